This design comes from an exercise in tuning for small area and a short achievable clock period on the open sky130 flow, not from production work.
RTL that was checked went through simulation tests only; none was proved equivalent to the original.
The runs stand in the order in which they began. Some may have run side by side, so a run need not build on the results above it, and the first need not be the original design.
Not every run is shown, and edits may drop behaviour that the tests do not exercise.
No functional check of the RTL was part of runs 7 and 13.

`flow/config.mk`:
```
export PLATFORM = sky130hd
export DESIGN_NAME = wide_mult_result_serializer
export DESIGN_NICKNAME = wide_mult_result_serializer
export VERILOG_FILES = /design/flow/design.v
export SDC_FILE = /design/flow/constraint.sdc
export NUM_CORES = 4
export LEC_CHECK = 0
export CAP_MARGIN = 20
export CORE_MARGIN = 2
export CORE_UTILIZATION = 40
export SLEW_MARGIN = 20
```
`flow/constraint.sdc`:
```
create_clock -name core_clock -period 5.5 [get_ports {clock}]
set_input_delay 1.1000 -clock core_clock [delete_from_list [all_inputs] [get_ports {clock}]]
set_output_delay 1.1000 -clock core_clock [all_outputs]
set_load 0.01 [all_outputs]
```
`flow/design.v`:
```
module wide_mult_result_serializer #(
  parameter int LATENCY = 7,
  parameter int DEPTH   = 8
) (
  input  logic         clock,
  input  logic         resetn,
  input  logic         start,
  input  logic [255:0] return_val,
  input  logic         clear,
  output logic [63:0]  out_data,
  output logic         out_valid,
  input  logic         out_ready,
  output logic         out_last,
  output logic [7:0]   out_tag,
  output logic [4:0]   fifo_count,
  output logic         overflow
);
  localparam int PW = $clog2(DEPTH);
  logic [LATENCY-1:0] tracker;
  logic [LATENCY-1:0] tracker_next;
  logic               capture;
  logic [263:0]       mem [DEPTH];
  logic [PW-1:0]      wr_ptr;
  logic [PW-1:0]      rd_ptr;
  logic [1:0]         beat;
  logic [7:0]         seq;
  logic [263:0]       head;
  logic [63:0]        word;
  logic               full;
  logic               pop;
  logic               wr_en;
  logic               drop;
  generate
    if (LATENCY > 1) begin : g_shift
      assign tracker_next = {tracker[LATENCY-2:0], start};
    end else begin : g_single
      assign tracker_next = start;
    end
  endgenerate
  assign capture = tracker[LATENCY-1];
  assign full    = (fifo_count == 5'(DEPTH));
  assign pop     = out_valid & out_ready & (beat == 2'd3);
  assign wr_en   = capture & (~full | pop);
  assign drop    = capture & full & ~pop;
  always_ff @(posedge clock or negedge resetn) begin
    if (!resetn) begin
      tracker    <= '0;
      wr_ptr     <= '0;
      rd_ptr     <= '0;
      beat       <= 2'd0;
      seq        <= 8'd0;
      fifo_count <= 5'd0;
      overflow   <= 1'b0;
    end else if (clear) begin
      tracker    <= '0;
      wr_ptr     <= '0;
      rd_ptr     <= '0;
      beat       <= 2'd0;
      seq        <= 8'd0;
      fifo_count <= 5'd0;
      overflow   <= 1'b0;
    end else begin
      tracker <= tracker_next;
      if (capture) seq <= seq + 8'd1;
      if (wr_en) wr_ptr <= wr_ptr + 1'b1;
      if (pop) rd_ptr <= rd_ptr + 1'b1;
      if (out_valid && out_ready) beat <= beat + 2'd1;
      if (wr_en && !pop) fifo_count <= fifo_count + 5'd1;
      else if (pop && !wr_en) fifo_count <= fifo_count - 5'd1;
      if (drop) overflow <= 1'b1;
    end
  end
  always_ff @(posedge clock) begin
    if (wr_en && !clear) mem[wr_ptr] <= {return_val, seq};
  end
  assign head = mem[rd_ptr];
  always_comb begin
    word = 64'd0;
    case (beat)
      2'd0: word = head[71:8];
      2'd1: word = head[135:72];
      2'd2: word = head[199:136];
      2'd3: word = head[263:200];
      default: word = 64'd0;
    endcase
  end
  assign out_valid = (fifo_count != 5'd0);
  assign out_data  = out_valid ? word : 64'd0;
  assign out_last  = out_valid & (beat == 2'd3);
  assign out_tag   = out_valid ? head[7:0] : 8'd0;
endmodule
```
`flow/run.sh`:
```
#!/bin/bash
# synth_recipe.tcl (not shown) runs the flow's synth.tcl, then flattens the netlist and writes it again
# the make line also repeats each setting of config.mk as NAME=value (left out here)
make -C /OpenROAD-flow-scripts/flow DESIGN_CONFIG=/design/flow/config.mk WORK_HOME=/design/flow/orfs CLKGATE_MAP_FILE= SYNTH_SCRIPT=/design/flow/synth_recipe.tcl finish
```
==> impl_metrics.toml, run 1 <==
[outcome]
status = "complete, no violations"

[clocking]
cts_htree_levels = 4
cts_inserted_buffers = 217
cts_buffer_depth = 3
cts_tree = "done"
cts.sinks = 2141
cts_root_buf = "clkbuf_16"
cts.clk_slew.worst_paths_ns = 0.06
hold_buffers = 0
clk_latency_ns = 0.88

[die]
die_y_um = 458
start_util = 0.402
dieArea_um2 = 210000
num_rows = 166
die_x_um = 458
core_um2 = 205000
pin_count = 341

[cells_and_area]
final_util = 0.474
fill_cells = 16700
drive_gt1_frac = 0.270
nets = 4316
syn2layout_area_growth_pct = 17.8
final_cell_mix = "2,112 x edfxtp_1, 464 x mux4_2, 340 x clkdlybuf4s50_1, 222 x clkbuf_16, 193 x mux2i_1"
regArea_um2 = 64200
layout_commonest_cell = "edfxtp_1"
multi_input_area_um2 = 17400

[worst_setup_path]
start_kind = "flop"
critPathLaunch = "rd_ptr[0]"
reg2reg_depth = 8
cp_num_buf_inv = 4
crit_end = "out_data[9]"
r2r_slack_ns = 1.50
critPathMaxFanout = 25
reg2reg_from = "beat[0]"
cp_num_cells = 7
cp_slowest_cell = "dfrtp_4"
path_cells = "buf_12 > buf_4 > mux4_2 > a221oi_1 > a221oi_1 > buf_4 > clkdlybuf4s50_1"
cp.required_ns = 4.40
cp-end-kind = "output port"
crit_type = "reg -> out"
path_delay_family = "buffers and inverters"
critical-path-max-stage-delay_ns = 0.78
r2r_end = "mem[7][186]"
crit_arrival_ns = 4.19

[synth]
seq_area_frac_synth = 0.778
synth-seq-cells = 2141
syn_avg_cell_area_um2 = 23.2
synthArstFlopShare = 0.0135
synth-edff-count = 2112
syn_area_um2 = 82400
synth-warning-count = 1
synth_cell_types = 52
syn_nets = 3819
yosys_most_used_dff = "edfxtp_1"
synthCells = 3546

[timing]
hold_viol = 0
clock_skew_ns = 0.0667
max_freq_ghz = 0.189
layout_min_cycle_time_ns = 5.29
finalSetupViolations = 0
tightest_slew_ns = 0.999
maxSlewHeadroom = 0.334
slew_violations = 0
period_share = 0.962
rsz0062_at_grt = "false"

[global_routing]
grt_usage = 0.187
grt-ovfl-total = 0
grt_max_degree = 114
antenna_found_initial = 71
grt_pass1_vias = 40400
grt_pass1_wl_mm = 286

[detailed_routing]
wl_per_cell_um = 28.5
num_vias = 38600
wl_mm = 198
first_pass_iters = 7
drtIter0Drc = 3371
via_per_inst = 5.56
drtAntennaViolNets = 0
route.detailed.drc = 0

[placed_design]
io_buffers = 340
place.gp.congestion = 0.713
hpwl_mm = 110

[hold_path]
hp-class = "reg -> reg"
min_path_cells = 1

[job]
maxCapViolCount = 0
## final cells by class
| cell class | count | share of cell area |
|---|---|---|
| diodes | 26 | 0.000670 |
| clock buffers | 282 | 0.0604 |
| clock inverters | 120 | 0.0111 |
| inverters | 8 | 0.000413 |
| multi-input cells | 1195 | 0.179 |
| flip-flops and latches | 2141 | 0.661 |
| well taps | 2688 | 0.0347 |
| repair buffers | 480 | 0.0529 |
## repair_timing
item,4_1_cts,5_1_grt
setup buffers,1,1
resized for setup,1,0
setup endpoints to repair,4,10
pin swaps,2,0
gates cloned,0,1
## kinds of logic after synthesis
family | after synthesis | synth area share
AND/OR/NAND/NOR | 156 | 0.00835
XOR/XNOR | 11 | 0.00117
AO/OA/AOI/OAI | 226 | 0.0277
buffers and inverters | 211 | 0.0142
adder cells (fa/ha/maj) | 12 | 0.00191
multiplexers | 789 | 0.168
flip-flops | 2141 | 0.778
## layer usage
| metal | GRT usage | routed length, um | up-vias | part of all wire |
|---|---|---|---|---|
| li1 | - | - | 16300 | - |
| met1 | 0.243 | 80500 | 20700 | 0.41 |
| met2 | 0.316 | 99800 | 1148 | 0.50 |
| met3 | 0.0420 | 12300 | 350 | 0.062 |
| met4 | 0.0550 | 4690 | 54 | 0.024 |
| met5 | 0 | 353 | - | 0.0018 |
## through the flow
| stage | instances | setup TNS, ns | cell area [um2] | worst slack [ns] | hold WS [ns] |
|---|---|---|---|---|---|
| 6_report | 6940 | 0 | 97100 | 0.211 | 0.458 |
| 5_1_grt | 6929 | 0 | 97000 | 0.00607 | 0.494 |
| 4_1_cts | 6912 | 0 | 97000 | 0.00181 | 0.463 |
| 3_5_place_dp | 6509 | 0 | 90000 | 0.926 | 0.449 |
| 3_3_place_gp | 6509 | 0 | 90000 | 0.946 | 0.448 |
| 2_1_floorplan | 3546 | -7638.36 | 82500 | -4.87 | 0.439 |
## state kept, by name, summed over array words and instances (netlist names)
signal / flops
wr_ptr: 3
rd_ptr: 3
seq: 8
tracker: 7
overflow: 1
beat: 2
fifo_count: 5
mem: 2112
## synth_stat cells (3+ instances only)
cell type	count	area [um2]
edfxtp_1	2112	63400
mux4_2	464	10500
mux2i_1	193	1930
mux2_2	125	1410
nand2_1	91	342
buf_2	83	415
clkbuf_1	63	236
a221oi_1	62	543
a221oi_2	62	931
o221ai_1	62	543
dfrtp_1	29	726
nor2_1	24	90.1
buf_4	23	173
buf_6	21	236
a21oi_1	15	75.1
nor2b_1	13	81.3
buf_1	11	41.3
ha_1	11	138
nand3_1	10	50.1
xnor2_1	7	61.3
inv_1	6	22.5
mux2_4	4	60.1
nand3b_1	4	30.0
nor3_1	4	20.0
xor2_1	4	35.0
a211oi_1	3	22.5
a21o_1	3	22.5
a31oi_1	3	18.8
a41oi_1	3	26.3
mux2_1	3	33.8
o21ai_0	3	15.0
## worst register-to-register path, cell delays in order (launching register included)
cell and delay (ns):
dfrtp_1 0.46, ha_4 0.40, buf_4 0.74, nand2_8 0.14
a31oi_4 0.25, nand2_2 0.20, nor2_4 0.66, buf_4 0.50
buf_4 0.33
## worst min-delay path by stage
stage / from / slack, ns / endpoint
after floorplan: tracker[0] / 0.44 / tracker[1]
after global placement: tracker[4] / 0.45 / tracker[5]
after detailed placement: tracker[3] / 0.45 / tracker[4]
after CTS: tracker[3] / 0.46 / tracker[4]
after global routing: tracker[3] / 0.49 / tracker[4]
final: tracker[3] / 0.46 / tracker[4]
Power of run 1 is not shown: the default activity estimate is doubtful for this run.
==> run 2: changes to the inputs <==
==> flow/design.v (replaced) <==
module wide_mult_result_serializer #(
  parameter int LATENCY = 7,
  parameter int DEPTH   = 8
) (
  input  logic         clock,
  input  logic         resetn,
  input  logic         start,
  input  logic [255:0] return_val,
  input  logic         clear,
  output logic [63:0]  out_data,
  output logic         out_valid,
  input  logic         out_ready,
  output logic         out_last,
  output logic [7:0]   out_tag,
  output logic [4:0]   fifo_count,
  output logic         overflow
);
  localparam int PW = $clog2(DEPTH);
  logic [LATENCY-1:0] tracker;
  logic [LATENCY-1:0] tracker_next;
  logic               capture;
  logic [255:0]       mem_d [DEPTH];
  logic [7:0]         mem_t [DEPTH];
  logic [PW-1:0]      wr_ptr;
  logic [PW-1:0]      rd_ptr;
  logic [PW-1:0]      ra_ent;
  logic [1:0]         ra_word;
  logic [1:0]         beat;
  logic [7:0]         seq;
  logic [4:0]         count;
  logic               valid_r;
  logic               full_r;
  logic               multi_r;    
  logic [63:0]        data_r;
  logic [7:0]         tag_r;
  logic               last_r;
  logic               ovf_r;
  logic               xfer;
  logic               pop;
  logic               store;
  logic               we;
  logic [1:0]         beat_n;
  logic [PW-1:0]      rd_ptr_n;
  logic [4:0]         count_n;
  logic [63:0]        rd_word;
  logic [7:0]         rd_tag;
  logic               sel_rd;
  logic               sel_rv;
  logic               sel_hold;
  logic               tsel_rd;
  logic               tsel_hold;
  generate
    if (LATENCY > 1) begin : g_shift
      assign tracker_next = {tracker[LATENCY-2:0], start};
    end else begin : g_single
      assign tracker_next = start;
    end
  endgenerate
  assign capture = tracker[LATENCY-1];
  assign xfer    = valid_r & out_ready;
  assign pop     = xfer & (beat == 2'd3);
  assign store   = capture & (~full_r | pop);
  assign we      = capture & (~full_r | (beat == 2'd3));
  assign beat_n   = xfer ? beat + 2'd1 : beat;
  assign rd_ptr_n = pop ? rd_ptr + 1'b1 : rd_ptr;
  always_comb begin
    count_n = count;
    if (store && !pop) count_n = count + 5'd1;
    else if (pop && !store) count_n = count - 5'd1;
  end
  assign rd_word = mem_d[ra_ent][64*ra_word +: 64];
  assign rd_tag  = mem_t[ra_ent];
  assign sel_rd    = xfer & ((beat != 2'd3) | multi_r);
  assign sel_rv    = capture & ((pop & ~multi_r) | ~valid_r);
  assign sel_hold  = ~xfer & valid_r;
  assign tsel_rd   = pop & multi_r;
  assign tsel_hold = valid_r & ~pop;
  always_ff @(posedge clock or negedge resetn) begin
    if (!resetn) begin
      tracker <= '0;
      wr_ptr  <= '0;
      rd_ptr  <= '0;
      ra_ent  <= '0;
      ra_word <= 2'd1;
      beat    <= 2'd0;
      seq     <= 8'd0;
      count   <= 5'd0;
      valid_r <= 1'b0;
      full_r  <= 1'b0;
      multi_r <= 1'b0;
      data_r  <= '0;
      tag_r   <= '0;
      last_r  <= 1'b0;
      ovf_r   <= 1'b0;
    end else if (clear) begin
      tracker <= '0;
      wr_ptr  <= '0;
      rd_ptr  <= '0;
      ra_ent  <= '0;
      ra_word <= 2'd1;
      beat    <= 2'd0;
      seq     <= 8'd0;
      count   <= 5'd0;
      valid_r <= 1'b0;
      full_r  <= 1'b0;
      multi_r <= 1'b0;
      data_r  <= '0;
      tag_r   <= '0;
      last_r  <= 1'b0;
      ovf_r   <= 1'b0;
    end else begin
      tracker <= tracker_next;
      if (capture) seq <= seq + 8'd1;
      if (store) wr_ptr <= wr_ptr + 1'b1;
      rd_ptr  <= rd_ptr_n;
      beat    <= beat_n;
      ra_ent  <= (beat_n == 2'd3) ? rd_ptr_n + 1'b1 : rd_ptr_n;
      ra_word <= beat_n + 2'd1;
      count   <= count_n;
      valid_r <= (count_n != 5'd0);
      full_r  <= (count_n == 5'(DEPTH));
      multi_r <= (count_n > 5'd1);
      last_r  <= (count_n != 5'd0) & (beat_n == 2'd3);
      if (capture & full_r & ~pop) ovf_r <= 1'b1;
      data_r  <= (rd_word & {64{sel_rd}}) | (return_val[63:0] & {64{sel_rv}}) |
                 (data_r & {64{sel_hold}});
      tag_r   <= (rd_tag & {8{tsel_rd}}) | (seq & {8{sel_rv}}) |
                 (tag_r & {8{tsel_hold}});
    end
  end
  always_ff @(posedge clock) begin
    if (we) begin
      mem_d[wr_ptr] <= return_val;
      mem_t[wr_ptr] <= seq;
    end
  end
  assign out_data   = data_r;
  assign out_valid  = valid_r;
  assign out_last   = last_r;
  assign out_tag    = tag_r;
  assign fifo_count = count;
  assign overflow   = ovf_r;
endmodule
==> run 2 against run 1 <==
  * Utilization down 0.39 points
  * Hold slack worse by 0.10 ns
  * Cell count up 3.8%
  * Synthesized cell count up 5.0%
  * Critical path depth down 1
  * Final area up 2.5%
  * Clock-buffer cell count down 2
  * Clock skew down 0.016 ns
  * First-iteration DRC count up 8.8%
  * Routed wire length up 3.9%
  * Global-route usage up 0.19 points
==> impl_metrics.toml, run 2 <==
[synth]
yosysMostFrequentCell = "edfxtp_1"
syn_avg_cell_area_um2 = 22.8
synth-warning-count = 1
yosys.area.top_type = "edfxtp_1"
synth_simple_gate_area_frac = 0.00982
synthAdderAreaFrac = 0.00118
synthCells = 3724
synth-seq-cells = 2222
synth_compound_area_frac = 0.0250
synth_common_cells = "2,112 x edfxtp_1, 524 x mux4_2, 200 x mux2i_1"
syn_area_um2 = 84900
syn_nets = 3993
synth_comb_area_leader = "multiplexers"
synthMuxAreaShare = 0.172
ys_top_cells_by_area = "edfxtp_1 75%, mux4_2 14%, dfrtp_1 3.2%, mux2i_1 2.4%, mux2_2 0.93%"
seq_area_frac_synth = 0.779
synth_cell_types = 45
synthXorXnorAreaFrac = 0.00155
yosys_most_used_dff = "edfxtp_1"
yosysTopAreaCellShare = 0.747
synth-edff-count = 2112
synthArstFlopShare = 0.0495

[clocking]
cts_resized = 0
post_cts_buffers = 0
hold_buffers = 0
cts_htree_levels = 4
clk_latency_ns = 0.87
cts_buffer_depth = 3
cts.sinks = 2222
cts_inserted_buffers = 221
cts_root_buf = "clkbuf_16"
cts.clk_slew.worst_paths_ns = 0.06
cts_tree = "done"

[timing]
hold_viol = 0
layout_min_cycle_time_ns = 3.44
holdWs_ns = 0.357
rsz0062_at_grt = "false"
fin_tns_setup_ns = 0
finalSetupViolations = 0
tightest_slew_ns = 1.21
maxSlewHeadroom = 0.195
slew_violations = 0
max_freq_ghz = 0.290
clock_skew_ns = 0.0506
period_share = 0.626

[cells_and_area]
reg.largest.list = "mem_d: 2048 flops, data_r: 64 flops, mem_t: 64 flops"
multi_input_area_um2 = 17900
fill_cells = 17200
syn2layout_area_growth_pct = 17.1
top_register = "mem_d"
final_cell_mix = "2,112 x edfxtp_1, 524 x mux4_2, 338 x clkdlybuf4s50_1, 221 x clkbuf_16, 200 x mux2i_1"
layout_commonest_cell = "edfxtp_1"
final_util = 0.470
nets = 4436
largest_reg_flops = 2048
final_cells = 7201
drive_gt1_frac = 0.235
regArea_um2 = 66200

[worst_setup_path]
crit_arrival_ns = 4.14
cp-end-kind = "flop"
reg2reg_depth = 6
crit_type = "reg -> reg"
r2r_slack_ns = 2.06
start_kind = "flop"
r2r_end = "data_r[47]"
critPathMaxFanout = 32
cp.required_ns = 6.19
reg2reg_from = "ra_ent[0]"

[global_routing]
antenna_found_initial = 84
grt_usage = 0.189
grt_max_degree = 100
grt_pass1_vias = 41000
grt-ovfl-total = 0
grt_pass1_wl_mm = 297

[detailed_routing]
drtIter0Drc = 3669
num_vias = 40000
via_per_inst = 5.55
wl_per_cell_um = 28.5
wl_mm = 206
first_pass_iters = 6
drtAntennaViolNets = 0
route.detailed.drc = 0

[die]
pin_count = 341
die_x_um = 465
core_um2 = 212000
start_util = 0.401
num_rows = 169
die_y_um = 465
dieArea_um2 = 216000

[placed_design]
hpwl_mm = 116
place.gp.congestion = 0.743
dp_cells = 6765
io_buffers = 340

[outcome]
status = "complete, no violations"

[job]
maxCapViolCount = 0

[hold_path]
hp-class = "in -> async"
## run 2: critical path, stage by stage, from the launching register on
cell and delay (ns):
dfrtp_4 0.99, buf_4 0.43, mux4_2 0.55, mux2i_1 0.15, nor2_1 0.05, a21oi_1 0.80, o221ai_1 0.19
## run 2: routing by layer
metal,global-route usage,vias up,part of all wire
met1,0.269,21600,0.44
met3,0.0415,363,0.063
met5,0,-,0.0018
met2,0.292,1187,0.47
li1,-,16800,-
met4,0.0611,60,0.026
## run 2: kinds of logic after synthesis
kind of cell,Yosys count
buffers and inverters,221
DFF,2222
and+or+nand+nor,180
muxes,794
adders and majority gates,8
AOI/OAI and AO/OA,284
xor gates and xnor gates,15
## run 2: area by class of cell
class / instances / area share
Antenna cell: 28 / 0.000704
Sequential cell: 2222 / 0.665
Tap cell: 2821 / 0.0355
Clock buffer: 280 / 0.0582
Clock inverter: 128 / 0.0125
Inverter: 7 / 0.000264
Multi-Input combinational cell: 1281 / 0.180
Timing Repair Buffer: 434 / 0.0477
## run 2: worst max path at each step
stage	startpoint	end	slack (ns)	cells past startpoint
floorplan	beat[0]	mem_d[1][0]	-2.31	4
global placement	out_ready	data_r[33]	1.55	6
detailed placement	out_ready	data_r[23]	1.42	6
CTS	ra_ent[0]	data_r[29]	1.98	6
global route	ra_ent[0]	data_r[29]	1.92	6
finish	ra_ent[0]	data_r[47]	2.06	6
## run 2: through the flow
step | setup WS [ns] | instance area, um2
2_1_floorplan | -2.31 | 85000
3_3_place_gp | 1.55 | 92400
3_5_place_dp | 1.42 | 92400
4_1_cts | 1.98 | 99400
5_1_grt | 1.92 | 99500
6_report | 2.06 | 99500
Power of run 2 is not shown: the default activity estimate is doubtful for this run.
==> run 3: changes to the inputs <==
--- a/flow/config.mk
+++ b/flow/config.mk
@@ -8,4 +8,8 @@
 export CAP_MARGIN = 20
 export CORE_MARGIN = 2
-export CORE_UTILIZATION = 40
+export CORE_UTILIZATION = 60
+export CTS_CLUSTER_DIAMETER = 60
+export CTS_CLUSTER_SIZE = 30
+export SETUP_SLACK_MARGIN = 2.5
 export SLEW_MARGIN = 20
+export TNS_END_PERCENT = 10
==> run 3 against run 2 <==
  * Still clean on timing, DRC and antenna
  * Sequential share of layout area up 2.0 points
  * Hold slack better by 0.071 ns
  * Setup slack better by 0.23 ns
  * Area after synthesis unchanged
==> impl_metrics.toml, run 3 <==
[outcome]
status = "complete, no violations"

[global_routing]
antenna_found_initial = 59
grt-ovfl-total = 0
grt_usage = 0.270
grt_max_degree = 112
grt_pass1_wl_mm = 280
grt_pass1_vias = 40700

[clocking]
cts_buffer_depth = 3
cts.sinks = 2222
cts_tree = "done"
cts_root_buf = "clkbuf_16"
cts.clk_slew.worst_paths_ns = 0.08
cts_htree_levels = 4
cts_inserted_buffers = 145
clk_latency_ns = 0.80

[worst_setup_path]
cp.required_ns = 5.93
start_kind = "flop"
crit_arrival_ns = 3.65
path_cells = "o211ai_1 > nor2_4 > buf_12"
r2r_slack_ns = 2.29
critical-path-max-stage-delay_ns = 0.89
cp_num_buf_inv = 1
critPathMaxFanout = 68
path_delay_family = "simple AND/OR/NAND/NOR gates"
critPathLaunch = "tracker[6]"
r2r_end = "mem_d[5][120]"
cp_slowest_cell = "nor2_4"
crit_type = "reg -> reg"
cp-end-kind = "flop"
reg2reg_depth = 3
reg2reg_from = "tracker[6]"

[die]
pin_count = 341
start_util = 0.602
die_y_um = 380
core_um2 = 141000
die_x_um = 380
num_rows = 138
dieArea_um2 = 145000

[cells_and_area]
reg.largest.list = "mem_d: 2048 flops, data_r: 64 flops, mem_t: 64 flops"
syn2layout_area_growth_pct = 13.7
fill_cells = 8683
largest_reg_flops = 2048
multi_input_area_um2 = 17900
regArea_um2 = 66200
final_cell_mix = "2,112 x edfxtp_1, 524 x mux4_2, 338 x clkdlybuf4s50_1, 200 x mux2i_1, 157 x clkbuf_16"
drive_gt1_frac = 0.236
layout_commonest_cell = "edfxtp_1"
top_register = "mem_d"
nets = 4377

[synth]
synth-warning-count = 1
syn_avg_cell_area_um2 = 22.8
seq_area_frac_synth = 0.779
ys_top_cells_by_area = "edfxtp_1 75%, mux4_2 14%, dfrtp_1 3.2%, mux2i_1 2.4%, mux2_2 0.93%"
syn_area_um2 = 84900
syn_nets = 3993
yosys.area.top_type = "edfxtp_1"
synth-edff-count = 2112
synth_cell_types = 45
synthCells = 3724
yosys_most_used_dff = "edfxtp_1"
synthArstFlopShare = 0.0495
yosysMostFrequentCell = "edfxtp_1"
yosysTopAreaCellShare = 0.747
synth-seq-cells = 2222
synth_common_cells = "2,112 x edfxtp_1, 524 x mux4_2, 200 x mux2i_1"

[detailed_routing]
route.detailed.drc = 0
wl_mm = 193
drtAntennaViolNets = 0
num_vias = 39900
via_per_inst = 6.49
wl_per_cell_um = 31.5
drtIter0Drc = 4127
first_pass_iters = 8

[timing]
tightest_slew_ns = 1.11
period_share = 0.584
maxSlewHeadroom = 0.257
layout_min_cycle_time_ns = 3.21
max_freq_ghz = 0.311
hold_viol = 0
finalSetupViolations = 0
fin_tns_setup_ns = 0
slew_violations = 0
rsz0062_at_grt = "true"
clock_skew_ns = 0.0234

[placed_design]
hpwl_mm = 108
io_buffers = 340
place.gp.congestion = 0.815

[hold_path]
hp-class = "in -> async"

[job]
maxCapViolCount = 0
==> run 3: cell counts after synthesis <==
Identical to the previous run, type by type.
==> run 3: worst max-delay path by stage <==
stage                     to  cells after the start
6_report       mem_d[5][120]                      3
5_1_grt        mem_d[5][113]                      3
4_1_cts        mem_d[2][140]                      3
3_5_place_dp      data_r[52]                      6
3_3_place_gp      data_r[40]                      6
2_1_floorplan    mem_d[1][0]                      4
==> run 3: timing repair <==
item                                    in CTS  in global routing
hold buffers                                 0                  0
cloned                                       1                  1
pin swaps                                    1                  3
resized for setup                           14                  0
endpoints found under the setup margin    1148               1065
setup buffers                               14                 15
==> run 3: layer usage <==
| metal | vias up | global-route usage | wire length, um |
|---|---|---|---|
| met2 | 1565 | 0.413 | 91700 |
| met5 | - | 0 | 313 |
| li1 | 16600 | - | - |
| met4 | 50 | 0.0728 | 4460 |
| met1 | 21400 | 0.400 | 80300 |
| met3 | 292 | 0.0606 | 16600 |
==> run 3: cell families (layout without fill, tap and decap cells) <==
logic type                 after synthesis  after routing  share of synthesized area
DFF                                   2222           2222                      0.779
muxes                                  794            794                      0.172
AOI/OAI and AO/OA                      284            284                     0.0250
buffers and inverters                  221            726                     0.0117
and+or+nand+nor                        180            181                    0.00982
xor gates and xnor gates                15             15                    0.00155
adders and majority gates                8              8                    0.00118
other                                    0             24                          0
==> run 3: worst register-to-register path: stages, from the launching register on <==
cell and delay, ns:
dfrtp_1 0.81, o211ai_1 0.55, nor2_4 0.90, buf_12 0.53
==> run 3: stage by stage <==
stage          worst slack [ns]  cells  cell area, um2  hold slack (ns)   util
4_1_cts                    2.23   6103           96300            0.412  0.683
5_1_grt                    2.13   6131           96600            0.479  0.685
2_1_floorplan             -2.31   3724           85000            0.439      -
6_report                   2.29   6144           96600            0.428  0.685
3_3_place_gp               1.63   5819           91000            0.446  0.645
3_5_place_dp               1.51   5819           91000            0.456  0.645
==> run 3: layout make-up <==
type,instances,share of cell area
Sequential cell,2222,0.685
Multi-Input combinational cell,1282,0.186
Timing Repair Buffer,450,0.0514
Clock buffer,161,0.0409
Tap cell,1890,0.0245
Clock inverter,108,0.0116
Antenna cell,24,0.000622
Inverter,7,0.000272
Power of run 3 is not shown: the default activity estimate is doubtful for this run.
==> run 4: changes to the inputs <==
--- a/flow/config.mk
+++ b/flow/config.mk
@@ -11,5 +11,4 @@
 export CTS_CLUSTER_DIAMETER = 60
 export CTS_CLUSTER_SIZE = 30
-export SETUP_SLACK_MARGIN = 2.5
+export SETUP_SLACK_MARGIN = 3.0
 export SLEW_MARGIN = 20
-export TNS_END_PERCENT = 10
==> run 4 against run 3 <==
  * Synthesized cell count unchanged
  * Sequential cell count is the same
  * Setup slack gained 0.67 ns
  * Sequential share of layout area down 2.3 points
  * Hold slack lost 0.11 ns
  * Utilization rose by 2.4 points
  * Maximum frequency increased by 26%
  * Still clean
  * Routed wire length up 8.9%
  * Largest cell class unchanged
  * Via count up 3.6%
  * Clock-buffer cell count increased by 3
  * Critical path depth is 5 higher
  * Global-route usage rose by 1.2 points
==> impl_metrics.toml, run 4 <==
[die]
dieArea_um2 = 145000
core_um2 = 141000
die_x_um = 380
pin_count = 341
die_y_um = 380
start_util = 0.602
num_rows = 138

[global_routing]
grt_max_degree = 109
grt_pass1_vias = 41500
grt_pass1_wl_mm = 291
grt_usage = 0.282
antenna_found_initial = 58
grt-ovfl-total = 0

[cells_and_area]
nets = 4532
top_register = "mem_d"
drive_gt1_frac = 0.305
syn2layout_area_growth_pct = 17.8
final_util = 0.709
largest_reg_flops = 2048
fill_cells = 8389
reg.largest.list = "mem_d: 2048 flops, data_r: 64 flops, mem_t: 64 flops"
final_cell_mix = "2,112 x edfxtp_1, 524 x mux4_2, 257 x clkdlybuf4s50_1, 187 x clkbuf_16, 183 x mux2i_1"
layout_commonest_cell = "edfxtp_1"

[clocking]
cts_inserted_buffers = 145
cts_buffer_depth = 3
cts_tree = "done"
cts_htree_levels = 4
cts.clk_slew.worst_paths_ns = 0.08
cts.sinks = 2222
cts_root_buf = "clkbuf_16"
clk_latency_ns = 0.80

[synth]
synth-edff-count = 2112
seq_area_frac_synth = 0.779
syn_area_um2 = 84900
synthCells = 3724
syn_avg_cell_area_um2 = 22.8
yosysTopAreaCellShare = 0.747
yosysMostFrequentCell = "edfxtp_1"
synth_common_cells = "2,112 x edfxtp_1, 524 x mux4_2, 200 x mux2i_1"
synthArstFlopShare = 0.0495
synth_cell_types = 45
synth-seq-cells = 2222
yosys_most_used_dff = "edfxtp_1"
syn_nets = 3993
synth-warning-count = 1
ys_top_cells_by_area = "edfxtp_1 75%, mux4_2 14%, dfrtp_1 3.2%, mux2i_1 2.4%, mux2_2 0.93%"
yosys.area.top_type = "edfxtp_1"

[placed_design]
io_buffers = 340
place.gp.congestion = 0.805
hpwl_mm = 109

[timing]
rsz0062_at_grt = "true"
clock_skew_ns = 0.0255
period_share = 0.462
maxSlewHeadroom = 0.418
slew_violations = 0
finalSetupViolations = 0
hold_viol = 0
layout_min_cycle_time_ns = 2.54
tightest_slew_ns = 0.872
max_freq_ghz = 0.393

[worst_setup_path]
cp.required_ns = 6.14
crit_type = "reg -> reg"
cp-end-kind = "flop"
crit_arrival_ns = 3.19
critical-path-max-stage-delay_ns = 0.54
cp_slowest_cell = "dfrtp_4"
path_cells = "buf_16 > buf_12 > clkbuf_16 > mux4_2 > mux2i_2 > nor2_2 > a21oi_4 > o221ai_2"
critPathMaxFanout = 7
start_kind = "flop"

[detailed_routing]
num_vias = 41300
route.detailed.drc = 0
wl_per_cell_um = 33.5
wl_mm = 211
drtIter0Drc = 4448
first_pass_iters = 7
drtAntennaViolNets = 0
via_per_inst = 6.57

[hold_path]
hp-class = "in -> async"

[job]
maxCapViolCount = 0

[outcome]
status = "complete, no violations"
run 4: cell counts after synthesis:
No cell type changed its count.
run 4: worst paths after layout:
path	from	to	slack, ns	depth (start not counted)
min reg2reg	tracker[0]	tracker[1]	0.48	1
max reg2reg	ra_ent[0]	data_r[0]	2.96	8
max in group asynchronous	resetn	data_r[34]	4.12	2
max	ra_ent[0]	data_r[0]	2.96	8
min	resetn	count[3]	0.31	1
min in group core_clock	tracker[0]	tracker[1]	0.48	1
run 4: routing by layer:
| layer | up-vias | track usage | wire length [um] |
|---|---|---|---|
| met3 | 308 | 0.0679 | 19300 |
| met4 | 58 | 0.0714 | 4630 |
| li1 | 17000 | - | - |
| met5 | - | 0 | 361 |
| met2 | 1739 | 0.447 | 103000 |
| met1 | 22200 | 0.402 | 83300 |
run 4: worst max-delay path: cells and delay by family (launching register included):
kind,cells,cell delay [ns]
AOI/OAI and AO/OA,2,0.52
buffers and inverters,3,0.54
and+or+nand+nor,1,0.07
muxes,2,0.68
DFF,1,0.54
run 4: cells by family (layout without fill, tap and decap cells):
family	Yosys count	after routing	share of synthesized area
fa+ha+maj	8	8	0.00118
compound gates	284	284	0.0250
simple gates	180	180	0.00982
buf+inv	221	882	0.0117
flops	2222	2222	0.779
mux	794	794	0.172
other cells	0	14	0
xor+xnor	15	15	0.00155
run 4: stage by stage:
step	area [um2]	std cells	setup slack [ns]	TNS [ns]	hold slack, ns
after global placement	91000	5824	1.55	0	0.453
after detailed placement	91000	5824	1.41	0	0.467
after CTS	98100	6175	2.81	0	0.289
after global routing	100000	6283	2.91	0	0.335
after floorplan	85000	3724	-2.30	-1204.50	0.439
final	100000	6289	2.96	0	0.314
run 4: layout make-up:
cell class | count | area (um2) | area share
Sequential cell | 2222 | 66200 | 0.662
Antenna cell | 14 | 35.0 | 0.000350
Timing Repair Buffer | 606 | 7470 | 0.0747
Multi-Input combinational cell | 1281 | 18700 | 0.187
Tap cell | 1890 | 2360 | 0.0236
Clock inverter | 105 | 1270 | 0.0127
Clock buffer | 164 | 3960 | 0.0395
Inverter | 7 | 26.3 | 0.000263
run 4: timing repair:
action	4_1_cts	5_1_grt
hold endpoints to repair	0	0
gates resized for setup	541	115
pin swaps	7	22
hold buffers	0	0
setup endpoints to repair	2257	840
gates cloned	20	38
setup buffers	62	62
Power of run 4 is not shown: the default activity estimate is doubtful for this run.
==> run 5: changes to the inputs <==
==> flow/design.v (replaced) <==
module wide_mult_result_serializer #(
  parameter int LATENCY = 7,
  parameter int DEPTH   = 8
) (
  input  logic         clock,
  input  logic         resetn,
  input  logic         start,
  input  logic [255:0] return_val,
  input  logic         clear,
  output logic [63:0]  out_data,
  output logic         out_valid,
  input  logic         out_ready,
  output logic         out_last,
  output logic [7:0]   out_tag,
  output logic [4:0]   fifo_count,
  output logic         overflow
);
  localparam int PW = $clog2(DEPTH);
  localparam int NW = 4 * DEPTH;
  logic [LATENCY-1:0] tracker;
  logic [LATENCY-1:0] tracker_next;
  logic               capture;
  logic               capture_next;
  logic [255:0]       mem_d [DEPTH];
  logic [7:0]         mem_t [DEPTH];
  logic [PW-1:0]      wr_ptr;
  logic [1:0]         beat;
  logic [7:0]         seq;
  logic [4:0]         count;
  logic               valid_r;
  logic               full_r;
  logic               multi_r;    
  logic [NW-1:0]      rsel;       
  logic [DEPTH-1:0]   we_r;       
  logic [63:0]        data_r;
  logic [7:0]         tag_r;
  logic               last_r;
  logic               ovf_r;
  logic               xfer;
  logic               pop;
  logic               store;
  logic [1:0]         beat_n;
  logic [PW-1:0]      wr_ptr_n;
  logic [4:0]         count_n;
  logic [63:0]        rd_word;
  logic [7:0]         rd_tag;
  logic               a_rd;       
  logic               a_rv;       
  logic               a_tag_rd;   
  logic               a_tag_hold;
  logic               b_rv;       
  logic [63:0]        data_a;
  logic [63:0]        data_b;
  logic [7:0]         tag_a;
  logic [7:0]         tag_b;
  generate
    if (LATENCY > 1) begin : g_shift
      assign tracker_next = {tracker[LATENCY-2:0], start};
      assign capture_next = tracker[LATENCY-2];
    end else begin : g_single
      assign tracker_next = start;
      assign capture_next = start;
    end
  endgenerate
  assign capture = tracker[LATENCY-1];
  assign xfer    = valid_r & out_ready;
  assign pop     = xfer & (beat == 2'd3);
  assign store   = capture & (~full_r | pop);
  assign beat_n   = xfer ? beat + 2'd1 : beat;
  assign wr_ptr_n = store ? wr_ptr + 1'b1 : wr_ptr;
  always_comb begin
    count_n = count;
    if (store && !pop) count_n = count + 5'd1;
    else if (pop && !store) count_n = count - 5'd1;
  end
  always_comb begin
    rd_word = '0;
    for (int i = 0; i < NW; i++)
      rd_word = rd_word | (mem_d[i/4][64*(i%4) +: 64] & {64{rsel[i]}});
    rd_tag = '0;
    for (int i = 0; i < DEPTH; i++)
      rd_tag = rd_tag | (mem_t[i] & {8{rsel[4*i]}});
  end
  assign a_rd       = valid_r & ((beat != 2'd3) | multi_r);
  assign a_rv       = capture & ~a_rd;
  assign a_tag_rd   = valid_r & (beat == 2'd3) & multi_r;
  assign a_tag_hold = valid_r & (beat != 2'd3);
  assign b_rv       = capture & ~valid_r;
  assign data_a = (rd_word & {64{a_rd}}) | (return_val[63:0] & {64{a_rv}});
  assign data_b = (data_r & {64{valid_r}}) | (return_val[63:0] & {64{b_rv}});
  assign tag_a  = (rd_tag & {8{a_tag_rd}}) | (tag_r & {8{a_tag_hold}}) |
                  (seq & {8{a_rv}});
  assign tag_b  = (tag_r & {8{valid_r}}) | (seq & {8{b_rv}});
  always_ff @(posedge clock or negedge resetn) begin
    if (!resetn) begin
      tracker <= '0;
      wr_ptr  <= '0;
      beat    <= 2'd0;
      seq     <= 8'd0;
      count   <= 5'd0;
      valid_r <= 1'b0;
      full_r  <= 1'b0;
      multi_r <= 1'b0;
      rsel    <= NW'(2);
      we_r    <= '0;
      data_r  <= '0;
      tag_r   <= '0;
      last_r  <= 1'b0;
      ovf_r   <= 1'b0;
    end else if (clear) begin
      tracker <= '0;
      wr_ptr  <= '0;
      beat    <= 2'd0;
      seq     <= 8'd0;
      count   <= 5'd0;
      valid_r <= 1'b0;
      full_r  <= 1'b0;
      multi_r <= 1'b0;
      rsel    <= NW'(2);
      we_r    <= '0;
      data_r  <= '0;
      tag_r   <= '0;
      last_r  <= 1'b0;
      ovf_r   <= 1'b0;
    end else begin
      tracker <= tracker_next;
      if (capture) seq <= seq + 8'd1;
      wr_ptr  <= wr_ptr_n;
      beat    <= beat_n;
      count   <= count_n;
      valid_r <= (count_n != 5'd0);
      full_r  <= (count_n == 5'(DEPTH));
      multi_r <= (count_n > 5'd1);
      last_r  <= (count_n != 5'd0) & (beat_n == 2'd3);
      if (xfer) rsel <= {rsel[NW-2:0], rsel[NW-1]};
      for (int e = 0; e < DEPTH; e++)
        we_r[e] <= capture_next & (wr_ptr_n == PW'(e)) &
                   ((count_n != 5'(DEPTH)) | (beat_n == 2'd3));
      if (capture & full_r & ~pop) ovf_r <= 1'b1;
      data_r  <= out_ready ? data_a : data_b;
      tag_r   <= out_ready ? tag_a : tag_b;
    end
  end
  always_ff @(posedge clock) begin
    for (int e = 0; e < DEPTH; e++)
      if (we_r[e]) begin
        mem_d[e] <= return_val;
        mem_t[e] <= seq;
      end
  end
  assign out_data   = data_r;
  assign out_valid  = valid_r;
  assign out_last   = last_r;
  assign out_tag    = tag_r;
  assign fifo_count = count;
  assign overflow   = ovf_r;
endmodule
--- a/flow/config.mk
+++ b/flow/config.mk
@@ -8,5 +8,5 @@
 export CAP_MARGIN = 20
 export CORE_MARGIN = 2
-export CORE_UTILIZATION = 60
+export CORE_UTILIZATION = 45
 export CTS_CLUSTER_DIAMETER = 60
 export CTS_CLUSTER_SIZE = 30
==> run 5 against run 4 <==
  * Clock-buffer cell count fell by 11
  * Synthesized cell count rose by 19%
  * Clock skew rose by 0.019 ns
  * Setup slack got worse by 0.042 ns
  * Still clean
  * Routed wire length rose by 36%
  * Die area rose by 27%
  * Sequential cell count rose by 32
  * Area after synthesis fell by 4.5%
  * Critical path type is now reg -> out
  * Sequential share of layout area rose by 5.5 points
  * Critical endpoint is now out_data[54]
==> impl_metrics.toml, run 5 <==
[placed_design]
hpwl_mm = 131
io_buffers = 340
dp_cells = 6880
place.gp.congestion = 0.786
dp_slack_ns = 1.93

[hold_path]
hp-class = "in -> async"

[cells_and_area]
final_cells = 7244
syn2layout_area_growth_pct = 15.4
nets = 5017
reg.largest.list = "mem_d: 2048 flops, data_r: 64 flops, mem_t: 64 flops"
top_register = "mem_d"
layout_commonest_cell = "edfxtp_1"
largest_reg_flops = 2048
drive_gt1_frac = 0.118
final_util = 0.524
final_cell_mix = "2,112 x edfxtp_1, 1,056 x a22oi_1, 268 x nand4_1, 257 x clkdlybuf4s50_1, 157 x nand2_1"

[worst_setup_path]
r2r_slack_ns = 3.00
crit_type = "reg -> out"
r2r_end = "data_r[61]"
cp_num_buf_inv = 1
reg2reg_depth = 5
critPathMaxFanout = 2
path_delay_family = "flip-flops"
start_kind = "flop"
cp_slowest_cell = "dfrtp_2"
crit_arrival_ns = 1.49
cp-end-kind = "output port"
path_cells = "buf_6"
cp_num_cells = 1
reg2reg_from = "rsel[15]"
cp.required_ns = 4.40
critical-path-max-stage-delay_ns = 0.50

[global_routing]
grt_pass1_vias = 48000
grt-ovfl-total = 0
antenna_found_initial = 54
grt_pass1_wl_mm = 385
grt_max_degree = 138
grt_usage = 0.299

[synth]
ys_top_cells_by_area = "edfxtp_1 78%, a22oi_1 9.8%, dfrtp_1 4.3%, nand4_1 2.1%, clkbuf_1 1.0%"
syn_avg_cell_area_um2 = 18.4
synth_cell_types = 49
synthArstFlopShare = 0.0630
synth_simple_gate_area_frac = 0.0326
synthCells = 4417
synth-seq-cells = 2254
yosysTopAreaCellShare = 0.781
synth_compound_area_frac = 0.125
seq_area_frac_synth = 0.825
syn_area_um2 = 81200
synth-warning-count = 3
synth_comb_area_leader = "compound AO/OA/AOI/OAI gates"
synthAdderAreaFrac = 0.000771
yosysMostFrequentCell = "edfxtp_1"
yosys_most_used_dff = "edfxtp_1"
synth_common_cells = "2,112 x edfxtp_1, 1,056 x a22oi_1, 268 x nand4_1"
syn_nets = 4683
synthMuxAreaShare = 0.000247
yosys.area.top_type = "edfxtp_1"
synthXorXnorAreaFrac = 0.00119
synth-edff-count = 2112

[detailed_routing]
first_pass_iters = 6
wl_mm = 287
via_per_inst = 6.86
drtIter0Drc = 7563
wl_per_cell_um = 39.6
drtAntennaViolNets = 0
num_vias = 49700
route.detailed.drc = 0

[clocking]
cts_tree = "done"
cts.sinks = 2254
hold_buffers = 0
cts_inserted_buffers = 134
cts_buffer_depth = 3
clk_latency_ns = 0.84
cts_root_buf = "clkbuf_16"
cts.clk_slew.worst_paths_ns = 0.09
cts_htree_levels = 4

[timing]
rsz0062_at_grt = "true"
period_share = 0.470
max_freq_ghz = 0.387
worst_slack_ns = 2.91
tightest_slew_ns = 1.11
clock_skew_ns = 0.0440
hold_viol = 0
fin_tns_setup_ns = 0
slew_violations = 0
maxSlewHeadroom = 0.257
layout_min_cycle_time_ns = 2.59
finalSetupViolations = 0

[outcome]
status = "complete, no violations"

[job]
maxCapViolCount = 0

[die]
pin_count = 341
core_um2 = 179000
die_x_um = 429
num_rows = 155
start_util = 0.454
die_y_um = 429
dieArea_um2 = 184000
-- run 5: cell count changes in the layout (fill, tap and decap cells not counted), sizes merged, moves of 62 or more --
cell,delta
a221oi,+74
a22oi,+988
a311oi,+64
buf,-62
mux2,-70
mux2i,-198
mux4,-524
nand2,+136
nand4,+264
nor2,-73
o41ai,+64
-- run 5: cell families after synthesis --
logic type	Yosys count
flops	2254
compound gates	1334
simple gates	496
buf+inv	315
xor+xnor	11
fa+ha+maj	5
mux	2
-- run 5: cell type report --
class | instances | area, um2
Antenna cell | 30 | 75.1
Clock buffer | 153 | 3600
Clock inverter | 91 | 1030
Fill cell | 14100 | 85200
Inverter | 7 | 27.5
Multi-Input combinational cell | 1848 | 13100
Sequential cell | 2254 | 67200
Tap cell | 2355 | 2950
Timing Repair Buffer | 506 | 5640
-- run 5: worst max path at each step --
stage          startpoint      endpoint  slack (ns)
5_1_grt        data_r[54]  out_data[54]        2.89
6_report       data_r[54]  out_data[54]        2.91
3_3_place_gp    out_ready       we_r[2]        2.04
3_5_place_dp    out_ready       we_r[5]        1.93
4_1_cts        data_r[54]  out_data[54]        2.89
2_1_floorplan   out_ready        full_r        2.91
-- run 5: metal layers --
layer | GRT usage | wire [um] | part of all wire | vias to the layer above
li1 | - | - | - | 19400
met1 | 0.412 | 107000 | 0.37 | 26100
met2 | 0.466 | 132000 | 0.46 | 3533
met3 | 0.0658 | 35600 | 0.12 | 608
met4 | 0.118 | 12600 | 0.044 | 32
met5 | 0 | 198 | 0.00069 | -
-- run 5: metrics by stage --
stage	area [um2]	hold WS [ns]
floorplan	81200	0.439
global placement	87400	0.445
detailed placement	87400	0.449
CTS	92900	0.215
global route	93600	0.220
finish	93600	0.231
-- run 5: what timing repair did --
item                       CTS  global route
pin swaps                    1             3
gates resized for setup    429            42
setup endpoints to repair  165           143
setup buffers               54            35
cloned                       0             1
Power of run 5 is not shown: the default activity estimate is doubtful for this run.
==> run 6: changes to the inputs <==
==> flow/flow/run.sh (new file) <==
#!/bin/bash
set -euo pipefail
export BUFFER_PORTS_ARGS="-buffer_cell sky130_fd_sc_hd__buf_1"
bash standard.sh > standard_flow.log 2>&1
==> flow/standard.sh (new file) <==
#!/bin/bash
# synth_recipe.tcl (not shown) runs the flow's synth.tcl, then flattens the netlist and writes it again
# the make line also repeats each setting of config.mk as NAME=value (left out here)
make -C /OpenROAD-flow-scripts/flow DESIGN_CONFIG=/design/flow/config.mk WORK_HOME=/design/flow/orfs CLKGATE_MAP_FILE= SYNTH_SCRIPT=/design/flow/synth_recipe.tcl "${@:-finish}"
removed: flow/run.sh
==> run 6 against run 5 <==
  * Highest routed layer unchanged
  * Synthesized cell count is the same
  * Sequential share of layout area grew 1.2 points
  * Sequential cell count is the same
  * Die area is the same
  * Non-clock buffer count grew 2
  * Still clean on timing, DRC and antenna
==> impl_metrics.toml, run 6 <==
[outcome]
status = "complete, no violations"

[synth]
yosys.area.top_type = "edfxtp_1"
syn_area_um2 = 81200
synthCells = 4417
synth-warning-count = 3
yosys_most_used_dff = "edfxtp_1"
synth-edff-count = 2112
yosysMostFrequentCell = "edfxtp_1"
yosysTopAreaCellShare = 0.781
seq_area_frac_synth = 0.825
synth_common_cells = "2,112 x edfxtp_1, 1,056 x a22oi_1, 268 x nand4_1"
synth-seq-cells = 2254
syn_nets = 4683
synth_cell_types = 49
syn_avg_cell_area_um2 = 18.4
synthArstFlopShare = 0.0630
ys_top_cells_by_area = "edfxtp_1 78%, a22oi_1 9.8%, dfrtp_1 4.3%, nand4_1 2.1%, clkbuf_1 1.0%"

[clocking]
cts.sinks = 2254
clk_latency_ns = 0.85
cts_root_buf = "clkbuf_16"
cts.clk_slew.worst_paths_ns = 0.09
cts_inserted_buffers = 131
cts_tree = "done"
cts_htree_levels = 4
cts_buffer_depth = 3

[detailed_routing]
drtIter0Drc = 7675
drtAntennaViolNets = 0
first_pass_iters = 9
via_per_inst = 6.90
wl_per_cell_um = 39.1
num_vias = 50000
wl_mm = 284
route.detailed.drc = 0

[timing]
finalSetupViolations = 0
layout_min_cycle_time_ns = 2.58
hold_viol = 0
maxSlewHeadroom = 0.269
tightest_slew_ns = 1.10
clock_skew_ns = 0.0314
max_freq_ghz = 0.387
rsz0062_at_grt = "true"
fin_tns_setup_ns = 0
period_share = 0.469
slew_violations = 0

[worst_setup_path]
path_cells = "buf_6"
critical-path-max-stage-delay_ns = 0.51
cp_slowest_cell = "dfrtp_4"
cp-end-kind = "output port"
critPathMaxFanout = 2
crit_type = "reg -> out"
start_kind = "flop"
path_delay_family = "flip-flops"
cp_num_buf_inv = 1
cp.required_ns = 4.40
crit_arrival_ns = 1.48

[die]
dieArea_um2 = 184000
num_rows = 155
die_y_um = 429
core_um2 = 179000
die_x_um = 429
pin_count = 341
start_util = 0.454

[cells_and_area]
syn2layout_area_growth_pct = 13.4
largest_reg_flops = 2048
multi_input_area_um2 = 13100
final_util = 0.515
top_register = "mem_d"
drive_gt1_frac = 0.115
final_cell_mix = "2,112 x edfxtp_1, 1,056 x a22oi_1, 268 x nand4_1, 257 x buf_1, 156 x nand2_1"
layout_commonest_cell = "edfxtp_1"
reg.largest.list = "mem_d: 2048 flops, data_r: 64 flops, mem_t: 64 flops"
fill_cells = 14400
nets = 5018
regArea_um2 = 67200

[global_routing]
grt_pass1_vias = 46500
grt_max_degree = 123
grt_usage = 0.297
antenna_found_initial = 79
grt-ovfl-total = 0
grt_pass1_wl_mm = 383

[placed_design]
place.gp.congestion = 0.774
hpwl_mm = 130
io_buffers = 340

[hold_path]
hp-class = "in -> async"

[job]
maxCapViolCount = 0
## run 6: area by class of cell
class | count | share of cell area
Antenna cell | 37 | 0.00101
Timing Repair Buffer | 508 | 0.0429
Inverter | 7 | 0.000340
Multi-Input combinational cell | 1850 | 0.143
Clock buffer | 149 | 0.0375
Sequential cell | 2254 | 0.730
Tap cell | 2355 | 0.0320
Clock inverter | 93 | 0.0139
## run 6: kinds of logic after synthesis
family | Yosys count | synth area share
flip-flops | 2254 | 0.825
AO/OA/AOI/OAI | 1334 | 0.125
AND/OR/NAND/NOR | 496 | 0.0326
buffers and inverters | 315 | 0.0148
XOR/XNOR | 11 | 0.00119
adder cells (fa/ha/maj) | 5 | 0.000771
multiplexers | 2 | 0.000247
## run 6: path summary, 6_finish.rpt
kind,endpoint,depth (start not counted),slack [ns],startpoint
worst min register to register,tracker[5],1,0.46,tracker[4]
worst min-delay path,rsel[6],1,0.25,resetn
worst max-delay path,out_valid,1,2.92,valid_r
min in group core_clock,tracker[5],1,0.46,tracker[4]
worst max register to register,data_r[34],5,3.02,rsel[16]
max in group asynchronous,data_r[58],2,4.03,resetn
## run 6: per-layer routing
metal | up-vias | routed length (um) | track usage | part of all wire
met5 | - | 379 | 0 | 0.0013
met4 | 62 | 11600 | 0.112 | 0.041
met3 | 618 | 34200 | 0.0706 | 0.12
met2 | 3529 | 132000 | 0.464 | 0.46
met1 | 26400 | 106000 | 0.407 | 0.37
li1 | 19400 | - | - | -
## run 6: timing repair
action,4_1_cts,5_1_grt
gates resized for setup,181,33
setup endpoints to repair,165,115
hold buffers,0,0
setup buffers,67,28
pin swaps,3,1
cloned,2,0
## run 6: metrics by stage
step	setup WS, ns	hold slack (ns)	area, um2	std cells
2_1_floorplan	2.91	0.439	81200	4417
3_3_place_gp	1.37	0.443	85300	6876
3_5_place_dp	1.64	0.454	85300	6877
4_1_cts	2.87	0.211	91500	7188
5_1_grt	2.88	0.251	92000	7240
6_report	2.92	0.251	92000	7253
Power of run 6 is not shown: the default activity estimate is doubtful for this run.
==> run 7: changes to the inputs <==
--- a/flow/design.v
+++ b/flow/design.v
@@ -37,21 +37,18 @@
   logic               last_r;
   logic               ovf_r;
-  logic               xfer;
-  logic               pop;
-  logic               store;
-  logic [1:0]         beat_n;
-  logic [PW-1:0]      wr_ptr_n;
-  logic [4:0]         count_n;
   logic [63:0]        rd_word;
   logic [7:0]         rd_tag;
-  logic               a_rd;       
-  logic               a_rv;       
-  logic               a_tag_rd;   
-  logic               a_tag_hold;
-  logic               b_rv;       
-  logic [63:0]        data_a;
-  logic [63:0]        data_b;
-  logic [7:0]         tag_a;
-  logic [7:0]         tag_b;
+  logic [1:0]         n_beat   [2];
+  logic [PW-1:0]      n_wr_ptr [2];
+  logic [4:0]         n_count  [2];
+  logic               n_valid  [2];
+  logic               n_full   [2];
+  logic               n_multi  [2];
+  logic               n_last   [2];
+  logic               n_ovf    [2];
+  logic [NW-1:0]      n_rsel   [2];
+  logic [DEPTH-1:0]   n_we     [2];
+  logic [63:0]        n_data   [2];
+  logic [7:0]         n_tag    [2];
   generate
     if (LATENCY > 1) begin : g_shift
@@ -64,14 +61,4 @@
   endgenerate
   assign capture = tracker[LATENCY-1];
-  assign xfer    = valid_r & out_ready;
-  assign pop     = xfer & (beat == 2'd3);
-  assign store   = capture & (~full_r | pop);
-  assign beat_n   = xfer ? beat + 2'd1 : beat;
-  assign wr_ptr_n = store ? wr_ptr + 1'b1 : wr_ptr;
-  always_comb begin
-    count_n = count;
-    if (store && !pop) count_n = count + 5'd1;
-    else if (pop && !store) count_n = count - 5'd1;
-  end
   always_comb begin
     rd_word = '0;
@@ -82,14 +69,41 @@
       rd_tag = rd_tag | (mem_t[i] & {8{rsel[4*i]}});
   end
-  assign a_rd       = valid_r & ((beat != 2'd3) | multi_r);
-  assign a_rv       = capture & ~a_rd;
-  assign a_tag_rd   = valid_r & (beat == 2'd3) & multi_r;
-  assign a_tag_hold = valid_r & (beat != 2'd3);
-  assign b_rv       = capture & ~valid_r;
-  assign data_a = (rd_word & {64{a_rd}}) | (return_val[63:0] & {64{a_rv}});
-  assign data_b = (data_r & {64{valid_r}}) | (return_val[63:0] & {64{b_rv}});
-  assign tag_a  = (rd_tag & {8{a_tag_rd}}) | (tag_r & {8{a_tag_hold}}) |
-                  (seq & {8{a_rv}});
-  assign tag_b  = (tag_r & {8{valid_r}}) | (seq & {8{b_rv}});
+  for (genvar r = 0; r < 2; r++) begin : g_next
+    logic xfer;
+    logic pop;
+    logic store;
+    logic show_rd;
+    logic show_rv;
+    logic tag_rd;
+    logic tag_hold;
+    assign xfer  = valid_r & (r == 1);
+    assign pop   = xfer & (beat == 2'd3);
+    assign store = capture & (~full_r | pop);
+    assign show_rd  = xfer & ((beat != 2'd3) | multi_r);
+    assign show_rv  = capture & ~(valid_r & ~pop) & ~show_rd;
+    assign tag_rd   = pop & multi_r;
+    assign tag_hold = valid_r & ~pop;
+    always_comb begin
+      n_beat[r]   = xfer ? beat + 2'd1 : beat;
+      n_wr_ptr[r] = store ? wr_ptr + 1'b1 : wr_ptr;
+      n_count[r]  = count;
+      if (store && !pop) n_count[r] = count + 5'd1;
+      else if (pop && !store) n_count[r] = count - 5'd1;
+      n_valid[r]  = (n_count[r] != 5'd0);
+      n_full[r]   = (n_count[r] == 5'(DEPTH));
+      n_multi[r]  = (n_count[r] > 5'd1);
+      n_last[r]   = n_valid[r] & (n_beat[r] == 2'd3);
+      n_ovf[r]    = ovf_r | (capture & full_r & ~pop);
+      n_rsel[r]   = xfer ? {rsel[NW-2:0], rsel[NW-1]} : rsel;
+      for (int e = 0; e < DEPTH; e++)
+        n_we[r][e] = capture_next & (n_wr_ptr[r] == PW'(e)) &
+                     ((n_count[r] != 5'(DEPTH)) | (n_beat[r] == 2'd3));
+      n_data[r]   = (rd_word & {64{show_rd}}) |
+                    (return_val[63:0] & {64{show_rv}}) |
+                    (data_r & {64{~xfer & valid_r}});
+      n_tag[r]    = (rd_tag & {8{tag_rd}}) | (tag_r & {8{tag_hold}}) |
+                    (seq & {8{show_rv}});
+    end
+  end
   always_ff @(posedge clock or negedge resetn) begin
     if (!resetn) begin
@@ -126,18 +140,16 @@
       tracker <= tracker_next;
       if (capture) seq <= seq + 8'd1;
-      wr_ptr  <= wr_ptr_n;
-      beat    <= beat_n;
-      count   <= count_n;
-      valid_r <= (count_n != 5'd0);
-      full_r  <= (count_n == 5'(DEPTH));
-      multi_r <= (count_n > 5'd1);
-      last_r  <= (count_n != 5'd0) & (beat_n == 2'd3);
-      if (xfer) rsel <= {rsel[NW-2:0], rsel[NW-1]};
-      for (int e = 0; e < DEPTH; e++)
-        we_r[e] <= capture_next & (wr_ptr_n == PW'(e)) &
-                   ((count_n != 5'(DEPTH)) | (beat_n == 2'd3));
-      if (capture & full_r & ~pop) ovf_r <= 1'b1;
-      data_r  <= out_ready ? data_a : data_b;
-      tag_r   <= out_ready ? tag_a : tag_b;
+      wr_ptr  <= n_wr_ptr[out_ready];
+      beat    <= n_beat[out_ready];
+      count   <= n_count[out_ready];
+      valid_r <= n_valid[out_ready];
+      full_r  <= n_full[out_ready];
+      multi_r <= n_multi[out_ready];
+      last_r  <= n_last[out_ready];
+      rsel    <= n_rsel[out_ready];
+      we_r    <= n_we[out_ready];
+      ovf_r   <= n_ovf[out_ready];
+      data_r  <= n_data[out_ready];
+      tag_r   <= n_tag[out_ready];
     end
   end
==> run 7 against run 6 <==
  * Setup slack lost 0.0065 ns
  * Non-clock buffer count up 69
  * Area after synthesis rose by 0.29%
  * Maximum frequency down 0.25%
  * Final area grew 1.2%
  * Routed wire length grew 3.0%
  * Sequential cell count is the same
  * Largest cell class unchanged
  * Die area increased by 0.28%
  * Hold slack gained 0.19 ns
==> impl_metrics.toml, run 7 <==
[outcome]
status = "complete, no violations"

[die]
start_util = 0.452
num_rows = 156
die_x_um = 429
dieArea_um2 = 184000
core_um2 = 180000
die_y_um = 429
pin_count = 341

[detailed_routing]
wl_mm = 292
routed-wl-met2_mm = 134
via_per_inst = 6.87
wl_per_cell_um = 39.5
route.detailed.drc = 0
drtAntennaViolNets = 0
drt-met1-wl_mm = 108
wl_met3_mm = 34.9
num_vias = 50800
routed.top_layer = "met5"
first_pass_iters = 6
drtIter0Drc = 7934

[placed_design]
place.gp.congestion = 0.822
dp_slack_ns = 2.05
hpwl_mm = 137
io_buffers = 340
dp_cells = 6949

[synth]
synthCells = 4464
synth-edff-count = 2112
seq_area_frac_synth = 0.823
ys_top_cells_by_area = "edfxtp_1 78%, a22oi_1 11%, dfrtp_1 4.3%, nand4_1 2.1%, clkbuf_1 0.95%"
yosys_most_used_dff = "edfxtp_1"
yosys.area.top_type = "edfxtp_1"
synthArstFlopShare = 0.0630
yosysMostFrequentCell = "edfxtp_1"
synth_cell_types = 53
yosysTopAreaCellShare = 0.779
synth-seq-cells = 2254
syn_area_um2 = 81400
synth_common_cells = "2,112 x edfxtp_1, 1,185 x a22oi_1, 267 x nand4_1"
synth-warning-count = 15
syn_nets = 4730
syn_avg_cell_area_um2 = 18.2

[cells_and_area]
nets = 5145
fill_cells = 14400
top_register = "mem_d"
regArea_um2 = 67200
multi_input_area_um2 = 13300
reg.largest.list = "mem_d: 2048 flops, data_r: 64 flops, mem_t: 64 flops"
final_cell_mix = "2,112 x edfxtp_1, 1,185 x a22oi_1, 267 x nand4_1, 258 x buf_1, 142 x clkbuf_16"
final_cells = 7401
layout_commonest_cell = "edfxtp_1"
syn2layout_area_growth_pct = 14.4
drive_gt1_frac = 0.130
largest_reg_flops = 2048

[worst_setup_path]
cp_num_buf_inv = 1
cp-end-kind = "output port"
start_kind = "flop"
critPathMaxFanout = 4
r2r_end = "data_r[34]"
path_cells = "buf_6"
critical-path-max-stage-delay_ns = 0.52
cp_slowest_cell = "dfrtp_4"
crit_type = "reg -> out"
reg2reg_depth = 6
crit_arrival_ns = 1.49
cp.required_ns = 4.40
r2r_slack_ns = 3.02
path_delay_family = "flip-flops"
reg2reg_from = "rsel[19]"

[clocking]
cts_buffer_depth = 3
cts.clk_slew.worst_paths_ns = 0.07
cts_inserted_buffers = 136
cts.sinks = 2254
cts_tree = "done"
cts_root_buf = "clkbuf_16"
clk_latency_ns = 0.84
cts_htree_levels = 4

[global_routing]
grt_pass1_vias = 47600
antenna_found_initial = 68
grt-ovfl-total = 0
grt_pass1_wl_mm = 395
grt_max_degree = 130
grt_usage = 0.308

[timing]
hold_viol = 0
period_share = 0.470
slew_violations = 0
tightest_slew_ns = 1.15
layout_min_cycle_time_ns = 2.59
rsz0062_at_grt = "true"
worst_slack_ns = 2.91
clock_skew_ns = 0.0417
fin_tns_setup_ns = 0
maxSlewHeadroom = 0.237
max_freq_ghz = 0.386
finalSetupViolations = 0

[job]
maxCapViolCount = 0

[hold_path]
hp-class = "in -> async"
## run 7: cell types whose count changed in the layout (fill, tap and decap cells not counted), moves of 14 or more
cell	before	now
a221oi_1	73	8
a22oi_1	1056	1185
a311oi_1	64	0
buf_12	55	77
buf_4	72	119
dfrtp_1	86	68
dfrtp_2	14	33
nand2_1	156	102
nor2_1	23	37
o22ai_1	0	66
o41ai_1	60	0
or4_1	0	64
## run 7: how the worst max path moves through the flow
stage	startpoint	endpoint	slack [ns]	cells after the start
finish	valid_r	out_valid	2.91	1
floorplan	we_r[0]	mem_d[0][0]	2.97	0
global route	valid_r	out_valid	2.90	1
detailed placement	valid_r	tag_r[7]	2.05	5
global placement	out_ready	data_r[43]	2.18	4
CTS	valid_r	data_r[0]	2.87	5
## run 7: layer usage
layer	up-vias	track usage
met3	665	0.0693
met2	3685	0.469
met1	26700	0.424
li1	19700	-
met5	-	0
met4	42	0.144
## run 7: kinds of logic (layout without fill, tap and decap cells)
kind of cell | count (synthesis) | in the layout | synth area share
mux | 3 | 3 | 0.000369
simple gates | 524 | 528 | 0.0373
xor+xnor | 21 | 21 | 0.00226
compound gates | 1344 | 1344 | 0.122
buf+inv | 313 | 838 | 0.0146
flops | 2254 | 2254 | 0.823
other cells | 0 | 38 | 0
fa+ha+maj | 5 | 5 | 0.000769
## run 7: what timing repair did
item,4_1_cts,5_1_grt
gates resized for setup,208,59
gates cloned,2,3
endpoints found under the setup margin,201,133
pin swaps,1,1
hold buffers,0,0
setup buffers,111,46
## run 7: metrics by stage
step           utilization  hold slack (ns)  instance area (um2)
2_1_floorplan            -            0.439                81400
3_3_place_gp         0.475            0.457                85500
3_5_place_dp         0.475            0.451                85500
4_1_cts              0.513            0.458                92400
5_1_grt              0.517            0.497                93100
6_report             0.517            0.440                93100
## run 7: layout make-up
| type | instances | area share |
|---|---|---|
| diodes | 38 | 0.00102 |
| well taps | 2370 | 0.0319 |
| clock buffers | 155 | 0.0389 |
| flip-flops and latches | 2254 | 0.722 |
| inverters | 9 | 0.000363 |
| clock inverters | 97 | 0.0122 |
| multi-input cells | 1901 | 0.143 |
| repair buffers | 577 | 0.0507 |
Power of run 7 is not shown: the default activity estimate is doubtful for this run.
==> run 8: changes to the inputs <==
==> flow/design.v: back to that of run 5 <==
--- a/flow/config.mk
+++ b/flow/config.mk
@@ -11,4 +11,4 @@
 export CTS_CLUSTER_DIAMETER = 60
 export CTS_CLUSTER_SIZE = 30
-export SETUP_SLACK_MARGIN = 3.0
+export SETUP_SLACK_MARGIN = 2.8
 export SLEW_MARGIN = 20
==> run 8 against run 7 <==
  * Maximum frequency shrank 2.8%
  * Utilization decreased by 1.0 points
  * Die area is 0.28% lower
  * First-iteration DRC count down 17%
  * Global-route usage is 1.9 points lower
  * Non-clock buffer count fell by 133
  * Clock skew down 0.0017 ns
  * Hold slack lost 0.080 ns
  * Final area decreased by 2.7%
  * Synthesized cell count fell by 1.1%
  * Setup slack worse by 0.076 ns
  * Area after synthesis fell by 0.28%
  * Critical path type unchanged
==> impl_metrics.toml, run 8 <==
[synth]
yosys.area.top_type = "edfxtp_1"
yosysMostFrequentCell = "edfxtp_1"
synth_cell_types = 49
synthXorXnorAreaFrac = 0.00119
syn_area_um2 = 81200
synthCells = 4417
synthAdderAreaFrac = 0.000771
seq_area_frac_synth = 0.825
synth_comb_area_leader = "compound AO/OA/AOI/OAI gates"
synth_common_cells = "2,112 x edfxtp_1, 1,056 x a22oi_1, 268 x nand4_1"
yosys_most_used_dff = "edfxtp_1"
synthMuxAreaShare = 0.000247
yosysTopAreaCellShare = 0.781
syn_avg_cell_area_um2 = 18.4
synth_simple_gate_area_frac = 0.0326
ys_top_cells_by_area = "edfxtp_1 78%, a22oi_1 9.8%, dfrtp_1 4.3%, nand4_1 2.1%, clkbuf_1 1.0%"
syn_nets = 4683
synthArstFlopShare = 0.0630
synth-warning-count = 3
synth-seq-cells = 2254
synth-edff-count = 2112
synth_compound_area_frac = 0.125

[worst_setup_path]
start_kind = "flop"
path_cells = "buf_1"
reg2reg_from = "rsel[17]"
cp-end-kind = "output port"
critPathMaxFanout = 2
critPathLaunch = "data_r[34]"
cp_num_buf_inv = 1
critical-path-max-stage-delay_ns = 0.38
path_delay_family = "flip-flops"
crit_arrival_ns = 1.56
cp_slowest_cell = "dfrtp_1"
cp.required_ns = 4.40
crit_type = "reg -> out"

[global_routing]
grt_usage = 0.289
grt_pass1_vias = 47300
grt_pass1_wl_mm = 375
grt_max_degree = 130
antenna_found_initial = 60
grt-ovfl-total = 0

[clocking]
cts_buffer_depth = 3
cts_htree_levels = 4
cts_root_buf = "clkbuf_16"
cts_inserted_buffers = 135
cts_tree = "done"
cts.clk_slew.worst_paths_ns = 0.10
clk_latency_ns = 0.83
cts.sinks = 2254

[die]
pin_count = 341
core_um2 = 179000
num_rows = 155
die_y_um = 429
dieArea_um2 = 184000
start_util = 0.454
die_x_um = 429

[detailed_routing]
drtIter0Drc = 6596
first_pass_iters = 6
num_vias = 48900
route.detailed.drc = 0
drtAntennaViolNets = 0
wl_per_cell_um = 37.9
via_per_inst = 6.81
wl_mm = 272

[cells_and_area]
top_register = "mem_d"
syn2layout_area_growth_pct = 11.6
drive_gt1_frac = 0.0852
fill_cells = 14500
nets = 4956
layout_commonest_cell = "edfxtp_1"
final_cell_mix = "2,112 x edfxtp_1, 1,056 x a22oi_1, 321 x buf_1, 268 x nand4_1, 157 x nand2_1"
largest_reg_flops = 2048
reg.largest.list = "mem_d: 2048 flops, data_r: 64 flops, mem_t: 64 flops"

[placed_design]
io_buffers = 340
hpwl_mm = 134
place.gp.congestion = 0.809

[timing]
period_share = 0.484
rsz0062_at_grt = "false"
maxSlewHeadroom = 0.279
hold_viol = 0
fin_tns_setup_ns = 0
max_freq_ghz = 0.375
clock_skew_ns = 0.0400
tightest_slew_ns = 1.08
finalSetupViolations = 0
layout_min_cycle_time_ns = 2.66
slew_violations = 0

[job]
maxCapViolCount = 0

[outcome]
status = "complete, no violations"

[hold_path]
hp-class = "in -> async"
## run 8: final timing paths
check                                    end  slack, ns  cells past startpoint
worst max register to register    data_r[13]       2.85                      5
min in group core_clock           tracker[3]       0.46                      1
worst min register to register    tracker[3]       0.46                      1
worst max-delay path            out_data[34]       2.84                      1
max in group asynchronous           rsel[21]       3.80                      2
worst min-delay path              tracker[0]       0.36                      1
## run 8: metal layers
metal  wire length (um)  GRT usage
met1             104000      0.390
met2             130000      0.465
met3              28000     0.0614
met4              10100      0.103
met5                203          0
## run 8: repair_timing
action | in CTS | in global routing
gates cloned | 0 | 0
setup buffers | 8 | 2
hold buffers | 0 | 0
setup endpoints to repair | 97 | 51
resized for setup | 19 | 12
## run 8: kinds of logic (layout without fill, tap and decap cells)
family	count (synthesis)	in the layout
buf+inv	315	697
fa+ha+maj	5	5
mux	2	2
simple gates	496	496
flops	2254	2254
compound gates	1334	1334
other cells	0	28
xor+xnor	11	11
## run 8: final cells by class
cell class / count / area [um2] / area share
timing repair buffer: 444 / 2580 / 0.0285
antenna: 28 / 70.1 / 0.000773
clock buffer: 152 / 3620 / 0.0400
inverter: 7 / 30.0 / 0.000331
clock inverter: 94 / 1190 / 0.0131
multi-input combinational: 1848 / 13000 / 0.144
tap: 2355 / 2950 / 0.0325
sequential: 2254 / 67100 / 0.741
## run 8: per-stage QoR
| stage | hold slack, ns | instances | worst slack [ns] | utilization | cell area [um2] |
|---|---|---|---|---|---|
| floorplan | 0.439 | 4417 | 1.80 | - | 81200 |
| global placement | 0.443 | 6898 | 1.75 | 0.478 | 85500 |
| detailed placement | 0.453 | 6898 | 1.78 | 0.478 | 85500 |
| CTS | 0.366 | 7152 | 2.80 | 0.506 | 90500 |
| global route | 0.402 | 7173 | 2.80 | 0.507 | 90600 |
| finish | 0.359 | 7182 | 2.84 | 0.507 | 90600 |
## run 8: worst register-to-register path: stages, from the launching register on
cell      delay (ns)
dfrtp_4         0.84
buf_4           0.49
a22oi_1         0.32
nand4_1         0.15
o41ai_1         0.53
a311oi_1        0.17
Power of run 8 is not shown: the default activity estimate is doubtful for this run.
==> run 9: changes to the inputs <==
--- a/flow/config.mk
+++ b/flow/config.mk
@@ -8,7 +8,7 @@
 export CAP_MARGIN = 20
 export CORE_MARGIN = 2
-export CORE_UTILIZATION = 45
+export CORE_UTILIZATION = 52
 export CTS_CLUSTER_DIAMETER = 60
 export CTS_CLUSTER_SIZE = 30
-export SETUP_SLACK_MARGIN = 2.8
+export SETUP_SLACK_MARGIN = 3.0
 export SLEW_MARGIN = 20
==> run 9 against run 8 <==
  * Critical path type unchanged
  * Hold slack lost 0.044 ns
  * Utilization grew 8.2 points
  * Clock-buffer cell count grew 9
  * First-iteration DRC count shrank 1.4%
  * Final area grew 0.46%
  * Cell count shrank 3.6%
==> impl_metrics.toml, run 9 <==
[synth]
syn_area_um2 = 81200
syn_nets = 4683
synthArstFlopShare = 0.0630
synthCells = 4417
synth_cell_types = 49
seq_area_frac_synth = 0.825
yosysTopAreaCellShare = 0.781
synth-edff-count = 2112
synth_common_cells = "2,112 x edfxtp_1, 1,056 x a22oi_1, 268 x nand4_1"
syn_avg_cell_area_um2 = 18.4
yosysMostFrequentCell = "edfxtp_1"
synth-seq-cells = 2254
ys_top_cells_by_area = "edfxtp_1 78%, a22oi_1 9.8%, dfrtp_1 4.3%, nand4_1 2.1%, clkbuf_1 1.0%"
yosys.area.top_type = "edfxtp_1"
yosys_most_used_dff = "edfxtp_1"
synth-warning-count = 3

[worst_setup_path]
critical-path-max-stage-delay_ns = 0.49
cp.required_ns = 4.40
crit_arrival_ns = 1.44
cp_slowest_cell = "dfrtp_2"
critPathMaxFanout = 2
cp-end-kind = "output port"
path_delay_family = "flip-flops"
cp_num_buf_inv = 1
crit_type = "reg -> out"
start_kind = "flop"
path_cells = "buf_6"

[cells_and_area]
fill_cells = 11600
layout_commonest_cell = "edfxtp_1"
reg.largest.list = "mem_d: 2048 flops, data_r: 64 flops, mem_t: 64 flops"
nets = 4996
drive_gt1_frac = 0.110
design_area_um2 = 91000
largest_reg_flops = 2048
top_register = "mem_d"
syn2layout_area_growth_pct = 12.1
final_cell_mix = "2,112 x edfxtp_1, 1,056 x a22oi_1, 268 x nand4_1, 266 x buf_1, 157 x nand2_1"

[clocking]
cts.sinks = 2254
cts.clk_slew.worst_paths_ns = 0.09
cts_inserted_buffers = 139
cts_root_buf = "clkbuf_16"
cts_htree_levels = 4
cts_buffer_depth = 3
hold_buffers = 0
clk_latency_ns = 0.81
cts_tree = "done"

[placed_design]
hpwl_mm = 128
io_buffers = 340
dpl_cell_area_um2 = 85000
place.gp.congestion = 0.814
dp_slack_ns = 2.44

[timing]
slew_violations = 0
hold_viol = 0
period_share = 0.462
tightest_slew_ns = 1.27
layout_min_cycle_time_ns = 2.54
fin_tns_setup_ns = 0
finalSetupViolations = 0
rsz0062_at_grt = "true"
max_freq_ghz = 0.393
maxSlewHeadroom = 0.154
clock_skew_ns = 0.0328
worst_slack_ns = 2.96
holdWs_ns = 0.315

[job]
maxCapViolCount = 0

[detailed_routing]
wl_per_cell_um = 39.4
route.detailed.drc = 0
drtAntennaViolNets = 0
drtIter0Drc = 6506
num_vias = 49600
via_per_inst = 7.15
wl_mm = 273
first_pass_iters = 6

[hold_path]
hp-class = "in -> async"

[global_routing]
antenna_found_initial = 64
grt-ovfl-total = 0
grt_usage = 0.335
grt_pass1_wl_mm = 372
grt_pass1_vias = 47400
grt_max_degree = 134

[die]
core_um2 = 155000
pin_count = 341
die_x_um = 399
dieArea_um2 = 159000
start_util = 0.525
die_y_um = 399
num_rows = 144

[outcome]
status = "complete, no violations"
[run 9: repair_timing]
item	CTS	global route
setup buffers	30	17
pin swaps	1	1
endpoints found under the setup margin	156	102
endpoints found under the hold margin	0	0
gates resized for setup	107	48
cloned	0	1
[run 9: per-layer routing]
layer / share of wire / global-route usage
met1: 0.38 / 0.460
met2: 0.47 / 0.534
met3: 0.11 / 0.0691
met4: 0.041 / 0.126
met5: 0.0013 / 0
[run 9: layout make-up]
cell class / count / area [um2] / share of cell area
sequential: 2254 / 67200 / 0.738
multi-input combinational: 1848 / 13100 / 0.144
clock buffer: 161 / 3750 / 0.0412
timing repair buffer: 480 / 3220 / 0.0353
tap: 2044 / 2560 / 0.0281
clock inverter: 95 / 1120 / 0.0123
antenna: 38 / 95.1 / 0.00104
inverter: 7 / 27.5 / 0.000302
[run 9: through the flow]
step / std cells / util
floorplan: 4417 / -
global placement: 6585 / 0.550
detailed placement: 6585 / 0.550
CTS: 6871 / 0.586
global route: 6914 / 0.588
finish: 6927 / 0.589
[run 9: final timing paths]
check / start / end / slack [ns] / depth (start not counted)
max: data_r[49] / out_data[49] / 2.96 / 1
min in group core_clock: tracker[1] / tracker[2] / 0.47 / 1
min: resetn / data_r[21] / 0.32 / 1
max reg2reg: rsel[12] / data_r[21] / 3.04 / 5
max in group asynchronous: resetn / rsel[26] / 3.55 / 2
min reg2reg: tracker[1] / tracker[2] / 0.47 / 1
[run 9: cells by family after synthesis]
| logic type | Yosys count | synth area share |
|---|---|---|
| buffers and inverters | 315 | 0.0148 |
| AOI/OAI and AO/OA | 1334 | 0.125 |
| adders and majority gates | 5 | 0.000771 |
| muxes | 2 | 0.000247 |
| xor gates and xnor gates | 11 | 0.00119 |
| DFF | 2254 | 0.825 |
| and+or+nand+nor | 496 | 0.0326 |
[run 9: worst register-to-register path, stage by stage, from the launching register on]
cell and delay [ns]:
dfrtp_4 0.77, buf_8 0.40, a22oi_1 0.30, nand4_1 0.13
o41ai_1 0.53, a311oi_1 0.16
Power of run 9 is not shown: the default activity estimate is doubtful for this run.
==> run 10: changes to the inputs <==
--- a/flow/config.mk
+++ b/flow/config.mk
@@ -8,5 +8,5 @@
 export CAP_MARGIN = 20
 export CORE_MARGIN = 2
-export CORE_UTILIZATION = 52
+export CORE_UTILIZATION = 58
 export CTS_CLUSTER_DIAMETER = 60
 export CTS_CLUSTER_SIZE = 30
==> run 10 against run 9 <==
  * Still clean on timing, DRC and antenna
  * Routed wire length about the same
  * Maximum frequency about the same
  * Non-clock buffer count up 21
  * Critical path depth unchanged
  * Die area down 10%
  * Clock skew up 0.0060 ns
  * Via count up 0.93%
  * Critical endpoint is now out_data[51]
==> impl_metrics.toml, run 10 <==
[clocking]
clk_latency_ns = 0.82
cts_tree = "done"
cts.sinks = 2254
hold_buffers = 0
cts.clk_slew.worst_paths_ns = 0.08
cts_buffer_depth = 3
cts_inserted_buffers = 143
cts_htree_levels = 4
cts_root_buf = "clkbuf_16"

[detailed_routing]
wl_per_cell_um = 40.2
first_pass_iters = 8
num_vias = 50000
wl_mm = 273
via_per_inst = 7.38
route.detailed.drc = 0
drtIter0Drc = 7721
drtAntennaViolNets = 0

[synth]
yosysTopAreaCellShare = 0.781
yosysMostFrequentCell = "edfxtp_1"
seq_area_frac_synth = 0.825
synthCells = 4417
synth_common_cells = "2,112 x edfxtp_1, 1,056 x a22oi_1, 268 x nand4_1"
syn_avg_cell_area_um2 = 18.4
yosys_most_used_dff = "edfxtp_1"
yosys.area.top_type = "edfxtp_1"
synth_cell_types = 49
ys_top_cells_by_area = "edfxtp_1 78%, a22oi_1 9.8%, dfrtp_1 4.3%, nand4_1 2.1%, clkbuf_1 1.0%"
syn_area_um2 = 81200
synth-seq-cells = 2254
synth-warning-count = 3
syn_nets = 4683
synth-edff-count = 2112
synthArstFlopShare = 0.0630

[die]
num_rows = 137
dieArea_um2 = 143000
core_um2 = 139000
die_y_um = 378
start_util = 0.583
pin_count = 341
die_x_um = 378

[worst_setup_path]
path_delay_family = "flip-flops"
cp-end-kind = "output port"
crit_end = "out_data[51]"
reg2reg_depth = 6
critical-path-max-stage-delay_ns = 0.49
cp_num_buf_inv = 1
cp_slowest_cell = "dfrtp_2"
critPathLaunch = "data_r[51]"
crit_type = "reg -> out"
critPathMaxFanout = 2
path_cells = "buf_6"
r2r_end = "data_r[58]"
crit_arrival_ns = 1.44
cp_num_cells = 1
reg2reg_from = "rsel[20]"
cp.required_ns = 4.40
start_kind = "flop"
r2r_slack_ns = 3.00

[timing]
maxSlewHeadroom = 0.188
fin_tns_setup_ns = 0
max_freq_ghz = 0.393
layout_min_cycle_time_ns = 2.54
hold_viol = 0
rsz0062_at_grt = "true"
slew_violations = 0
period_share = 0.462
tightest_slew_ns = 1.22
finalSetupViolations = 0
clock_skew_ns = 0.0387

[cells_and_area]
drive_gt1_frac = 0.110
nets = 5022
syn2layout_area_growth_pct = 12.3
reg.largest.list = "mem_d: 2048 flops, data_r: 64 flops, mem_t: 64 flops"
final_cell_mix = "2,112 x edfxtp_1, 1,056 x a22oi_1, 273 x buf_1, 268 x nand4_1, 157 x nand2_1"
largest_reg_flops = 2048
top_register = "mem_d"
design_area_um2 = 91200
layout_commonest_cell = "edfxtp_1"
final_util = 0.655

[placed_design]
place.gp.congestion = 0.794
dpl_cell_area_um2 = 84900
hpwl_mm = 131
io_buffers = 340

[global_routing]
grt-ovfl-total = 0
grt_pass1_vias = 47900
antenna_found_initial = 49
grt_usage = 0.378
grt_max_degree = 130
grt_pass1_wl_mm = 374

[hold_path]
hp-class = "in -> async"

[outcome]
status = "complete, no violations"

[job]
maxCapViolCount = 0
[run 10: cell counts after synthesis]
No cell type changed its count.
[run 10: final cells by class]
type / count / area, um2
multi-input combinational: 1849 / 13100
inverter: 7 / 28.8
tap: 1876 / 2350
antenna: 25 / 62.6
timing repair buffer: 501 / 3400
clock buffer: 169 / 3940
clock inverter: 98 / 1130
sequential: 2254 / 67100
fill: 9710 / 48000
[run 10: cells by family (layout without fill, tap and decap cells)]
family / Yosys count / after routing / synth area share
compound gates: 1334 / 1334 / 0.125
xor+xnor: 11 / 11 / 0.00119
fa+ha+maj: 5 / 5 / 0.000771
buf+inv: 315 / 775 / 0.0148
flops: 2254 / 2254 / 0.825
mux: 2 / 2 / 0.000247
other cells: 0 / 25 / 0
simple gates: 496 / 497 / 0.0326
[run 10: routing by layer]
metal	routed length [um]	global-route usage
met5	242	0
met4	10600	0.129
met3	35100	0.0820
met2	128000	0.592
met1	99200	0.533
[run 10: worst min-delay path by stage]
stage | depth (start not counted) | from | end | slack, ns
after floorplan | 1 | tracker[0] | tracker[1] | 0.44
after global placement | 1 | tracker[3] | tracker[4] | 0.44
after detailed placement | 1 | tracker[2] | tracker[3] | 0.45
after CTS | 1 | resetn | data_r[24] | 0.15
after global routing | 1 | resetn | data_r[24] | 0.19
final | 1 | resetn | data_r[24] | 0.21
[run 10: stage by stage]
stage	setup slack (ns)	cells	hold slack, ns
CTS	2.92	6735	0.151
finish	2.96	6779	0.211
detailed placement	1.90	6425	0.450
floorplan	2.91	4417	0.439
global route	2.94	6771	0.186
global placement	1.96	6425	0.442
[run 10: repair_timing]
action,CTS,global route
resized for setup,116,26
endpoints found under the setup margin,185,79
cloned,2,0
pin swaps,2,0
hold endpoints to repair,0,0
setup buffers,41,19
Power of run 10 is not shown: the default activity estimate is doubtful for this run.
==> run 11: changes to the inputs <==
--- a/flow/config.mk
+++ b/flow/config.mk
@@ -8,7 +8,7 @@
 export CAP_MARGIN = 20
 export CORE_MARGIN = 2
-export CORE_UTILIZATION = 58
+export CORE_UTILIZATION = 52
 export CTS_CLUSTER_DIAMETER = 60
 export CTS_CLUSTER_SIZE = 30
-export SETUP_SLACK_MARGIN = 3.0
+export SETUP_SLACK_MARGIN = 3.1
 export SLEW_MARGIN = 20
==> run 11 against run 10 <==
  * Hold slack better by 0.10 ns
  * Clock-buffer cell count down 8
  * Highest routed layer unchanged
  * Die area up 11%
  * First-iteration DRC count down 8.7%
  * Routed wire length up 1.6%
  * Final area up 0.62%
  * Cell count up 2.8%
==> impl_metrics.toml, run 11 <==
[outcome]
status = "complete, no violations"

[synth]
yosysMostFrequentCell = "edfxtp_1"
syn_nets = 4683
yosys.area.top_type = "edfxtp_1"
synthArstFlopShare = 0.0630
synthCells = 4417
yosysTopAreaCellShare = 0.781
synth_common_cells = "2,112 x edfxtp_1, 1,056 x a22oi_1, 268 x nand4_1"
syn_area_um2 = 81200
synth_cell_types = 49
synth-seq-cells = 2254
seq_area_frac_synth = 0.825
ys_top_cells_by_area = "edfxtp_1 78%, a22oi_1 9.8%, dfrtp_1 4.3%, nand4_1 2.1%, clkbuf_1 1.0%"
synth-edff-count = 2112
yosys_most_used_dff = "edfxtp_1"
synth-warning-count = 3
syn_avg_cell_area_um2 = 18.4

[global_routing]
grt_pass1_wl_mm = 378
antenna_found_initial = 63
grt_pass1_vias = 47500
grt_usage = 0.342
grt-ovfl-total = 0
grt_max_degree = 134

[die]
num_rows = 144
die_y_um = 399
start_util = 0.525
die_x_um = 399
pin_count = 341
dieArea_um2 = 159000
core_um2 = 155000

[detailed_routing]
first_pass_iters = 7
wl_mm = 277
route.detailed.drc = 0
drtAntennaViolNets = 0
num_vias = 50100
drtIter0Drc = 7052
wl_per_cell_um = 39.7
via_per_inst = 7.19

[worst_setup_path]
critical-path-max-stage-delay_ns = 0.50
critPathMaxFanout = 2
path_delay_family = "flip-flops"
cp.required_ns = 4.40
cp-end-kind = "output port"
path_cells = "buf_6"
cp_num_buf_inv = 1
crit_type = "reg -> out"
cp_slowest_cell = "dfrtp_2"
crit_arrival_ns = 1.45
start_kind = "flop"

[cells_and_area]
drive_gt1_frac = 0.121
nets = 5044
largest_reg_flops = 2048
layout_commonest_cell = "edfxtp_1"
fill_cells = 11500
syn2layout_area_growth_pct = 13.0
final_cells = 6971
final_cell_mix = "2,112 x edfxtp_1, 1,056 x a22oi_1, 268 x nand4_1, 257 x buf_1, 157 x nand2_1"
reg.largest.list = "mem_d: 2048 flops, data_r: 64 flops, mem_t: 64 flops"
top_register = "mem_d"

[timing]
clock_skew_ns = 0.0327
fin_tns_setup_ns = 0
hold_viol = 0
slew_violations = 0
tightest_slew_ns = 1.27
maxSlewHeadroom = 0.152
rsz0062_at_grt = "true"
max_freq_ghz = 0.393
holdWs_ns = 0.316
finalSetupViolations = 0
layout_min_cycle_time_ns = 2.55
period_share = 0.463

[clocking]
cts.sinks = 2254
clk_latency_ns = 0.81
cts_root_buf = "clkbuf_16"
cts_tree = "done"
cts_inserted_buffers = 139
cts.clk_slew.worst_paths_ns = 0.09
hold_buffers = 0
cts_htree_levels = 4
cts_buffer_depth = 3

[job]
maxCapViolCount = 0

[placed_design]
place.gp.congestion = 0.814
dp_cells = 6585
hpwl_mm = 128
io_buffers = 340

[hold_path]
hp-class = "in -> async"
[run 11: cell count changes in the layout (fill, tap and decap cells not counted), sizes merged]
| cell | change |
|---|---|
| buf | +20 |
| clkbuf | -1 |
| nor2 | -1 |
| inv | +2 |
| diode | +9 |
| bufinv | -5 |
| clkinvlp | -2 |
| clkinv | +2 |
[run 11: timing repair]
action,in CTS,in global routing
setup buffers,53,42
endpoints found under the setup margin,167,134
gates cloned,1,0
pin swaps,1,2
gates resized for setup,153,56
[run 11: metal layers]
metal,part of all wire,up-vias,wire (um),global-route usage
met5,0.0011,-,296,0
met4,0.038,46,10500,0.129
met3,0.12,614,32600,0.0745
met2,0.47,3512,130000,0.542
met1,0.37,26400,103000,0.470
li1,-,19500,-,-
[run 11: path summary, 6_finish.rpt]
kind	startpoint	endpoint	slack, ns	cells after the start
min reg2reg	tracker[1]	tracker[2]	0.47	1
max reg2reg	rsel[6]	data_r[27]	3.08	5
min in group core_clock	tracker[1]	tracker[2]	0.47	1
max	data_r[49]	out_data[49]	2.95	1
min	resetn	data_r[21]	0.32	1
max in group asynchronous	resetn	rsel[26]	3.59	2
[run 11: stage by stage]
| step | worst slack, ns | instance area (um2) | utilization |
|---|---|---|---|
| final | 2.95 | 91700 | 0.593 |
| after global routing | 2.92 | 91700 | 0.593 |
| after CTS | 2.92 | 91000 | 0.589 |
| after detailed placement | 2.44 | 85000 | 0.550 |
| after global placement | 2.10 | 85000 | 0.550 |
| after floorplan | 2.91 | 81200 | - |
[run 11: area by class of cell]
type / count / area, um2 / share of cell area
clock buffer: 161 / 3750 / 0.0409
clock inverter: 95 / 1120 / 0.0122
sequential: 2254 / 67200 / 0.732
inverter: 7 / 27.5 / 0.000300
multi-input combinational: 1848 / 13100 / 0.143
antenna: 34 / 85.1 / 0.000928
tap: 2044 / 2560 / 0.0279
timing repair buffer: 528 / 3910 / 0.0427
[run 11: cells by family (layout without fill, tap and decap cells)]
family	count (synthesis)	in the layout	synth area share
other	0	34	0
buffers and inverters	315	791	0.0148
xor gates and xnor gates	11	11	0.00119
DFF	2254	2254	0.825
AOI/OAI and AO/OA	1334	1334	0.125
muxes	2	2	0.000247
and+or+nand+nor	496	496	0.0326
adders and majority gates	5	5	0.000771
Power of run 11 is not shown: the default activity estimate is doubtful for this run.
==> run 12: changes to the inputs <==
==> flow/flow/run.sh (replaced) <==
#!/bin/bash
set -euo pipefail
export BUFFER_PORTS_ARGS="-buffer_cell sky130_fd_sc_hd__buf_1"
export CTS_ARGS="-sink_clustering_enable -repair_clock_nets -sink_clustering_size 22 -sink_clustering_max_diameter 45 -sink_clustering_buffer sky130_fd_sc_hd__clkbuf_8 -buf_list sky130_fd_sc_hd__clkbuf_16"
bash standard.sh > standard_flow.log 2>&1
--- a/flow/config.mk
+++ b/flow/config.mk
@@ -9,6 +9,6 @@
 export CORE_MARGIN = 2
 export CORE_UTILIZATION = 52
-export CTS_CLUSTER_DIAMETER = 60
-export CTS_CLUSTER_SIZE = 30
-export SETUP_SLACK_MARGIN = 3.1
+export CTS_CLUSTER_DIAMETER = 45
+export CTS_CLUSTER_SIZE = 22
+export SETUP_SLACK_MARGIN = 3.0
 export SLEW_MARGIN = 20
==> run 12 against run 11 <==
  * Hold slack worse by 0.031 ns
  * Die area stayed put
  * Critical path type unchanged
  * Via count is 0.51% lower
  * Routed wire length is 0.94% lower
  * Area after synthesis stayed put
  * Non-clock buffer count is 42 lower
  * Highest routed layer unchanged
  * Clock skew is 0.0046 ns higher
  * Utilization is 0.30 points lower
  * Clock-buffer cell count is 45 higher
  * Global-route usage is 0.46 points lower
==> impl_metrics.toml, run 12 <==
[global_routing]
antenna_found_initial = 56
grt_pass1_vias = 48000
grt_max_degree = 134
grt_usage = 0.338
grt_pass1_wl_mm = 375
grt-ovfl-total = 0

[cells_and_area]
reg.largest.list = "mem_d: 2048 flops, data_r: 64 flops, mem_t: 64 flops"
top_register = "mem_d"
final_cell_mix = "2,112 x edfxtp_1, 1,056 x a22oi_1, 268 x nand4_1, 259 x buf_1, 188 x clkbuf_8"
drive_gt1_frac = 0.134
nets = 5068
largest_reg_flops = 2048
layout_commonest_cell = "edfxtp_1"
syn2layout_area_growth_pct = 12.4

[die]
die_y_um = 399
core_um2 = 155000
num_rows = 144
pin_count = 341
start_util = 0.525
die_x_um = 399
dieArea_um2 = 159000

[detailed_routing]
num_vias = 49900
drtAntennaViolNets = 0
wl_mm = 274
via_per_inst = 7.05
drtIter0Drc = 6946
route.detailed.drc = 0
wl_per_cell_um = 38.8
first_pass_iters = 6

[synth]
synth_common_cells = "2,112 x edfxtp_1, 1,056 x a22oi_1, 268 x nand4_1"
synth-edff-count = 2112
synth_comb_area_leader = "compound AO/OA/AOI/OAI gates"
synthArstFlopShare = 0.0630
synthXorXnorAreaFrac = 0.00119
synthCells = 4417
synth_cell_types = 49
seq_area_frac_synth = 0.825
synth_simple_gate_area_frac = 0.0326
ys_top_cells_by_area = "edfxtp_1 78%, a22oi_1 9.8%, dfrtp_1 4.3%, nand4_1 2.1%, clkbuf_1 1.0%"
yosys_most_used_dff = "edfxtp_1"
yosys.area.top_type = "edfxtp_1"
syn_nets = 4683
synth_compound_area_frac = 0.125
synth-warning-count = 3
yosysMostFrequentCell = "edfxtp_1"
syn_area_um2 = 81200
synth-seq-cells = 2254
synthMuxAreaShare = 0.000247
synthAdderAreaFrac = 0.000771
yosysTopAreaCellShare = 0.781
syn_avg_cell_area_um2 = 18.4

[worst_setup_path]
critPathMaxFanout = 2
r2r_slack_ns = 2.96
crit_arrival_ns = 1.48
cp_num_buf_inv = 1
cp-end-kind = "output port"
crit_type = "reg -> out"
path_delay_family = "flip-flops"
start_kind = "flop"
path_cells = "buf_6"
r2r_end = "data_r[58]"
reg2reg_from = "rsel[20]"
critical-path-max-stage-delay_ns = 0.50
cp.required_ns = 4.40
cp_num_cells = 1
reg2reg_depth = 6
cp_slowest_cell = "dfrtp_2"

[clocking]
hold_buffers = 0
cts_buffer_depth = 3
cts.sinks = 2254
cts_root_buf = "clkbuf_16"
cts_htree_levels = 4
clk_latency_ns = 0.83
cts.clk_slew.worst_paths_ns = 0.11
cts_inserted_buffers = 205
cts_tree = "done"

[job]
maxCapViolCount = 0

[placed_design]
place.gp.congestion = 0.814
io_buffers = 340
hpwl_mm = 128

[timing]
holdWs_ns = 0.285
clock_skew_ns = 0.0373
layout_min_cycle_time_ns = 2.58
rsz0062_at_grt = "true"
tightest_slew_ns = 1.28
maxSlewHeadroom = 0.150
period_share = 0.469
slew_violations = 0
finalSetupViolations = 0
hold_viol = 0
fin_tns_setup_ns = 0
max_freq_ghz = 0.388

[outcome]
status = "complete, no violations"

[hold_path]
hp-class = "in -> async"
-- run 12: cell types whose count changed in the layout (fill, tap and decap cells not counted), moves of 6 or more --
cell / before / now
clkbuf_8: 6 / 188
clkbuf_16: 145 / 19
buf_6: 67 / 48
buf_4: 107 / 90
clkinvlp_4: 5 / 21
inv_8: 10 / 25
inv_1: 6 / 20
inv_6: 27 / 41
buf_12: 47 / 35
bufinv_16: 7 / 18
clkbuf_1: 10 / 0
clkinv_1: 5 / 15
clkinv_4: 15 / 21
-- run 12: per-stage QoR --
stage / instances / cell area [um2] / utilization / setup WS [ns]
final: 7069 / 91300 / 0.590 / 2.92
after global routing: 7051 / 91200 / 0.590 / 2.89
after floorplan: 4417 / 81200 / - / 2.91
after CTS: 7012 / 90800 / 0.588 / 2.89
after detailed placement: 6585 / 85000 / 0.550 / 2.44
after global placement: 6585 / 85000 / 0.550 / 2.10
-- run 12: timing repair --
action                                 4_1_cts  5_1_grt
endpoints found under the hold margin        0        0
cloned                                       0        1
setup buffers                               36       17
setup endpoints to repair                  159      104
resized for setup                          130       45
pin swaps                                    1        1
-- run 12: cell families (layout without fill, tap and decap cells) --
family	after synthesis	count (layout)
simple gates	496	496
fa+ha+maj	5	5
buf+inv	315	884
mux	2	2
xor+xnor	11	11
flops	2254	2254
compound gates	1334	1334
other cells	0	39
-- run 12: worst reg2reg max path, cell delays in order, from the launching register on --
cell,delay [ns]
dfrtp_4,0.69
buf_4,0.34
buf_4,0.27
a22oi_1,0.24
nand4_1,0.14
o41ai_1,0.51
a311oi_1,0.16
-- run 12: layer usage --
metal / GRT usage / share of wire / vias to the layer above
li1: - / - / 19600
met1: 0.465 / 0.37 / 26200
met2: 0.536 / 0.47 / 3399
met3: 0.0714 / 0.11 / 625
met4: 0.126 / 0.038 / 54
met5: 0 / 0.0017 / -
-- run 12: area by class of cell --
cell class	instances	area, um2
diodes	39	97.6
repair buffers	486	3310
fillers	11600	63300
multi-input cells	1848	13100
well taps	2044	2560
inverters	7	27.5
clock inverters	185	1990
clock buffers	206	3040
flip-flops and latches	2254	67200
-- run 12: worst max-delay path by stage --
stage | from | endpoint | slack, ns
2_1_floorplan | out_ready | full_r | 2.91
3_3_place_gp | out_ready | last_r | 2.10
3_5_place_dp | valid_r | data_r[5] | 2.44
4_1_cts | data_r[32] | out_data[32] | 2.89
5_1_grt | data_r[49] | out_data[49] | 2.89
6_report | data_r[32] | out_data[32] | 2.92
Power of run 12 is not shown: the default activity estimate is doubtful for this run.
==> run 13: changes to the inputs <==
==> flow/design.v: back to that of run 7 <==
==> flow/flow/run.sh (replaced) <==
#!/bin/bash
set -euo pipefail
export BUFFER_PORTS_ARGS="-buffer_cell sky130_fd_sc_hd__buf_1"
bash standard.sh > standard_flow.log 2>&1
--- a/flow/config.mk
+++ b/flow/config.mk
@@ -9,6 +9,6 @@
 export CORE_MARGIN = 2
 export CORE_UTILIZATION = 52
-export CTS_CLUSTER_DIAMETER = 45
-export CTS_CLUSTER_SIZE = 22
+export CTS_CLUSTER_DIAMETER = 60
+export CTS_CLUSTER_SIZE = 30
 export SETUP_SLACK_MARGIN = 3.0
 export SLEW_MARGIN = 20
==> run 13 against run 12 <==
  * Still clean on timing, DRC and antenna
  * Critical path depth unchanged
  * Final area up 1.7%
  * Clock skew up 0.0071 ns
  * Critical endpoint is now out_data[62]
==> impl_metrics.toml, run 13 <==
[outcome]
status = "complete, no violations"

[synth]
synthArstFlopShare = 0.0630
synthCells = 4464
syn_area_um2 = 81400
synth-edff-count = 2112
yosys_most_used_dff = "edfxtp_1"
yosys.area.top_type = "edfxtp_1"
yosysMostFrequentCell = "edfxtp_1"
synth_common_cells = "2,112 x edfxtp_1, 1,185 x a22oi_1, 267 x nand4_1"
syn_nets = 4730
synth_cell_types = 53
ys_top_cells_by_area = "edfxtp_1 78%, a22oi_1 11%, dfrtp_1 4.3%, nand4_1 2.1%, clkbuf_1 0.95%"
syn_avg_cell_area_um2 = 18.2
yosysTopAreaCellShare = 0.779
synth-seq-cells = 2254
seq_area_frac_synth = 0.823
synth-warning-count = 15

[clocking]
cts_root_buf = "clkbuf_16"
cts.sinks = 2254
clk_latency_ns = 0.84
cts_inserted_buffers = 142
cts_buffer_depth = 3
cts.clk_slew.worst_paths_ns = 0.09
hold_buffers = 0
cts_tree = "done"
cts_htree_levels = 4

[placed_design]
place.gp.congestion = 0.789
hpwl_mm = 131
io_buffers = 340
dp_slack_ns = 2.23

[cells_and_area]
syn2layout_area_growth_pct = 14.0
nets = 5154
reg.largest.list = "mem_d: 2048 flops, data_r: 64 flops, mem_t: 64 flops"
fill_cells = 11500
final_cell_mix = "2,112 x edfxtp_1, 1,185 x a22oi_1, 267 x nand4_1, 264 x buf_1, 149 x clkbuf_16"
layout_commonest_cell = "edfxtp_1"
top_register = "mem_d"
drive_gt1_frac = 0.129
largest_reg_flops = 2048

[die]
start_util = 0.522
dieArea_um2 = 160000
core_um2 = 156000
die_y_um = 400
die_x_um = 400
pin_count = 341
num_rows = 145

[timing]
max_freq_ghz = 0.388
tightest_slew_ns = 1.31
period_share = 0.469
hold_viol = 0
holdWs_ns = 0.372
fin_tns_setup_ns = 0
worst_slack_ns = 2.92
layout_min_cycle_time_ns = 2.58
clock_skew_ns = 0.0443
finalSetupViolations = 0
maxSlewHeadroom = 0.124
slew_violations = 0
rsz0062_at_grt = "true"

[global_routing]
antenna_found_initial = 70
use_met1 = 0.496
grtUsageMet2 = 0.532
grt_usage = 0.352
grt_pass1_vias = 47500
globalRouteMet3Util = 0.0987
grt_max_degree = 124
busiest_layer = "met2"
grt-ovfl-total = 0
grt_pass1_wl_mm = 387

[detailed_routing]
route.detailed.drc = 0
drtAntennaViolNets = 0
num_vias = 50600
drtIter0Drc = 8214
via_per_inst = 7.13
first_pass_iters = 6
wl_mm = 285
wl_per_cell_um = 40.2

[worst_setup_path]
cp.required_ns = 4.40
path_delay_family = "flip-flops"
reg2reg_from = "rsel[28]"
cp-end-kind = "output port"
crit_arrival_ns = 1.48
reg2reg_depth = 7
critPathMaxFanout = 2
cp_num_buf_inv = 1
path_cells = "buf_6"
r2r_end = "data_r[62]"
r2r_slack_ns = 3.03
start_kind = "flop"
critical-path-max-stage-delay_ns = 0.51
cp_slowest_cell = "dfrtp_2"
crit_type = "reg -> out"

[job]
maxCapViolCount = 0

[hold_path]
hp-class = "in -> async"
run 13: routing by layer:
metal | routed length (um) | share of wire | up-vias
met4 | 11400 | 0.040 | 72
met5 | 501 | 0.0018 | -
met2 | 130000 | 0.46 | 3742
li1 | - | - | 19700
met3 | 37600 | 0.13 | 663
met1 | 106000 | 0.37 | 26400
run 13: through the flow:
step	cells	util	cell area [um2]
after global routing	7075	0.595	92700
after detailed placement	6642	0.546	85100
after floorplan	4464	-	81400
final	7102	0.595	92800
after CTS	7018	0.591	92200
after global placement	6641	0.546	85100
run 13: logic make-up (layout without fill, tap and decap cells):
kind of cell | Yosys count | count (layout) | share of synthesized area
AO/OA/AOI/OAI | 1344 | 1344 | 0.122
XOR/XNOR | 21 | 21 | 0.00226
adder cells (fa/ha/maj) | 5 | 5 | 0.000769
buffers and inverters | 313 | 853 | 0.0146
flip-flops | 2254 | 2254 | 0.823
multiplexers | 3 | 3 | 0.000369
other | 0 | 37 | 0
AND/OR/NAND/NOR | 524 | 527 | 0.0373
run 13: worst max-delay path by stage:
stage                           from           end  depth (start not counted)
after floorplan              we_r[0]   mem_d[0][0]                          0
after global placement     out_ready    data_r[10]                          4
after detailed placement   out_ready    data_r[31]                          4
after CTS                 data_r[62]  out_data[62]                          1
after global routing      data_r[62]  out_data[62]                          1
final                     data_r[62]  out_data[62]                          1
run 13: layout make-up:
type / instances / area (um2) / area share
multi-input combinational: 1900 / 13300 / 0.144
clock buffer: 159 / 3800 / 0.0409
inverter: 9 / 33.8 / 0.000364
tap: 2058 / 2570 / 0.0277
sequential: 2254 / 67200 / 0.724
antenna: 37 / 92.6 / 0.000998
timing repair buffer: 581 / 4600 / 0.0496
clock inverter: 104 / 1240 / 0.0133
run 13: repair_timing:
| action | in CTS | in global routing |
|---|---|---|
| gates resized for setup | 185 | 42 |
| hold endpoints to repair | 0 | 0 |
| setup endpoints to repair | 199 | 106 |
| pin swaps | 0 | 2 |
| setup buffers | 112 | 45 |
| cloned | 1 | 2 |
Power of run 13 is not shown: the default activity estimate is doubtful for this run.
==> run 14: changes to the inputs <==
==> flow/design.v: back to that of run 5 <==
--- a/flow/config.mk
+++ b/flow/config.mk
@@ -11,4 +11,5 @@
 export CTS_CLUSTER_DIAMETER = 60
 export CTS_CLUSTER_SIZE = 30
+export PLACE_DENSITY = 0.7
 export SETUP_SLACK_MARGIN = 3.0
 export SLEW_MARGIN = 20
==> run 14 against run 13 <==
  * Synthesized cell count down 1.1%
  * Via count fell by 0.48%
  * Global-route usage is 1.4 points lower
  * Critical path depth is the same
  * Critical path type unchanged
  * Critical endpoint is now out_data[63]
==> impl_metrics.toml, run 14 <==
[outcome]
status = "complete, no violations"

[timing]
layout_min_cycle_time_ns = 2.60
rsz0062_at_grt = "true"
tightest_slew_ns = 1.21
maxSlewHeadroom = 0.190
finalSetupViolations = 0
clock_skew_ns = 0.0513
period_share = 0.472
fin_tns_setup_ns = 0
hold_viol = 0
worst_slack_ns = 2.90
max_freq_ghz = 0.385
slew_violations = 0

[cells_and_area]
final_util = 0.590
top_register = "mem_d"
multi_input_area_um2 = 13100
final_cell_mix = "2,112 x edfxtp_1, 1,056 x a22oi_1, 268 x nand4_1, 261 x buf_1, 157 x nand2_1"
final_cells = 6917
layout_commonest_cell = "edfxtp_1"
reg.largest.list = "mem_d: 2048 flops, data_r: 64 flops, mem_t: 64 flops"
drive_gt1_frac = 0.114
regArea_um2 = 67200
largest_reg_flops = 2048
syn2layout_area_growth_pct = 12.4
fill_cells = 11200
nets = 4992

[synth]
seq_area_frac_synth = 0.825
synthCells = 4417
synth-seq-cells = 2254
synthArstFlopShare = 0.0630
ys_top_cells_by_area = "edfxtp_1 78%, a22oi_1 9.8%, dfrtp_1 4.3%, nand4_1 2.1%, clkbuf_1 1.0%"
synth-edff-count = 2112
synth_cell_types = 49
synth_common_cells = "2,112 x edfxtp_1, 1,056 x a22oi_1, 268 x nand4_1"
yosys.area.top_type = "edfxtp_1"
syn_area_um2 = 81200
synth-warning-count = 3
syn_nets = 4683
syn_avg_cell_area_um2 = 18.4
yosysMostFrequentCell = "edfxtp_1"
yosys_most_used_dff = "edfxtp_1"
yosysTopAreaCellShare = 0.781

[clocking]
cts.clk_slew.worst_paths_ns = 0.10
cts_inserted_buffers = 121
cts_buffer_depth = 3
cts_tree = "done"
clk_latency_ns = 0.82
cts_htree_levels = 3
cts.sinks = 2254
cts_root_buf = "clkbuf_16"

[global_routing]
grt_usage = 0.338
grt_pass1_vias = 48300
antenna_found_initial = 62
grt-ovfl-total = 0
grt_pass1_wl_mm = 375
grt_max_degree = 138

[worst_setup_path]
start_kind = "flop"
crit_arrival_ns = 1.50
cp-end-kind = "output port"
path_cells = "buf_6"
r2r_slack_ns = 3.00
cp_slowest_cell = "dfrtp_2"
cp_num_buf_inv = 1
cp.required_ns = 4.40
crit_type = "reg -> out"
reg2reg_from = "rsel[28]"
critPathMaxFanout = 2
critical-path-max-stage-delay_ns = 0.51
path_delay_family = "flip-flops"
critPathLaunch = "data_r[63]"

[detailed_routing]
via_per_inst = 7.29
drtAntennaViolNets = 0
drtIter0Drc = 8541
route.detailed.drc = 0
first_pass_iters = 6
wl_mm = 272
num_vias = 50400
wl_per_cell_um = 39.4

[die]
die_x_um = 399
die_y_um = 399
dieArea_um2 = 159000
num_rows = 144
pin_count = 341
start_util = 0.525
core_um2 = 155000

[placed_design]
place.gp.congestion = 0.826
hpwl_mm = 128
io_buffers = 340
dp_cells = 6565
dp_slack_ns = 1.53

[job]
maxCapViolCount = 0

[hold_path]
hp-class = "in -> async"
==> run 14: cell count changes after synthesis, sizes merged, moves of 6 or more <==
cell    before   now
or4         64     1
xnor2       11     5
a22oi     1185  1056
a311oi       0    64
nand2      104   157
a221oi       8    74
o41ai        0    64
a32o         6     0
o22ai       66     0
clkbuf     207   216
nor2        37    25
==> run 14: worst paths after layout <==
path                                 to  cells past startpoint
setup / recovery           out_data[63]                      1
hold / removal                    ovf_r                      1
setup reg to reg             data_r[38]                      5
hold reg to reg              tracker[1]                      1
max in group asynchronous       we_r[1]                      2
min in group core_clock      tracker[1]                      1
==> run 14: kinds of logic (layout without fill, tap and decap cells) <==
logic type,count (synthesis),count (layout),share of synthesized area
DFF,2254,2254,0.825
adders and majority gates,5,5,0.000771
AOI/OAI and AO/OA,1334,1334,0.125
muxes,2,2,0.000247
xor gates and xnor gates,11,11,0.00119
and+or+nand+nor,496,496,0.0326
buffers and inverters,315,730,0.0148
other,0,41,0
==> run 14: cell type report <==
| type | count | share of cell area |
|---|---|---|
| Tap cell | 2044 | 0.0280 |
| Timing Repair Buffer | 494 | 0.0407 |
| Multi-Input combinational cell | 1848 | 0.144 |
| Clock buffer | 125 | 0.0337 |
| Sequential cell | 2254 | 0.736 |
| Inverter | 7 | 0.000302 |
| Clock inverter | 104 | 0.0157 |
| Antenna cell | 41 | 0.00112 |
==> run 14: stage by stage <==
| stage | area, um2 | hold slack [ns] |
|---|---|---|
| 2_1_floorplan | 81200 | 0.439 |
| 3_3_place_gp | 84800 | 0.447 |
| 3_5_place_dp | 84800 | 0.452 |
| 4_1_cts | 90700 | 0.145 |
| 5_1_grt | 91100 | 0.183 |
| 6_report | 91200 | 0.178 |
==> run 14: layer usage <==
metal,track usage,vias up,part of all wire
li1,-,19400,-
met1,0.447,25800,0.34
met2,0.521,4453,0.45
met3,0.108,759,0.16
met4,0.145,58,0.047
met5,0,-,0.0014
==> run 14: what timing repair did <==
action	4_1_cts	5_1_grt
setup endpoints to repair	164	102
hold buffers	0	0
pin swaps	3	0
setup buffers	61	21
cloned	0	0
gates resized for setup	169	42
Power of run 14 is not shown: the default activity estimate is doubtful for this run.

## separate check: timing with driven ports
The results above use ideal ports. As a check the final layouts listed here were re-extracted and re-timed, cells and wires unchanged.
Step 1 assumes that a clkbuf_16 drives the clock port and a buf_2 every other input.
Step 2 adds t to the input delays and takes it off the output delays; t is the mean of the earliest and latest rising clock arrival at the registers after step 1. Input paths then give back, and output paths get back, about the clock's delay inside the block.
Slacks: no drivers / after step 1 / after step 2; pairs: no drivers / after step 1.
| run | shift t [ns] | setup slack, ns | worst slew at a driven data input, ns |
|---|---|---|---|
| run 1 | 0.920 | 0.211 / 0.129 / 1.050 | 0.21 |
| run 2 | 0.940 | 2.056 / 2.056 / 1.306 | 0.22 |
| run 3 | 0.872 | 2.287 / 2.287 / 1.651 | 0.18 |
| run 4 | 0.879 | 2.957 / 2.886 / 2.235 | 0.21 |
| run 5 | 0.899 | 2.915 / 2.829 / 2.285 | 0.19 |
| run 6 | 0.920 | 2.919 / 2.824 / 2.308 | 0.21 |
| run 7 | 0.903 | 2.913 / 2.825 / 2.161 | 0.18 |
| run 8 | 0.902 | 2.837 / 2.744 / 2.059 | 0.18 |
| run 9 | 0.874 | 2.958 / 2.873 / 2.590 | 0.18 |
| run 10 | 0.883 | 2.958 / 2.875 / 2.280 | 0.17 |
| run 11 | 0.868 | 2.953 / 2.874 / 2.591 | 0.17 |
| run 12 | 0.892 | 2.922 / 2.840 / 2.588 | 0.15 |
| run 13 | 0.893 | 2.920 / 2.836 / 2.176 | 0.23 |
| run 14 | 0.881 | 2.905 / 2.820 / 2.240 | 0.23 |
After both steps every run listed still meets setup and hold. For run 8, which loses most, drivers alone change the setup slack by -0.093 ns; drivers and shift together by -0.778 ns.
